What follows belongs to an exercise in optimizing a design on an open flow for a short achievable clock period and few clock cycles; a production flow would make more cautious choices.
The RTL was checked by simulation tests, not by an equivalence proof against the original design.
Runs are listed by start time; runs that overlapped did not see each other's results, and the first one shown may already differ from the original design.
Some runs may be left out. An edit can pass the tests and still lose a function that they never use.
No activity file was given, so power comes from the tool's default toggle rates.

## run.sh

```bash
#!/bin/bash
# synth_recipe.tcl (not shown) runs the flow's synth.tcl, then flattens the netlist and writes it again
# the make line also repeats each setting of config.mk as NAME=value (left out here)
make -C /OpenROAD-flow-scripts/flow DESIGN_CONFIG=/design/flow/config.mk WORK_HOME=/design/flow/orfs CLKGATE_MAP_FILE= SYNTH_SCRIPT=/design/flow/synth_recipe.tcl finish
```

## config.mk

```make
export PLATFORM = sky130hd
export DESIGN_NAME = cpuTop
export DESIGN_NICKNAME = cpuTop
export VERILOG_FILES = /design/flow/design.v
export SDC_FILE = /design/flow/constraint.sdc
export NUM_CORES = 4
export LEC_CHECK = 0
export CAP_MARGIN = 20
export CORE_MARGIN = 2
export CORE_UTILIZATION = 40
export PLACE_DENSITY = 0.6
export SLEW_MARGIN = 20
```

## constraint.sdc

```tcl
create_clock -name core_clock -period 7.0 [get_ports {CLK}]
set_input_delay 1.4000 -clock core_clock [delete_from_list [all_inputs] [get_ports {CLK}]]
set_output_delay 1.4000 -clock core_clock [all_outputs]
set_load 0.01 [all_outputs]
```

## design.v

```verilog
`timescale 1ns/1ps
package cpuPkg;
    typedef logic [7:0]  data_t;
    typedef logic [7:0]  addr_t;
    typedef logic [15:0] instr_t;
    typedef logic [1:0]  regIdx_t;
    typedef logic [3:0]  flags_t;
    localparam int FLAG_Z = 3;
    localparam int FLAG_C = 2;
    localparam int FLAG_N = 1;
    localparam int FLAG_O = 0;
    localparam int MEM_DEPTH = 256;
    localparam int NUM_REGS  = 4;
    localparam int OPC_HI   = 15;
    localparam int OPC_LO   = 12;
    localparam int MODE_BIT = 10;   
    localparam int DST_HI   = 9;
    localparam int DST_LO   = 8;
    localparam int SRC1_HI  = 5;
    localparam int SRC1_LO  = 4;
    localparam int SRC2_HI  = 1;
    localparam int SRC2_LO  = 0;
    localparam int IMM_HI   = 7;
    localparam int IMM_LO   = 0;
    typedef enum logic [3:0] {
        opAnd, opOr, opNot, opAdd, opSub, opLsr, opLsl, opInc,
        opDec, opBra, opBne, opMov, opLd, opSt, opNopE, opNopF
    } opcode_t;
    typedef enum logic [2:0] {
        passA, andOp, orOp, notA, addOp, subOp, lsrOp, lslOp
    } aluOp_t;
    typedef enum logic [1:0] {regClear, regLoad, regDec, regInc} regFun_t;
    typedef enum logic [1:0] {srcAlu, srcMem, srcImm} wrSrc_t;
    typedef enum logic [1:0] {fetchHi, fetchLo, exec} phase_t;
endpackage
`timescale 1ns/1ps
module regFile (
    input  logic  CLK,
    input  logic  rstN_i,
    input  logic    ctlWrEn_i,
    input  cpuPkg::regFun_t ctlFun_i,
    input  cpuPkg::regIdx_t ctlDst_i,
    input  cpuPkg::regIdx_t ctlSrcA_i,
    input  cpuPkg::regIdx_t ctlSrcB_i,
    input  cpuPkg::wrSrc_t  ctlWrSrc_i,
    input  cpuPkg::data_t aluRes_i,
    input  cpuPkg::data_t memData_i,
    input  cpuPkg::data_t imm_i,
    output cpuPkg::data_t opA_o,
    output cpuPkg::data_t opB_o
);
    cpuPkg::data_t regs [cpuPkg::NUM_REGS];
    cpuPkg::data_t loadData;
    always_comb begin
        case (ctlWrSrc_i)
            cpuPkg::srcMem:  loadData = memData_i;
            cpuPkg::srcImm:  loadData = imm_i;
            default: loadData = aluRes_i;
        endcase
    end
    always_ff @(posedge CLK) begin
        if (!rstN_i) begin
            for (int i = 0; i < cpuPkg::NUM_REGS; i++) begin
                regs[i] <= '0;
            end
        end else if (ctlWrEn_i) begin
            case (ctlFun_i)
                cpuPkg::regClear: regs[ctlDst_i] <= '0;
                cpuPkg::regLoad:  regs[ctlDst_i] <= loadData;
                cpuPkg::regDec:   regs[ctlDst_i] <= regs[ctlDst_i] - 8'd1;
                cpuPkg::regInc:   regs[ctlDst_i] <= regs[ctlDst_i] + 8'd1;
            endcase
        end
    end
    assign opA_o = regs[ctlSrcA_i];
    assign opB_o = regs[ctlSrcB_i];
endmodule
`timescale 1ns/1ps
module alu (
    input  logic   CLK,
    input  logic   rstN_i,
    input  cpuPkg::aluOp_t op_i,
    input  cpuPkg::data_t  a_i,
    input  cpuPkg::data_t  b_i,
    input  logic   flagWe_i,
    output cpuPkg::data_t  result_o,
    output cpuPkg::flags_t flags_o
);
    logic [8:0] sum;
    logic [8:0] diff;
    cpuPkg::data_t      res;
    cpuPkg::flags_t     flagReg;
    cpuPkg::flags_t     nextFlags;
    assign sum  = {1'b0, a_i} + {1'b0, b_i};
    assign diff = {1'b0, a_i} - {1'b0, b_i};   
    always_comb begin
        nextFlags = flagReg;
        case (op_i)
            cpuPkg::andOp: res = a_i & b_i;
            cpuPkg::orOp:  res = a_i | b_i;
            cpuPkg::notA:  res = ~a_i;
            cpuPkg::addOp: begin
                res = sum[7:0];
                nextFlags[cpuPkg::FLAG_C] = sum[8];
                nextFlags[cpuPkg::FLAG_O] = (a_i[7] == b_i[7]) && (res[7] != a_i[7]);
            end
            cpuPkg::subOp: begin
                res = diff[7:0];
                nextFlags[cpuPkg::FLAG_C] = diff[8];
                nextFlags[cpuPkg::FLAG_O] = (a_i[7] != b_i[7]) && (res[7] != a_i[7]);
            end
            cpuPkg::lsrOp: begin
                res = a_i >> 1;
                nextFlags[cpuPkg::FLAG_C] = a_i[0];   
            end
            cpuPkg::lslOp: begin
                res = a_i << 1;
                nextFlags[cpuPkg::FLAG_C] = a_i[7];
            end
            default: res = a_i;
        endcase
        nextFlags[cpuPkg::FLAG_Z] = (res == '0);
        nextFlags[cpuPkg::FLAG_N] = res[7];
    end
    always_ff @(posedge CLK) begin
        if (!rstN_i) begin
            flagReg <= '0;
        end else if (flagWe_i) begin
            flagReg <= nextFlags;
        end
    end
    assign result_o = res;
    assign flags_o  = flagReg;
endmodule
`timescale 1ns/1ps
module addrUnit (
    input  logic  CLK,
    input  logic  rstN_i,
    input  logic  pcInc_i,
    input  logic  pcLoad_i,
    input  logic  addrSel_i,
    input  cpuPkg::addr_t target_i,
    output cpuPkg::addr_t memAddr_o
);
    cpuPkg::addr_t pc;
    always_ff @(posedge CLK) begin
        if (!rstN_i) begin
            pc <= '0;
        end else if (pcLoad_i) begin
            pc <= target_i;   
        end else if (pcInc_i) begin
            pc <= pc + 8'd1;
        end
    end
    assign memAddr_o = addrSel_i ? target_i : pc;
endmodule
`timescale 1ns/1ps
module dataMem (
    input  logic  CLK,
    input  logic  rstN_i,
    input  logic  we_i,
    input  cpuPkg::addr_t addr_i,
    input  cpuPkg::data_t wData_i,
    input  logic  progWe_i,
    input  cpuPkg::addr_t progAddr_i,
    input  cpuPkg::data_t progData_i,
    output cpuPkg::data_t rData_o
);
    cpuPkg::data_t mem [cpuPkg::MEM_DEPTH];
    always_ff @(posedge CLK) begin
        if (!rstN_i) begin
            if (progWe_i) begin
                mem[progAddr_i] <= progData_i;
            end
        end else if (we_i) begin
            mem[addr_i] <= wData_i;
        end
    end
    assign rData_o = mem[addr_i];
endmodule
`timescale 1ns/1ps
module ctrlUnit (
    input  logic   CLK,
    input  logic   rstN_i,
    input  cpuPkg::data_t  memData_i,
    input  cpuPkg::flags_t flags_i,
    output logic    rfWrEn_o,
    output cpuPkg::regFun_t rfFun_o,
    output cpuPkg::regIdx_t rfDst_o,
    output cpuPkg::regIdx_t rfSrcA_o,
    output cpuPkg::regIdx_t rfSrcB_o,
    output cpuPkg::wrSrc_t  rfWrSrc_o,
    output cpuPkg::data_t  imm_o,
    output cpuPkg::aluOp_t aluOp_o,
    output logic   flagWe_o,
    output logic   pcInc_o,
    output logic   pcLoad_o,
    output logic   addrSel_o,
    output logic   memWe_o,
    output logic   instrDone_o
);
    cpuPkg::phase_t  phase;
    cpuPkg::instr_t  ir;
    cpuPkg::opcode_t opc;
    always_ff @(posedge CLK) begin
        if (!rstN_i) begin
            phase <= cpuPkg::fetchHi;
        end else begin
            case (phase)
                cpuPkg::fetchHi: phase <= cpuPkg::fetchLo;
                cpuPkg::fetchLo: phase <= cpuPkg::exec;
                default: phase <= cpuPkg::fetchHi;
            endcase
        end
    end
    always_ff @(posedge CLK) begin
        if (phase == cpuPkg::fetchHi) begin
            ir[cpuPkg::OPC_HI:cpuPkg::IMM_HI+1] <= memData_i;
        end
        if (phase == cpuPkg::fetchLo) begin
            ir[cpuPkg::IMM_HI:cpuPkg::IMM_LO] <= memData_i;
        end
    end
    assign opc         = cpuPkg::opcode_t'(ir[cpuPkg::OPC_HI:cpuPkg::OPC_LO]);
    assign imm_o       = ir[cpuPkg::IMM_HI:cpuPkg::IMM_LO];
    assign instrDone_o = (phase == cpuPkg::exec);
    assign pcInc_o     = (phase != cpuPkg::exec);
    always_comb begin
        rfWrEn_o  = 1'b0;
        rfFun_o   = cpuPkg::regLoad;
        rfDst_o   = ir[cpuPkg::DST_HI:cpuPkg::DST_LO];
        rfSrcA_o  = ir[cpuPkg::SRC1_HI:cpuPkg::SRC1_LO];
        rfSrcB_o  = ir[cpuPkg::SRC2_HI:cpuPkg::SRC2_LO];
        rfWrSrc_o = cpuPkg::srcAlu;
        aluOp_o      = cpuPkg::passA;
        flagWe_o     = 1'b0;
        pcLoad_o     = 1'b0;
        addrSel_o    = 1'b0;
        memWe_o      = 1'b0;
        if (phase == cpuPkg::exec) begin
            case (opc)
                cpuPkg::opAnd, cpuPkg::opOr, cpuPkg::opNot, cpuPkg::opAdd, cpuPkg::opSub, cpuPkg::opLsr, cpuPkg::opLsl, cpuPkg::opMov: begin
                    rfWrEn_o = 1'b1;
                    flagWe_o    = 1'b1;
                    case (opc)
                        cpuPkg::opAnd:   aluOp_o = cpuPkg::andOp;
                        cpuPkg::opOr:    aluOp_o = cpuPkg::orOp;
                        cpuPkg::opNot:   aluOp_o = cpuPkg::notA;
                        cpuPkg::opAdd:   aluOp_o = cpuPkg::addOp;
                        cpuPkg::opSub:   aluOp_o = cpuPkg::subOp;
                        cpuPkg::opLsr:   aluOp_o = cpuPkg::lsrOp;
                        cpuPkg::opLsl:   aluOp_o = cpuPkg::lslOp;
                        default: aluOp_o = cpuPkg::passA;   
                    endcase
                end
                cpuPkg::opInc, cpuPkg::opDec: begin
                    rfWrEn_o = 1'b1;
                    rfFun_o  = (opc == cpuPkg::opInc) ? cpuPkg::regInc : cpuPkg::regDec;
                end
                cpuPkg::opLd: begin
                    rfWrEn_o  = 1'b1;
                    rfWrSrc_o = ir[cpuPkg::MODE_BIT] ? cpuPkg::srcImm : cpuPkg::srcMem;
                    addrSel_o    = 1'b1;
                end
                cpuPkg::opSt: begin
                    rfSrcB_o = ir[cpuPkg::DST_HI:cpuPkg::DST_LO];   
                    addrSel_o   = 1'b1;
                    memWe_o     = 1'b1;
                end
                cpuPkg::opBra: pcLoad_o = 1'b1;
                cpuPkg::opBne: pcLoad_o = !flags_i[cpuPkg::FLAG_Z];
                default: ;   
            endcase
        end
    end
endmodule
`timescale 1ns/1ps
module cpuTop (
    input  logic   CLK,
    input  logic   rstN_i,
    input  logic   progWe_i,
    input  cpuPkg::addr_t  progAddr_i,
    input  cpuPkg::data_t  progData_i,
    output logic   memWe_o,
    output cpuPkg::addr_t  memAddr_o,
    output cpuPkg::data_t  memWData_o,
    output cpuPkg::flags_t flags_o,
    output logic   instrDone_o
);
    cpuPkg::data_t  memData;
    cpuPkg::data_t  imm;
    cpuPkg::data_t  opA;
    cpuPkg::data_t  aluRes;
    cpuPkg::aluOp_t aluOp;
    logic   flagWe;
    logic   pcInc;
    logic   pcLoad;
    logic   addrSel;
    logic    rfWrEn;
    cpuPkg::regFun_t rfFun;
    cpuPkg::regIdx_t rfDst;
    cpuPkg::regIdx_t rfSrcA;
    cpuPkg::regIdx_t rfSrcB;
    cpuPkg::wrSrc_t  rfWrSrc;
    ctrlUnit uCtrl (
        .CLK         (CLK),
        .rstN_i      (rstN_i),
        .memData_i   (memData),
        .flags_i     (flags_o),
        .rfWrEn_o    (rfWrEn),
        .rfFun_o     (rfFun),
        .rfDst_o     (rfDst),
        .rfSrcA_o    (rfSrcA),
        .rfSrcB_o    (rfSrcB),
        .rfWrSrc_o   (rfWrSrc),
        .imm_o       (imm),
        .aluOp_o     (aluOp),
        .flagWe_o    (flagWe),
        .pcInc_o     (pcInc),
        .pcLoad_o    (pcLoad),
        .addrSel_o   (addrSel),
        .memWe_o     (memWe_o),
        .instrDone_o (instrDone_o)
    );
    regFile uRegFile (
        .CLK       (CLK),
        .rstN_i    (rstN_i),
        .ctlWrEn_i  (rfWrEn),
        .ctlFun_i   (rfFun),
        .ctlDst_i   (rfDst),
        .ctlSrcA_i  (rfSrcA),
        .ctlSrcB_i  (rfSrcB),
        .ctlWrSrc_i (rfWrSrc),
        .aluRes_i  (aluRes),
        .memData_i (memData),
        .imm_i     (imm),
        .opA_o     (opA),
        .opB_o     (memWData_o)   
    );
    alu uAlu (
        .CLK      (CLK),
        .rstN_i   (rstN_i),
        .op_i     (aluOp),
        .a_i      (opA),
        .b_i      (memWData_o),
        .flagWe_i (flagWe),
        .result_o (aluRes),
        .flags_o  (flags_o)
    );
    addrUnit uAddr (
        .CLK       (CLK),
        .rstN_i    (rstN_i),
        .pcInc_i   (pcInc),
        .pcLoad_i  (pcLoad),
        .addrSel_i (addrSel),
        .target_i  (imm),
        .memAddr_o (memAddr_o)
    );
    dataMem uMem (
        .CLK        (CLK),
        .rstN_i     (rstN_i),
        .we_i       (memWe_o),
        .addr_i     (memAddr_o),
        .wData_i    (memWData_o),
        .progWe_i   (progWe_i),
        .progAddr_i (progAddr_i),
        .progData_i (progData_i),
        .rData_o    (memData)
    );
endmodule
```

==> results of run 1 <==
worst max-delay path, delay by kind of cell (launching register included):
kind | cells | cell delay [ps]
AOI/OAI and AO/OA | 8 | 2940
and+or+nand+nor | 2 | 1340
DFF | 1 | 600
buffers and inverters | 2 | 860
how the worst min path moves through the flow:
| stage | end | depth (start not counted) | slack (ps) | startpoint |
|---|---|---|---|---|
| 4_1_cts | uAlu.flagReg[1] | 2 | 560 | uAlu.flagReg[1] |
| 5_1_grt | uAlu.flagReg[1] | 2 | 590 | uAlu.flagReg[1] |
| 3_3_place_gp | uAlu.flagReg[3] | 2 | 540 | uAlu.flagReg[3] |
| 6_report | uAlu.flagReg[1] | 2 | 560 | uAlu.flagReg[1] |
| 3_5_place_dp | uAlu.flagReg[3] | 2 | 540 | uAlu.flagReg[3] |
| 2_1_floorplan | uAlu.flagReg[3] | 2 | 500 | uAlu.flagReg[3] |
power by group through the flow:
stage          Combinational, mW  Sequential, mW  Clock [mW]
6_report                    3.94            14.1        11.1
5_1_grt                     4.08            14.1        11.6
4_1_cts                     3.83            14.1        11.1
3_5_place_dp                3.81            14.4           0
3_3_place_gp                3.80            14.4           0
2_1_floorplan               2.24            14.3           0
cell type report:
type                    count  area (um2)
diodes                      8       20.02
repair buffers            249        2415
clock buffers             255        5602
clock inverters           132        1064
well taps                2871        3592
inverters                  65       259.0
flip-flops and latches   2113       63270
fillers                 19290      120300
multi-input cells        3763       22570
state kept, by name, summed over array words and instances (netlist names), named ones only:
name	flops
uRegFile.regs	32
uCtrl.ir	15
uAlu.flagReg	4
uCtrl.phase	2
uAddr.pc	8
uMem.mem	2048
metrics by stage:
stage	hold WS [ps]	area, um2	utilization (%)
4_1_cts	559.7	98760	45.08
3_3_place_gp	537.6	92050	42.02
3_5_place_dp	543.0	92100	42.04
5_1_grt	585.4	98770	45.08
2_1_floorplan	501.7	87900	-
6_report	557.6	98790	45.09
cells in the mapped netlist (78+ instances only):
master | count | area share (%)
sky130_fd_sc_hd__nand2_1 | 1099 | 4.7
sky130_fd_sc_hd__a311oi_1 | 78 | 0.78
sky130_fd_sc_hd__o21ai_0 | 133 | 0.76
sky130_fd_sc_hd__and3_1 | 129 | 0.92
sky130_fd_sc_hd__a211oi_1 | 143 | 1.2
sky130_fd_sc_hd__o22ai_1 | 139 | 0.99
sky130_fd_sc_hd__nand3_1 | 170 | 0.97
sky130_fd_sc_hd__clkbuf_1 | 216 | 0.92
sky130_fd_sc_hd__mux2i_1 | 277 | 3.2
sky130_fd_sc_hd__a21oi_1 | 404 | 2.3
sky130_fd_sc_hd__nor2_1 | 341 | 1.5
sky130_fd_sc_hd__edfxtp_1 | 2095 | 72
sky130_fd_sc_hd__buf_2 | 196 | 1.1
per-layer routing:
metal  global-route usage, %  share of wire (%)  up-vias
li1                        -                  -    24650
met1                   35.80                 39    29950
met2                   39.78                 44     3879
met3                   7.020                 12      775
met4                   13.16                5.6       14
met5                       0              0.028        -
cell families (layout without fill, tap and decap cells):
logic type      after synthesis  after routing
flops                      2113           2113
simple gates               1985           1985
compound gates             1409           1409
buf+inv                     527            701
mux                         325            325
fa+ha+maj                    31             31
xor+xnor                     13             13
other cells                   0              8
==> results.py, run 1 <==
metrics = {
    "routing": {
        "drc": 0,
        "wl_mm": 303.9,
        "count_of_nets_left_with_antenna_violations_after_detail_routing": 0,
        "drt-wirelength-per-cell_um": 32.14,
        "drt-vias-per-instance": 6.267,
        "detailroute.via_count": 59260,
        "first_pass_drt_iterations": 9,
        "initialDrtViolationCount": 9339,
    },
    "clocking": {
        "insertion_delay_ps": 890,
        "cts.repair_timing.setup_buffer_count": 0,
        "holdBufCountCts": 0,
        "post_cts_resized": 0,
        "path_clk_slew_ps": 70,
        "tritoncts.num_buffers": 212,
        "clock_tree.root_cell": "sky130_fd_sc_hd__clkbuf_16",
        "clkSinkCount": 2113,
        "cts-htree-levels": 4,
        "clock_path_buffers": 3,
        "cts_tree": "done",
    },
    "hold_path": {
        "worstHoldPathType": "reg -> reg",
    },
    "die": {
        "initial_core_util_pct": 40.11,
        "floorplan.die_area_um2": 223500,
        "fp.dieH_um": 472.7,
        "placement_rows": 172,
        "chipWidth_um": 472.7,
        "core_area_um2": 219100,
        "number_of_top_level_pins": 41,
    },
    "placed_design": {
        "place_ws_ps": 1177,
        "numPlacedInstances": 9061,
        "dp_hpwl_mm": 187.8,
        "count_of_buffers_inserted_at_the_top_level_ports": 40,
        "routabilityCongestion": 0.9365,
    },
    "worst_setup_path": {
        "worst_setup_path_start_kind": "flop",
        "reg2reg_slack_ps": 750,
        "r2r_cells": 12,
        "setup.worst_path.end": "uRegFile.regs[0][6]",
        "critPathKind": "reg -> reg",
        "slowest_stage": "sky130_fd_sc_hd__a2111oi_0",
        "timing.critical_path.to_type": "flop",
        "r2r_start": "uCtrl.ir[13]",
        "timing.critical_path.arrival_ps": 6850,
        "required_time_worst_endpoint_ps": 7600,
        "r2r_end": "uRegFile.regs[0][6]",
        "timing.critical_path.fanout_max": 91,
        "critical-path-max-stage-delay_ps": 1060,
        "crit_start": "uCtrl.ir[13]",
        "crit_chain": "and3b_2, a21oi_4, nor2_4, inv_8, buf_4, a21oi_1, a22oi_1, a2111oi_0, o22ai_1, o2111a_1, a211oi_2, o21ai_0",
    },
    "global_route": {
        "remaining_overflow_grt": 0,
        "antenna_violations_before_repair": 22,
        "grt_pass1_wl_mm": 425.2,
        "grtUsageTotal_pct": 26.56,
        "grt_max_degree": 182,
        "vias_in_the_first_global_route": 55680,
    },
    "logic_synthesis": {
        "post_synth.cell_area_avg_um2": 13.72,
        "fraction_of_synthesis_flops_using_an_asynchronous_set_or_reset_pin_pct": 0,
        "post_synth_edffs": 2095,
        "synthesis.nets": 6453,
        "ys_seq_elements": 2113,
        "synth_cell_type_count": 99,
        "combinational_family_with_the_most_area_after_synthesis": "compound AO/OA/AOI/OAI gates",
        "mappedNetlistArea_um2": 87870,
        "post_synth_xor_area_fraction_pct": 0.1296,
        "synth_compound_area_share_pct": 10.84,
        "yosysWarningCount": 5,
        "synth-simple-area-share_pct": 9.806,
        "synth_adder_area_share_pct": 0.4585,
        "synth-seq-area-share_pct": 72.00,
        "muxShareOfSynthArea_pct": 4.094,
        "syn-instance-count": 6403,
        "synth_top_flop_cell": "sky130_fd_sc_hd__edfxtp_1",
    },
    "sta": {
        "finalSetupViolations": 0,
        "tns_ps": 0,
        "share_of_the_clock_period_used_by_the_worst_path_pct": 89.27,
        "max_freq_mhz": 160.0,
        "final.min_clock_period_ps": 6249,
        "final_max_slew_viol_count": 0,
        "unrepaired_setup_endpoints_after_global_routing": "no",
        "timing.final.ws_setup_ps": 750.9,
        "max_slew_margin_pct": 6.435,
        "worstMarginPinSlew_ps": 1403,
        "hold_fails_final_rpt": 0,
        "clock-skew-final_ps": 42.68,
    },
    "flow_run": {
        "drv_cap": 0,
    },
    "power_and_ir_drop": {
        "p_sw_mw": 7.914,
        "peakVddDrop_mv": 0.3078,
        "intPower_mw": 21.19,
        "design_power_total_mw": 29.10,
        "sw_ratio_pct": 27.20,
        "pwr-share-comb_pct": 13.5,
        "pwr-share-clk_pct": 38.0,
        "power.density_cell_area_nw_per_um2": 294.6,
        "pwr-share-seq_pct": 48.4,
        "leakage_nw": 32.45,
    },
    "outcome": {
        "outcome": "complete, no violations",
    },
    "cells_and_area": {
        "layout.cells.most_common_list": "sky130_fd_sc_hd__edfxtp_1 (2,095), sky130_fd_sc_hd__nand2_1 (1,096), sky130_fd_sc_hd__a21oi_1 (402)",
        "layout-area-overhead-vs-synth_pct": 12.42,
        "finish.net_count": 6454,
        "final_layout_size_suffix_gt1_share_pct": 9.868,
        "final_common_cell": "sky130_fd_sc_hd__edfxtp_1",
        "fin_cells": 9456,
    },
}
Testbench counts, summed over its fixed seeds: cycles 148,686.
==> run 2, diff against run 1 <==
==> design.v (replaced) <==
`timescale 1ns/1ps
package cpuPkg;
    typedef logic [7:0]  data_t;
    typedef logic [7:0]  addr_t;
    typedef logic [15:0] instr_t;
    typedef logic [1:0]  regIdx_t;
    typedef logic [3:0]  flags_t;
    localparam int FLAG_Z = 3;
    localparam int FLAG_C = 2;
    localparam int FLAG_N = 1;
    localparam int FLAG_O = 0;
    localparam int MEM_DEPTH = 256;
    localparam int NUM_REGS  = 4;
    localparam int OPC_HI   = 15;
    localparam int OPC_LO   = 12;
    localparam int MODE_BIT = 10;   
    localparam int DST_HI   = 9;
    localparam int DST_LO   = 8;
    localparam int SRC1_HI  = 5;
    localparam int SRC1_LO  = 4;
    localparam int SRC2_HI  = 1;
    localparam int SRC2_LO  = 0;
    localparam int IMM_HI   = 7;
    localparam int IMM_LO   = 0;
    function automatic logic [15:0] predec(input addr_t a);
        for (int l = 0; l < 4; l++) begin
            for (int j = 0; j < 4; j++) begin
                predec[4*l + j] = (a[2*l +: 2] == j[1:0]);
            end
        end
    endfunction
    function automatic logic [13:0] predec7(input logic [6:0] x);
        for (int l = 0; l < 3; l++) begin
            for (int j = 0; j < 4; j++) begin
                predec7[4*l + j] = (x[2*l +: 2] == j[1:0]);
            end
        end
        predec7[12] = !x[6];
        predec7[13] = x[6];
    endfunction
    function automatic logic [6:0] swizzle7(input logic [6:0] x);
        swizzle7 = {x[4], x[6], x[5], x[3], x[1], x[2], x[0]};
    endfunction
    function automatic addr_t swizzleC(input addr_t a);
        swizzleC = {a[7], a[3], a[6], a[2], a[5], a[1], a[4], a[0]};
    endfunction
endpackage
`timescale 1ns/1ps
module regFile (
    input  logic  CLK,
    input  logic  rstN_i,
    input  logic  we_i,
    input  cpuPkg::regIdx_t wIdx_i,
    input  cpuPkg::data_t   wData_i,
    input  cpuPkg::regIdx_t aIdx_i,
    input  cpuPkg::regIdx_t bIdx_i,
    input  cpuPkg::regIdx_t dIdx_i,
    output cpuPkg::data_t   a_o,
    output cpuPkg::data_t   b_o,
    output cpuPkg::data_t   d_o
);
    cpuPkg::data_t regs [cpuPkg::NUM_REGS];
    always_ff @(posedge CLK) begin
        if (!rstN_i) begin
            for (int i = 0; i < cpuPkg::NUM_REGS; i++) begin
                regs[i] <= '0;
            end
        end else if (we_i) begin
            regs[wIdx_i] <= wData_i;
        end
    end
    assign a_o = regs[aIdx_i];
    assign b_o = regs[bIdx_i];
    assign d_o = regs[dIdx_i];
endmodule
`timescale 1ns/1ps
module alu (
    input  logic [3:0]     opc_i,
    input  cpuPkg::data_t  a_i,
    input  cpuPkg::data_t  b_i,
    input  cpuPkg::flags_t flags_i,
    output cpuPkg::data_t  result_o,
    output cpuPkg::flags_t flags_o
);
    logic [8:0] sum;
    logic [8:0] diff;
    cpuPkg::data_t res;
    assign sum  = {1'b0, a_i} + {1'b0, b_i};
    assign diff = {1'b0, a_i} - {1'b0, b_i};
    always_comb begin
        flags_o = flags_i;
        case (opc_i)
            4'h0: res = a_i & b_i;
            4'h1: res = a_i | b_i;
            4'h2: res = ~a_i;
            4'h3: begin
                res = sum[7:0];
                flags_o[cpuPkg::FLAG_C] = sum[8];
                flags_o[cpuPkg::FLAG_O] = (a_i[7] == b_i[7]) && (sum[7] != a_i[7]);
            end
            4'h4: begin
                res = diff[7:0];
                flags_o[cpuPkg::FLAG_C] = diff[8];
                flags_o[cpuPkg::FLAG_O] = (a_i[7] != b_i[7]) && (diff[7] != a_i[7]);
            end
            4'h5: begin
                res = a_i >> 1;
                flags_o[cpuPkg::FLAG_C] = a_i[0];
            end
            4'h6: begin
                res = a_i << 1;
                flags_o[cpuPkg::FLAG_C] = a_i[7];
            end
            default: res = a_i;
        endcase
        flags_o[cpuPkg::FLAG_Z] = (res == '0);
        flags_o[cpuPkg::FLAG_N] = res[7];
    end
    assign result_o = res;
endmodule
`timescale 1ns/1ps
module addrUnit (
    input  logic  CLK,
    input  logic  rstN_i,
    input  logic  taken_i,
    input  cpuPkg::addr_t target_i,
    output cpuPkg::addr_t pc_o,
    output cpuPkg::addr_t pc1_o,
    output logic [13:0]   sEA_o, sEAN_o, sEB_o, sEBN_o,    
    output logic [13:0]   sOA_o, sOAN_o, sOB_o, sOBN_o,    
    output logic          sPar_o                           
);
    cpuPkg::addr_t pcNext, pc1Next;
    always_comb begin
        if (!rstN_i) begin
            pcNext  = 8'd2;    
            pc1Next = 8'd3;
        end else if (taken_i) begin
            pcNext  = target_i + 8'd2;
            pc1Next = target_i + 8'd3;
        end else begin
            pcNext  = pc_o + 8'd2;
            pc1Next = pc1_o + 8'd2;
        end
    end
    always_ff @(posedge CLK) begin
        pc_o      <= pcNext;
        pc1_o     <= pc1Next;
        sEA_o  <= cpuPkg::predec7(pc1Next[7:1]);
        sEAN_o <= ~cpuPkg::predec7(pc1Next[7:1]);
        sEB_o  <= cpuPkg::predec7(cpuPkg::swizzle7(pc1Next[7:1]));
        sEBN_o <= ~cpuPkg::predec7(cpuPkg::swizzle7(pc1Next[7:1]));
        sOA_o  <= cpuPkg::predec7(pcNext[7:1]);
        sOAN_o <= ~cpuPkg::predec7(pcNext[7:1]);
        sOB_o  <= cpuPkg::predec7(cpuPkg::swizzle7(pcNext[7:1]));
        sOBN_o <= ~cpuPkg::predec7(cpuPkg::swizzle7(pcNext[7:1]));
        sPar_o <= pcNext[0];
    end
endmodule
`timescale 1ns/1ps
module dataMem (
    input  logic  CLK,
    input  logic  rstN_i,
    input  logic        stWe_i,       
    input  logic [15:0] stSel_i,      
    input  cpuPkg::data_t wData_i,
    input  logic  progWe_i,
    input  cpuPkg::addr_t progAddr_i,
    input  cpuPkg::data_t progData_i,
    input  logic [13:0] sEA_i, sEAN_i, sEB_i, sEBN_i,    
    input  logic [13:0] sOA_i, sOAN_i, sOB_i, sOBN_i,    
    input  logic        sPar_i,                          
    input  logic [13:0] tA_i, tAN_i, tB_i, tBN_i,        
    input  logic        tPar_i,                          
    output cpuPkg::data_t ra0_o,      
    output cpuPkg::data_t ra1_o,      
    output cpuPkg::data_t rb0_o,      
    output cpuPkg::data_t rb1_o,      
    output cpuPkg::data_t m0_o,       
    output cpuPkg::data_t m1_o        
);
    cpuPkg::data_t mem [cpuPkg::MEM_DEPTH];
    logic [3:0]    stGo;
    logic [255:0]  stHit;
    logic [15:0]   ldHi, ldLo;
    cpuPkg::data_t wrData;
    always_comb begin
        for (int j = 0; j < 4; j++) begin
            stGo[j] = rstN_i && stWe_i && stSel_i[12 + j];
        end
        for (int i = 0; i < 256; i++) begin
            stHit[i] = stSel_i[0 + {i[4], i[0]}] && stSel_i[4 + {i[5], i[1]}]
                    && stSel_i[8 + {i[6], i[2]}] && stGo[{i[7], i[3]}];
        end
        for (int j = 0; j < 16; j++) begin
            ldHi[j] = !rstN_i && progWe_i && (progAddr_i[7:4] == j[3:0]);
            ldLo[j] = (progAddr_i[3:0] == j[3:0]);
        end
    end
    assign wrData = rstN_i ? wData_i : progData_i;
    always_ff @(posedge CLK) begin
        for (int i = 0; i < 256; i++) begin
            if (stHit[i] || (ldHi[i / 16] && ldLo[i % 16])) begin
                mem[i] <= wrData;
            end
        end
    end
    logic [255:0] bankE [4];    
    logic [255:0] bankE1 [4];   
    logic [255:0] bankO [4];
    always_comb begin
        for (int q = 0; q < 4; q++) begin
            for (int k = 0; k < 128; k++) begin
                bankE[q][k*2 +: 2]  = mem[2*k][2*q +: 2];
                bankE1[q][k*2 +: 2] = mem[(2*k + 2) % 256][2*q +: 2];
                bankO[q][k*2 +: 2]  = mem[2*k + 1][2*q +: 2];
            end
        end
    end
    cpuPkg::data_t sE, sO, tE, tE1, tO;
    bankTree #(.SWZ(0)) uSE0 (.d_i(bankE[0]), .sel_i(sEA_i),   .q_o(sE[1:0]));
    bankTree #(.SWZ(0)) uSE1 (.d_i(bankE[1]), .sel_i(~sEAN_i), .q_o(sE[3:2]));
    bankTree #(.SWZ(1)) uSE2 (.d_i(bankE[2]), .sel_i(sEB_i),   .q_o(sE[5:4]));
    bankTree #(.SWZ(1)) uSE3 (.d_i(bankE[3]), .sel_i(~sEBN_i), .q_o(sE[7:6]));
    bankTree #(.SWZ(0)) uSO0 (.d_i(bankO[0]), .sel_i(sOA_i),   .q_o(sO[1:0]));
    bankTree #(.SWZ(0)) uSO1 (.d_i(bankO[1]), .sel_i(~sOAN_i), .q_o(sO[3:2]));
    bankTree #(.SWZ(1)) uSO2 (.d_i(bankO[2]), .sel_i(sOB_i),   .q_o(sO[5:4]));
    bankTree #(.SWZ(1)) uSO3 (.d_i(bankO[3]), .sel_i(~sOBN_i), .q_o(sO[7:6]));
    bankTree #(.SWZ(0)) uTE0 (.d_i(bankE[0]), .sel_i(tA_i),   .q_o(tE[1:0]));
    bankTree #(.SWZ(0)) uTE1 (.d_i(bankE[1]), .sel_i(~tAN_i), .q_o(tE[3:2]));
    bankTree #(.SWZ(1)) uTE2 (.d_i(bankE[2]), .sel_i(tB_i),   .q_o(tE[5:4]));
    bankTree #(.SWZ(1)) uTE3 (.d_i(bankE[3]), .sel_i(~tBN_i), .q_o(tE[7:6]));
    bankTree #(.SWZ(0)) uTF0 (.d_i(bankE1[0]), .sel_i(tA_i),   .q_o(tE1[1:0]));
    bankTree #(.SWZ(0)) uTF1 (.d_i(bankE1[1]), .sel_i(~tAN_i), .q_o(tE1[3:2]));
    bankTree #(.SWZ(1)) uTF2 (.d_i(bankE1[2]), .sel_i(tB_i),   .q_o(tE1[5:4]));
    bankTree #(.SWZ(1)) uTF3 (.d_i(bankE1[3]), .sel_i(~tBN_i), .q_o(tE1[7:6]));
    bankTree #(.SWZ(0)) uTO0 (.d_i(bankO[0]), .sel_i(tA_i),   .q_o(tO[1:0]));
    bankTree #(.SWZ(0)) uTO1 (.d_i(bankO[1]), .sel_i(~tAN_i), .q_o(tO[3:2]));
    bankTree #(.SWZ(1)) uTO2 (.d_i(bankO[2]), .sel_i(tB_i),   .q_o(tO[5:4]));
    bankTree #(.SWZ(1)) uTO3 (.d_i(bankO[3]), .sel_i(~tBN_i), .q_o(tO[7:6]));
    assign ra0_o = sPar_i ? sO : sE;
    assign ra1_o = sPar_i ? sE : sO;
    assign rb0_o = tPar_i ? tO : tE;
    assign rb1_o = tPar_i ? tE1 : tO;
    assign m0_o = (progWe_i && progAddr_i == 8'd0) ? progData_i : mem[0];
    assign m1_o = (progWe_i && progAddr_i == 8'd1) ? progData_i : mem[1];
endmodule
module bankTree #(
    parameter bit SWZ = 1'b0
) (
    input  logic [255:0] d_i,
    input  logic [13:0]  sel_i,
    output logic [1:0]   q_o
);
    logic [255:0] lvl [4];
    genvar k, n;
    generate
        for (n = 0; n < 128; n++) begin : gLeaf
            localparam int X = SWZ ? ((((n >> 5) & 1) << 6) | (((n >> 4) & 1) << 5)
                                   | (((n >> 6) & 1) << 4) | (((n >> 3) & 1) << 3)
                                   | (((n >> 1) & 1) << 2) | (((n >> 2) & 1) << 1)
                                   | (n & 1))
                                : n;
            assign lvl[0][n*2 +: 2] = d_i[X*2 +: 2];
        end
        for (k = 0; k < 3; k++) begin : gLvl
            for (n = 0; n < (32 >> (2*k)); n++) begin : gNode
                assign lvl[k+1][n*2 +: 2] =
                      ({2{sel_i[4*k+0]}} & lvl[k][(4*n+0)*2 +: 2])
                    | ({2{sel_i[4*k+1]}} & lvl[k][(4*n+1)*2 +: 2])
                    | ({2{sel_i[4*k+2]}} & lvl[k][(4*n+2)*2 +: 2])
                    | ({2{sel_i[4*k+3]}} & lvl[k][(4*n+3)*2 +: 2]);
            end
            assign lvl[k+1][255 : (32 >> (2*k))*2] = '0;
        end
    endgenerate
    assign q_o = ({2{sel_i[12]}} & lvl[3][1:0]) | ({2{sel_i[13]}} & lvl[3][3:2]);
endmodule
`timescale 1ns/1ps
module ctrlUnit (
    input  logic   CLK,
    input  logic   rstN_i,
    input  cpuPkg::instr_t rstInstr_i,   
    input  cpuPkg::instr_t seqInstr_i,   
    input  cpuPkg::instr_t tgtInstr_i,   
    input  cpuPkg::addr_t  pc_i,
    input  cpuPkg::addr_t  pc1_i,        
    input  cpuPkg::data_t  stData_i,
    input  logic           z_i,          
    output cpuPkg::instr_t ir_o,
    output cpuPkg::instr_t irNext_o,
    output cpuPkg::instr_t runNext_o,    
    output logic [13:0]    tA_o,         
    output logic [13:0]    tAN_o,        
    output logic [13:0]    tB_o,
    output logic [13:0]    tBN_o,
    output logic [15:0]    immSelC_o,    
    output logic   taken_o,
    output logic   isSt_o
);
    logic [3:0] opc;
    logic [7:0] imm;
    logic       hitHi, hitLo;
    cpuPkg::instr_t runNext;
    cpuPkg::instr_t irNext;
    assign opc = ir_o[15:12];
    assign imm = ir_o[7:0];
    assign taken_o = (opc == 4'h9) || ((opc == 4'hA) && !z_i);
    assign isSt_o  = (opc == 4'hD);
    assign hitHi = isSt_o && (imm == pc_i);
    assign hitLo = isSt_o && (imm == pc1_i);
    always_comb begin
        if (taken_o) begin
            runNext = tgtInstr_i;
        end else begin
            runNext[15:8] = hitHi ? stData_i : seqInstr_i[15:8];
            runNext[7:0]  = hitLo ? stData_i : seqInstr_i[7:0];
        end
    end
    assign irNext   = rstN_i ? runNext : rstInstr_i;
    assign irNext_o  = irNext;
    assign runNext_o = runNext;
    always_ff @(posedge CLK) begin
        ir_o       <= irNext;
        tA_o       <= cpuPkg::predec7(irNext[7:1]);
        tAN_o      <= ~cpuPkg::predec7(irNext[7:1]);
        tB_o       <= cpuPkg::predec7(cpuPkg::swizzle7(irNext[7:1]));
        tBN_o      <= ~cpuPkg::predec7(cpuPkg::swizzle7(irNext[7:1]));
        immSelC_o  <= cpuPkg::predec(cpuPkg::swizzleC(irNext[7:0]));
    end
endmodule
`timescale 1ns/1ps
module cpuTop (
    input  logic   CLK,
    input  logic   rstN_i,
    input  logic   progWe_i,
    input  cpuPkg::addr_t  progAddr_i,
    input  cpuPkg::data_t  progData_i,
    output logic   memWe_o,
    output cpuPkg::addr_t  memAddr_o,
    output cpuPkg::data_t  memWData_o,
    output cpuPkg::flags_t flags_o,
    output logic   instrDone_o
);
    cpuPkg::instr_t ir;
    cpuPkg::instr_t irNext;
    cpuPkg::instr_t runNext;
    logic [13:0]    tA, tAN, tB, tBN;
    logic [15:0]    immSelC;
    logic [3:0]     opc;
    cpuPkg::data_t  imm;
    cpuPkg::addr_t  pc, pc1;
    logic [13:0]    sEA, sEAN, sEB, sEBN, sOA, sOAN, sOB, sOBN;
    logic           sPar;
    logic           taken;
    logic           isSt;
    cpuPkg::data_t  seqHi, seqLo, tgtHi, tgtLo, m0, m1;
    cpuPkg::data_t  opA, opB, opD;
    cpuPkg::data_t  aluRes;
    cpuPkg::flags_t aluFlags;
    cpuPkg::flags_t flagReg;
    cpuPkg::flags_t outFlags;
    logic           outDone;
    logic           flagWe;
    logic           rfWe;
    cpuPkg::data_t  rfWData;
    cpuPkg::data_t  outData;
    cpuPkg::addr_t  outAddr;
    logic           outWe;
    assign opc = ir[15:12];
    assign imm = ir[7:0];
    ctrlUnit uCtrl (
        .CLK        (CLK),
        .rstN_i     (rstN_i),
        .rstInstr_i ({m0, m1}),
        .seqInstr_i ({seqHi, seqLo}),
        .tgtInstr_i ({tgtHi, tgtLo}),
        .pc_i       (pc),
        .pc1_i      (pc1),
        .stData_i   (opD),
        .z_i        (flagReg[cpuPkg::FLAG_Z]),
        .ir_o       (ir),
        .irNext_o   (irNext),
        .runNext_o  (runNext),
        .tA_o       (tA),
        .tAN_o      (tAN),
        .tB_o       (tB),
        .tBN_o      (tBN),
        .immSelC_o  (immSelC),
        .taken_o    (taken),
        .isSt_o     (isSt)
    );
    addrUnit uAddr (
        .CLK      (CLK),
        .rstN_i   (rstN_i),
        .taken_i  (taken),
        .target_i (imm),
        .pc_o      (pc),
        .pc1_o     (pc1),
        .sEA_o      (sEA),
        .sEAN_o     (sEAN),
        .sEB_o      (sEB),
        .sEBN_o     (sEBN),
        .sOA_o      (sOA),
        .sOAN_o     (sOAN),
        .sOB_o      (sOB),
        .sOBN_o     (sOBN),
        .sPar_o     (sPar)
    );
    regFile uRegFile (
        .CLK     (CLK),
        .rstN_i  (rstN_i),
        .we_i    (rfWe),
        .wIdx_i  (ir[9:8]),
        .wData_i (rfWData),
        .aIdx_i  (ir[5:4]),
        .bIdx_i  (ir[1:0]),
        .dIdx_i  (ir[9:8]),
        .a_o     (opA),
        .b_o     (opB),
        .d_o     (opD)
    );
    alu uAlu (
        .opc_i    (opc),
        .a_i      (opA),
        .b_i      (opB),
        .flags_i  (flagReg),
        .result_o (aluRes),
        .flags_o  (aluFlags)
    );
    always_comb begin
        rfWe    = 1'b0;
        rfWData = aluRes;
        case (opc)
            4'h0, 4'h1, 4'h2, 4'h3, 4'h4, 4'h5, 4'h6, 4'hB: rfWe = 1'b1;
            4'h7: begin rfWe = 1'b1; rfWData = opD + 8'd1; end
            4'h8: begin rfWe = 1'b1; rfWData = opD - 8'd1; end
            4'hC: begin rfWe = 1'b1; rfWData = ir[cpuPkg::MODE_BIT] ? imm : tgtHi; end
            default: ;
        endcase
    end
    always_comb begin
        case (opc)
            4'h0, 4'h1, 4'h2, 4'h3, 4'h4, 4'h5, 4'h6, 4'hB: flagWe = 1'b1;
            default: flagWe = 1'b0;
        endcase
    end
    always_ff @(posedge CLK) begin
        if (!rstN_i) begin
            flagReg <= '0;
        end else if (flagWe) begin
            flagReg <= aluFlags;
        end
    end
    dataMem uMem (
        .CLK        (CLK),
        .rstN_i     (rstN_i),
        .stWe_i     (isSt),
        .stSel_i    (immSelC),
        .wData_i    (opD),
        .progWe_i   (progWe_i),
        .progAddr_i (progAddr_i),
        .progData_i (progData_i),
        .sEA_i      (sEA),
        .sEAN_i     (sEAN),
        .sEB_i      (sEB),
        .sEBN_i     (sEBN),
        .sOA_i      (sOA),
        .sOAN_i     (sOAN),
        .sOB_i      (sOB),
        .sOBN_i     (sOBN),
        .sPar_i     (sPar),
        .tA_i       (tA),
        .tAN_i      (tAN),
        .tB_i       (tB),
        .tBN_i      (tBN),
        .tPar_i     (imm[0]),
        .ra0_o      (seqHi),
        .ra1_o      (seqLo),
        .rb0_o      (tgtHi),
        .rb1_o      (tgtLo),
        .m0_o       (m0),
        .m1_o       (m1)
    );
    always_ff @(posedge CLK) begin
        outDone  <= rstN_i;
        outWe    <= rstN_i && isSt;
        outAddr  <= imm;
        outData  <= opD;
        outFlags <= rstN_i ? flagReg : 4'd0;
    end
    assign memWe_o     = outWe;
    assign memAddr_o   = outAddr;
    assign memWData_o  = outData;
    assign flags_o     = outFlags;
    assign instrDone_o = outDone;
endmodule
--- a/config.mk
+++ b/config.mk
@@ -8,5 +8,9 @@
 export CAP_MARGIN = 20
 export CORE_MARGIN = 2
 export CORE_UTILIZATION = 40
+export CTS_CLUSTER_DIAMETER = 100
+export CTS_CLUSTER_SIZE = 20
 export PLACE_DENSITY = 0.6
+export SETUP_SLACK_MARGIN = 3.6
 export SLEW_MARGIN = 20
+export TNS_END_PERCENT = 30
==> results.py, run 2 <==
metrics = {
    "power_and_ir_drop": {
        "peakVddDrop_mv": 0.3951,
        "sw_ratio_pct": 47.35,
        "pwr-share-comb_pct": 53.7,
        "pwr-share-seq_pct": 31.5,
        "p_sw_mw": 29.41,
        "leakage_nw": 42.82,
        "power.density_cell_area_nw_per_um2": 438.3,
        "intPower_mw": 32.71,
        "pwr-share-clk_pct": 14.8,
    },
    "logic_synthesis": {
        "fraction_of_synthesis_flops_using_an_asynchronous_set_or_reset_pin_pct": 0,
        "yosysWarningCount": 18,
        "post_synth_edffs": 2080,
        "post-synth-top-count-cell": "sky130_fd_sc_hd__nand2b_1",
        "synth_top_flop_cell": "sky130_fd_sc_hd__edfxtp_1",
        "synth.top_cells.by_area": "sky130_fd_sc_hd__edfxtp_1 (53%), sky130_fd_sc_hd__nand2b_1 (14%), sky130_fd_sc_hd__a22oi_1 (8.2%)",
        "ys_seq_elements": 2304,
        "synth-seq-area-share_pct": 56.85,
        "synth_cell_type_count": 79,
        "syn-instance-count": 9910,
        "yosys-top-cells-count": "sky130_fd_sc_hd__nand2b_1 (2,573), sky130_fd_sc_hd__edfxtp_1 (2,080), sky130_fd_sc_hd__a22oi_1 (1,287), sky130_fd_sc_hd__a41oi_1 (681), sky130_fd_sc_hd__a21boi_0 (575)",
        "post_synth.cell_area_avg_um2": 11.88,
        "top_cell_type_s_share_of_synthesized_area_pct": 53.04,
        "mappedNetlistArea_um2": 117800,
        "synthesis.nets": 9965,
        "synth.largest_area_cell": "sky130_fd_sc_hd__edfxtp_1",
    },
    "sta": {
        "tns_ps": 0,
        "final.min_clock_period_ps": 4103,
        "max_slew_margin_pct": 13.51,
        "clock-skew-final_ps": 100.9,
        "hold_fails_final_rpt": 0,
        "max_freq_mhz": 243.7,
        "unrepaired_setup_endpoints_after_global_routing": "yes",
        "share_of_the_clock_period_used_by_the_worst_path_pct": 58.61,
        "final_max_slew_viol_count": 0,
        "finalSetupViolations": 0,
        "worstMarginPinSlew_ps": 1294,
    },
    "worst_setup_path": {
        "critical-path-max-stage-delay_ps": 760,
        "critPathKind": "reg -> reg",
        "r2r_start": "uCtrl.tA_o[2]",
        "timing.critical_path.fanout_max": 7,
        "slowest_stage": "sky130_fd_sc_hd__nand4_1",
        "timing.critical_path.buf_inv": 3,
        "crit_chain": "buf_12, buf_12, buf_16, a22oi_2, a21boi_2, o41ai_4, nand4_1, a221oi_2, a21o_1, o211a_1, or3_4, nor2_1",
        "path_common_cell": "sky130_fd_sc_hd__buf_12",
        "required_time_worst_endpoint_ps": 7680,
        "reg2reg_slack_ps": 2900,
        "r2r_end": "uRegFile.regs[0][1]",
        "timing.critical_path.to_type": "flop",
        "timing.critical_path.arrival_ps": 4780,
        "r2r_cells": 12,
        "worst_setup_path_start_kind": "flop",
        "timing.critical_path.max_delay_family": "compound AO/OA/AOI/OAI gates",
    },
    "global_route": {
        "grtUsageTotal_pct": 39.83,
        "grt_pass1_wl_mm": 823.0,
        "antenna_violations_before_repair": 93,
        "grt_max_degree": 158,
        "vias_in_the_first_global_route": 96160,
        "remaining_overflow_grt": 0,
    },
    "hold_path": {
        "min-delay-start": "uAddr.pc1_o[0]",
        "worst_hold_path_ep": "uAddr.pc1_o[0]",
        "worstHoldPathType": "reg -> reg",
        "number_of_cells_on_the_worst_hold_path": 2,
    },
    "clocking": {
        "tritoncts.num_buffers": 148,
        "clock_tree.root_cell": "sky130_fd_sc_hd__clkbuf_16",
        "clock_path_buffers": 4,
        "cts-htree-levels": 4,
        "holdBufCountCts": 0,
        "clkSinkCount": 2304,
        "insertion_delay_ps": 960,
        "cts_tree": "done",
        "path_clk_slew_ps": 100,
    },
    "routing": {
        "drt-wirelength-per-cell_um": 44.47,
        "first_pass_drt_iterations": 17,
        "wl_mm": 631.4,
        "drt-vias-per-instance": 7.418,
        "drc": 0,
        "initialDrtViolationCount": 22580,
        "detailroute.via_count": 105300,
        "count_of_nets_left_with_antenna_violations_after_detail_routing": 0,
    },
    "die": {
        "fp.dieH_um": 546.6,
        "initial_core_util_pct": 40.15,
        "placement_rows": 199,
        "chipWidth_um": 546.6,
        "number_of_top_level_pins": 41,
        "core_area_um2": 293300,
        "floorplan.die_area_um2": 298700,
    },
    "placed_design": {
        "dpl-instance-area_um2": 123900,
        "routabilityCongestion": 1.068,
        "dp_hpwl_mm": 378.9,
        "count_of_buffers_inserted_at_the_top_level_ports": 40,
    },
    "cells_and_area": {
        "largest_register_ff_count": 2048,
        "stdcell_area_um2": 141700,
        "layout-area-overhead-vs-synth_pct": 20.37,
        "finish.net_count": 10120,
        "final_common_cell": "sky130_fd_sc_hd__nand2b_1",
        "regMostFlops": "uMem.mem",
        "layout.cells.most_common_list": "sky130_fd_sc_hd__nand2b_1 (2,560), sky130_fd_sc_hd__edfxtp_1 (2,080), sky130_fd_sc_hd__a22oi_1 (1,231)",
        "largest_registers": "uMem.mem x2048, uRegFile.regs x32, uCtrl.immSelC_o x16",
        "final_layout_size_suffix_gt1_share_pct": 18.56,
        "finish.utilization_pct": 48.32,
    },
    "outcome": {
        "outcome": "complete, no violations",
    },
    "flow_run": {
        "drv_cap": 0,
    },
}
run 2: cell count changes after synthesis, sizes merged, moves of 252 or more:
| cell | previous run | this run |
|---|---|---|
| a22oi | 45 | 1287 |
| nor2 | 343 | 91 |
| a21boi | 10 | 576 |
| mux2i | 279 | 25 |
| o41ai | 2 | 304 |
| a21oi | 409 | 60 |
| nand2b | 28 | 2573 |
| nand2 | 1101 | 212 |
| a41oi | 2 | 681 |
run 2: layout make-up:
class	count	area (um2)
inverters	128	498.0
fillers	25370	151600
multi-input cells	6638	53980
well taps	3919	4903
clock buffers	219	4055
diodes	120	300.3
repair buffers	849	10490
clock inverters	21	255.2
flip-flops and latches	2304	67260
run 2: power by group through the flow:
stage,logic [mW],clock network [mW],registers [mW]
final,33.4,9.20,19.5
after global placement,21.7,0,20.8
after floorplan,13.7,0,17.6
after global routing,32.9,9.55,19.3
after CTS,29.2,9.09,19.3
after detailed placement,22.0,0,20.8
run 2: worst max path at each step:
stage                   from                  end  slack, ps  cells past startpoint
2_1_floorplan    uMem.tPar_i  uRegFile.regs[3][6]       3330                     14
6_report       uCtrl.tA_o[2]  uRegFile.regs[0][1]       2900                     12
3_3_place_gp        progWe_i     uMem.mem[216][5]       1740                      5
4_1_cts        progAddr_i[2]     uMem.mem[228][3]       3270                      5
5_1_grt        uCtrl.tA_o[2]        uCtrl.tA_o[2]       3140                     16
3_5_place_dp        progWe_i     uMem.mem[216][1]       1690                      5
run 2: stage by stage:
stage	cells	power [mW]	setup WS [ps]	hold slack, ps
finish	14200	62.12	2897	513.4
global route	14110	61.76	3135	556.1
CTS	13980	57.58	3266	511.6
detailed placement	13440	42.80	1691	499.2
global placement	13430	42.49	1737	489.3
floorplan	9910	31.34	3335	329.0
run 2: kinds of logic (layout without fill, tap and decap cells):
kind of cell / Yosys count / after routing / share of synthesized area (%)
XOR/XNOR: 44 / 44 / 0.3273
AO/OA/AOI/OAI: 3363 / 3364 / 22.17
AND/OR/NAND/NOR: 3128 / 3130 / 15.87
other: 0 / 120 / 0
flip-flops: 2304 / 2304 / 56.85
multiplexers: 63 / 64 / 0.8054
buffers and inverters: 972 / 1217 / 3.567
adder cells (fa/ha/maj): 36 / 36 / 0.4017
run 2: tightest hold or removal path, stage by stage, from the launching register on:
cell and delay [ps]:
sky130_fd_sc_hd__dfxtp_1 330, sky130_fd_sc_hd__nand2_1 60, sky130_fd_sc_hd__o211ai_1 70
run 2: what timing repair did:
item / CTS / global route
pin swaps: 165 / 134
resized for setup: 1054 / 333
setup endpoints to repair: 2542 / 2151
cloned: 38 / 22
setup buffers: 263 / 78
run 2: metal layers:
metal,track usage [%],wire length [um],up-vias
met5,1.282,1118,-
met1,45.60,204500,52030
met3,19.05,102700,3328
li1,-,-,39090
met4,34.39,71600,45
met2,55.39,251500,10820
Testbench counts for the RTL of run 2, summed over its fixed seeds: cycles 49,679.
==> run 3, diff against run 2 <==
--- a/config.mk
+++ b/config.mk
@@ -10,6 +10,7 @@
 export CORE_UTILIZATION = 40
 export CTS_CLUSTER_DIAMETER = 100
 export CTS_CLUSTER_SIZE = 20
+export MIN_ROUTING_LAYER = met2
 export PLACE_DENSITY = 0.6
 export SETUP_SLACK_MARGIN = 3.6
 export SLEW_MARGIN = 20
==> results.py, run 3 <==
metrics = {
    "clocking": {
        "holdBufCountCts": 0,
        "clock_tree.root_cell": "sky130_fd_sc_hd__clkbuf_16",
        "clock_path_buffers": 4,
        "clkSinkCount": 2304,
        "tritoncts.num_buffers": 145,
        "cts-htree-levels": 4,
    },
    "logic_synthesis": {
        "synth_cell_type_count": 79,
        "yosysWarningCount": 18,
        "top_cell_type_s_share_of_synthesized_area_pct": 53.04,
        "mappedNetlistArea_um2": 117800,
        "synth-seq-area-share_pct": 56.85,
        "fraction_of_synthesis_flops_using_an_asynchronous_set_or_reset_pin_pct": 0,
        "synthesis.nets": 9965,
        "post_synth.cell_area_avg_um2": 11.88,
        "ys_seq_elements": 2304,
        "post_synth_edffs": 2080,
        "post-synth-top-count-cell": "sky130_fd_sc_hd__nand2b_1",
        "yosys-top-cells-count": "sky130_fd_sc_hd__nand2b_1 (2,573), sky130_fd_sc_hd__edfxtp_1 (2,080), sky130_fd_sc_hd__a22oi_1 (1,287), sky130_fd_sc_hd__a41oi_1 (681), sky130_fd_sc_hd__a21boi_0 (575)",
        "syn-instance-count": 9910,
        "synth.top_cells.by_area": "sky130_fd_sc_hd__edfxtp_1 (53%), sky130_fd_sc_hd__nand2b_1 (14%), sky130_fd_sc_hd__a22oi_1 (8.2%)",
        "synth_top_flop_cell": "sky130_fd_sc_hd__edfxtp_1",
        "synth.largest_area_cell": "sky130_fd_sc_hd__edfxtp_1",
    },
    "die": {
        "chipWidth_um": 546.6,
        "placement_rows": 199,
        "fp.dieH_um": 546.6,
        "number_of_top_level_pins": 41,
        "initial_core_util_pct": 40.15,
    },
    "global_route": {
        "vias_in_the_first_global_route": 148700,
        "remaining_overflow_grt": 3,
        "grt_max_degree": 126,
        "grtUsageTotal_pct": 72.45,
        "grt_pass1_wl_mm": 989.1,
    },
    "outcome": {
        "outcome": "did not finish",
        "lastStage": "5_1_grt",
        "tool.error": "[ERROR GRT-0116] Global routing finished with congestion. Check the congestion regions in the DRC Viewer.",
    },
    "placed_design": {
        "count_of_buffers_inserted_at_the_top_level_ports": 40,
        "dp_hpwl_mm": 428.2,
        "place_ws_ps": 1817,
        "routabilityCongestion": 1.227,
    },
}
## run 3: cell counts after synthesis
No cell type changed its count.
## run 3: cell families after synthesis
group | after synthesis | synth area share [%]
buf+inv | 972 | 3.567
compound gates | 3363 | 22.17
flops | 2304 | 56.85
fa+ha+maj | 36 | 0.4017
xor+xnor | 44 | 0.3273
simple gates | 3128 | 15.87
mux | 63 | 0.8054
## run 3: power by group through the flow
stage	logic [mW]	registers (mW)	clock network, mW
2_1_floorplan	13.7	17.6	0
4_1_cts	32.6	19.1	9.30
3_5_place_dp	23.7	20.9	0
3_3_place_gp	23.5	20.8	0
## run 3: routing by layer
metal / GRT overflow / GRT usage, %
met5: 0 / 57.17
met4: 0 / 56.51
met3: 3 / 80.29
met2: 0 / 75.30
met1: - / -
## run 3: per-stage QoR
stage	cells	cell area, um2
4_1_cts	14190	141200
3_5_place_dp	13530	125100
3_3_place_gp	13510	124400
2_1_floorplan	9910	117900
## run 3: how the worst min path moves through the flow
stage / startpoint / cells after the start / slack (ps) / to
2_1_floorplan: uCtrl.ir_o[1] / 0 / 330 / outAddr[1]
3_5_place_dp: uAddr.pc1_o[0] / 2 / 500 / uAddr.pc1_o[0]
4_1_cts: uAddr.pc1_o[0] / 2 / 510 / uAddr.pc1_o[0]
3_3_place_gp: uAddr.pc1_o[0] / 2 / 490 / uAddr.pc1_o[0]
## run 3: what timing repair did
item                                    4_1_cts
cloned                                       63
resized for setup                          1096
setup buffers                               354
endpoints found under the setup margin     2215
pin swaps                                   215
==> run 4, diff against run 3 <==
--- a/design.v
+++ b/design.v
@@ -29,17 +29,8 @@
             end
         end
     endfunction
-    function automatic logic [13:0] predec7(input logic [6:0] x);
-        for (int l = 0; l < 3; l++) begin
-            for (int j = 0; j < 4; j++) begin
-                predec7[4*l + j] = (x[2*l +: 2] == j[1:0]);
-            end
-        end
-        predec7[12] = !x[6];
-        predec7[13] = x[6];
-    endfunction
-    function automatic logic [6:0] swizzle7(input logic [6:0] x);
-        swizzle7 = {x[4], x[6], x[5], x[3], x[1], x[2], x[0]};
+    function automatic addr_t swizzle(input addr_t a);
+        swizzle = {a[7], a[5], a[6], a[4], a[3], a[1], a[2], a[0]};
     endfunction
     function automatic addr_t swizzleC(input addr_t a);
         swizzleC = {a[7], a[3], a[6], a[2], a[5], a[1], a[4], a[0]};
@@ -126,9 +117,7 @@
     input  cpuPkg::addr_t target_i,
     output cpuPkg::addr_t pc_o,
     output cpuPkg::addr_t pc1_o,
-    output logic [13:0]   sEA_o, sEAN_o, sEB_o, sEBN_o,    
-    output logic [13:0]   sOA_o, sOAN_o, sOB_o, sOBN_o,    
-    output logic          sPar_o                           
+    output cpuPkg::addr_t pcN_o         
 );
     cpuPkg::addr_t pcNext, pc1Next;
     always_comb begin
@@ -146,15 +135,7 @@
     always_ff @(posedge CLK) begin
         pc_o      <= pcNext;
         pc1_o     <= pc1Next;
-        sEA_o  <= cpuPkg::predec7(pc1Next[7:1]);
-        sEAN_o <= ~cpuPkg::predec7(pc1Next[7:1]);
-        sEB_o  <= cpuPkg::predec7(cpuPkg::swizzle7(pc1Next[7:1]));
-        sEBN_o <= ~cpuPkg::predec7(cpuPkg::swizzle7(pc1Next[7:1]));
-        sOA_o  <= cpuPkg::predec7(pcNext[7:1]);
-        sOAN_o <= ~cpuPkg::predec7(pcNext[7:1]);
-        sOB_o  <= cpuPkg::predec7(cpuPkg::swizzle7(pcNext[7:1]));
-        sOBN_o <= ~cpuPkg::predec7(cpuPkg::swizzle7(pcNext[7:1]));
-        sPar_o <= pcNext[0];
+        pcN_o  <= ~pcNext;
     end
 endmodule
 `timescale 1ns/1ps
@@ -167,11 +148,10 @@
     input  logic  progWe_i,
     input  cpuPkg::addr_t progAddr_i,
     input  cpuPkg::data_t progData_i,
-    input  logic [13:0] sEA_i, sEAN_i, sEB_i, sEBN_i,    
-    input  logic [13:0] sOA_i, sOAN_i, sOB_i, sOBN_i,    
-    input  logic        sPar_i,                          
-    input  logic [13:0] tA_i, tAN_i, tB_i, tBN_i,        
-    input  logic        tPar_i,                          
+    input  cpuPkg::addr_t a_i,        
+    input  cpuPkg::addr_t aN_i,       
+    input  cpuPkg::addr_t b_i,        
+    input  cpuPkg::addr_t bN_i,       
     output cpuPkg::data_t ra0_o,      
     output cpuPkg::data_t ra1_o,      
     output cpuPkg::data_t rb0_o,      
@@ -205,76 +185,37 @@
             end
         end
     end
-    logic [255:0] bankE [4];    
-    logic [255:0] bankE1 [4];   
-    logic [255:0] bankO [4];
+    logic [2047:0] flat, rot;
     always_comb begin
-        for (int q = 0; q < 4; q++) begin
-            for (int k = 0; k < 128; k++) begin
-                bankE[q][k*2 +: 2]  = mem[2*k][2*q +: 2];
-                bankE1[q][k*2 +: 2] = mem[(2*k + 2) % 256][2*q +: 2];
-                bankO[q][k*2 +: 2]  = mem[2*k + 1][2*q +: 2];
-            end
+        for (int i = 0; i < 256; i++) begin
+            flat[i*8 +: 8] = mem[i];
+            rot[i*8 +: 8]  = mem[(i + 1) % 256];
         end
     end
-    cpuPkg::data_t sE, sO, tE, tE1, tO;
-    bankTree #(.SWZ(0)) uSE0 (.d_i(bankE[0]), .sel_i(sEA_i),   .q_o(sE[1:0]));
-    bankTree #(.SWZ(0)) uSE1 (.d_i(bankE[1]), .sel_i(~sEAN_i), .q_o(sE[3:2]));
-    bankTree #(.SWZ(1)) uSE2 (.d_i(bankE[2]), .sel_i(sEB_i),   .q_o(sE[5:4]));
-    bankTree #(.SWZ(1)) uSE3 (.d_i(bankE[3]), .sel_i(~sEBN_i), .q_o(sE[7:6]));
-    bankTree #(.SWZ(0)) uSO0 (.d_i(bankO[0]), .sel_i(sOA_i),   .q_o(sO[1:0]));
-    bankTree #(.SWZ(0)) uSO1 (.d_i(bankO[1]), .sel_i(~sOAN_i), .q_o(sO[3:2]));
-    bankTree #(.SWZ(1)) uSO2 (.d_i(bankO[2]), .sel_i(sOB_i),   .q_o(sO[5:4]));
-    bankTree #(.SWZ(1)) uSO3 (.d_i(bankO[3]), .sel_i(~sOBN_i), .q_o(sO[7:6]));
-    bankTree #(.SWZ(0)) uTE0 (.d_i(bankE[0]), .sel_i(tA_i),   .q_o(tE[1:0]));
-    bankTree #(.SWZ(0)) uTE1 (.d_i(bankE[1]), .sel_i(~tAN_i), .q_o(tE[3:2]));
-    bankTree #(.SWZ(1)) uTE2 (.d_i(bankE[2]), .sel_i(tB_i),   .q_o(tE[5:4]));
-    bankTree #(.SWZ(1)) uTE3 (.d_i(bankE[3]), .sel_i(~tBN_i), .q_o(tE[7:6]));
-    bankTree #(.SWZ(0)) uTF0 (.d_i(bankE1[0]), .sel_i(tA_i),   .q_o(tE1[1:0]));
-    bankTree #(.SWZ(0)) uTF1 (.d_i(bankE1[1]), .sel_i(~tAN_i), .q_o(tE1[3:2]));
-    bankTree #(.SWZ(1)) uTF2 (.d_i(bankE1[2]), .sel_i(tB_i),   .q_o(tE1[5:4]));
-    bankTree #(.SWZ(1)) uTF3 (.d_i(bankE1[3]), .sel_i(~tBN_i), .q_o(tE1[7:6]));
-    bankTree #(.SWZ(0)) uTO0 (.d_i(bankO[0]), .sel_i(tA_i),   .q_o(tO[1:0]));
-    bankTree #(.SWZ(0)) uTO1 (.d_i(bankO[1]), .sel_i(~tAN_i), .q_o(tO[3:2]));
-    bankTree #(.SWZ(1)) uTO2 (.d_i(bankO[2]), .sel_i(tB_i),   .q_o(tO[5:4]));
-    bankTree #(.SWZ(1)) uTO3 (.d_i(bankO[3]), .sel_i(~tBN_i), .q_o(tO[7:6]));
-    assign ra0_o = sPar_i ? sO : sE;
-    assign ra1_o = sPar_i ? sE : sO;
-    assign rb0_o = tPar_i ? tO : tE;
-    assign rb1_o = tPar_i ? tE1 : tO;
+    muxTree uRa0 (.d_i(flat), .sel_i(a_i),   .q_o(ra0_o));
+    muxTree uRa1 (.d_i(rot),  .sel_i(~aN_i), .q_o(ra1_o));
+    muxTree uRb0 (.d_i(flat), .sel_i(b_i),   .q_o(rb0_o));
+    muxTree uRb1 (.d_i(rot),  .sel_i(~bN_i), .q_o(rb1_o));
     assign m0_o = (progWe_i && progAddr_i == 8'd0) ? progData_i : mem[0];
     assign m1_o = (progWe_i && progAddr_i == 8'd1) ? progData_i : mem[1];
 endmodule
-module bankTree #(
-    parameter bit SWZ = 1'b0
-) (
-    input  logic [255:0] d_i,
-    input  logic [13:0]  sel_i,
-    output logic [1:0]   q_o
+module muxTree (
+    input  logic [2047:0] d_i,
+    input  cpuPkg::addr_t sel_i,
+    output cpuPkg::data_t q_o
 );
-    logic [255:0] lvl [4];
+    logic [2047:0] lvl [9];
+    assign lvl[0] = d_i;
     genvar k, n;
     generate
-        for (n = 0; n < 128; n++) begin : gLeaf
-            localparam int X = SWZ ? ((((n >> 5) & 1) << 6) | (((n >> 4) & 1) << 5)
-                                   | (((n >> 6) & 1) << 4) | (((n >> 3) & 1) << 3)
-                                   | (((n >> 1) & 1) << 2) | (((n >> 2) & 1) << 1)
-                                   | (n & 1))
-                                : n;
-            assign lvl[0][n*2 +: 2] = d_i[X*2 +: 2];
-        end
-        for (k = 0; k < 3; k++) begin : gLvl
-            for (n = 0; n < (32 >> (2*k)); n++) begin : gNode
-                assign lvl[k+1][n*2 +: 2] =
-                      ({2{sel_i[4*k+0]}} & lvl[k][(4*n+0)*2 +: 2])
-                    | ({2{sel_i[4*k+1]}} & lvl[k][(4*n+1)*2 +: 2])
-                    | ({2{sel_i[4*k+2]}} & lvl[k][(4*n+2)*2 +: 2])
-                    | ({2{sel_i[4*k+3]}} & lvl[k][(4*n+3)*2 +: 2]);
+        for (k = 0; k < 8; k++) begin : gLvl
+            for (n = 0; n < (128 >> k); n++) begin : gNode
+                assign lvl[k+1][n*8 +: 8] = sel_i[k] ? lvl[k][(2*n+1)*8 +: 8] : lvl[k][(2*n)*8 +: 8];
             end
-            assign lvl[k+1][255 : (32 >> (2*k))*2] = '0;
+            assign lvl[k+1][2047 : (128 >> k)*8] = '0;
         end
     endgenerate
-    assign q_o = ({2{sel_i[12]}} & lvl[3][1:0]) | ({2{sel_i[13]}} & lvl[3][3:2]);
+    assign q_o = lvl[8][7:0];
 endmodule
 `timescale 1ns/1ps
 module ctrlUnit (
@@ -290,10 +231,7 @@
     output cpuPkg::instr_t ir_o,
     output cpuPkg::instr_t irNext_o,
     output cpuPkg::instr_t runNext_o,    
-    output logic [13:0]    tA_o,         
-    output logic [13:0]    tAN_o,        
-    output logic [13:0]    tB_o,
-    output logic [13:0]    tBN_o,
+    output cpuPkg::addr_t  immN_o,       
     output logic [15:0]    immSelC_o,    
     output logic   taken_o,
     output logic   isSt_o
@@ -322,10 +260,7 @@
     assign runNext_o = runNext;
     always_ff @(posedge CLK) begin
         ir_o       <= irNext;
-        tA_o       <= cpuPkg::predec7(irNext[7:1]);
-        tAN_o      <= ~cpuPkg::predec7(irNext[7:1]);
-        tB_o       <= cpuPkg::predec7(cpuPkg::swizzle7(irNext[7:1]));
-        tBN_o      <= ~cpuPkg::predec7(cpuPkg::swizzle7(irNext[7:1]));
+        immN_o     <= ~irNext[7:0];
         immSelC_o  <= cpuPkg::predec(cpuPkg::swizzleC(irNext[7:0]));
     end
 endmodule
@@ -345,13 +280,12 @@
     cpuPkg::instr_t ir;
     cpuPkg::instr_t irNext;
     cpuPkg::instr_t runNext;
-    logic [13:0]    tA, tAN, tB, tBN;
+    cpuPkg::addr_t  immN;
     logic [15:0]    immSelC;
     logic [3:0]     opc;
     cpuPkg::data_t  imm;
     cpuPkg::addr_t  pc, pc1;
-    logic [13:0]    sEA, sEAN, sEB, sEBN, sOA, sOAN, sOB, sOBN;
-    logic           sPar;
+    cpuPkg::addr_t  pcN;
     logic           taken;
     logic           isSt;
     cpuPkg::data_t  seqHi, seqLo, tgtHi, tgtLo, m0, m1;
@@ -382,10 +316,7 @@
         .ir_o       (ir),
         .irNext_o   (irNext),
         .runNext_o  (runNext),
-        .tA_o       (tA),
-        .tAN_o      (tAN),
-        .tB_o       (tB),
-        .tBN_o      (tBN),
+        .immN_o     (immN),
         .immSelC_o  (immSelC),
         .taken_o    (taken),
         .isSt_o     (isSt)
@@ -397,15 +328,7 @@
         .target_i (imm),
         .pc_o      (pc),
         .pc1_o     (pc1),
-        .sEA_o      (sEA),
-        .sEAN_o     (sEAN),
-        .sEB_o      (sEB),
-        .sEBN_o     (sEBN),
-        .sOA_o      (sOA),
-        .sOAN_o     (sOAN),
-        .sOB_o      (sOB),
-        .sOBN_o     (sOBN),
-        .sPar_o     (sPar)
+        .pcN_o      (pcN)
     );
     regFile uRegFile (
         .CLK     (CLK),
@@ -461,20 +384,10 @@
         .progWe_i   (progWe_i),
         .progAddr_i (progAddr_i),
         .progData_i (progData_i),
-        .sEA_i      (sEA),
-        .sEAN_i     (sEAN),
-        .sEB_i      (sEB),
-        .sEBN_i     (sEBN),
-        .sOA_i      (sOA),
-        .sOAN_i     (sOAN),
-        .sOB_i      (sOB),
-        .sOBN_i     (sOBN),
-        .sPar_i     (sPar),
-        .tA_i       (tA),
-        .tAN_i      (tAN),
-        .tB_i       (tB),
-        .tBN_i      (tBN),
-        .tPar_i     (imm[0]),
+        .a_i        (pc),
+        .aN_i       (pcN),
+        .b_i        (imm),
+        .bN_i       (immN),
         .ra0_o      (seqHi),
         .ra1_o      (seqLo),
         .rb0_o      (tgtHi),
--- a/config.mk
+++ b/config.mk
@@ -10,7 +10,6 @@
 export CORE_UTILIZATION = 40
 export CTS_CLUSTER_DIAMETER = 100
 export CTS_CLUSTER_SIZE = 20
-export MIN_ROUTING_LAYER = met2
 export PLACE_DENSITY = 0.6
 export SETUP_SLACK_MARGIN = 3.6
 export SLEW_MARGIN = 20
==> results.py, run 4 <==
metrics = {
    "logic_synthesis": {
        "mappedNetlistArea_um2": 134400,
        "syn-instance-count": 7170,
        "fraction_of_synthesis_flops_using_an_asynchronous_set_or_reset_pin_pct": 0,
        "post-synth-top-count-cell": "sky130_fd_sc_hd__mux4_2",
        "synthesis.nets": 7225,
        "ys_seq_elements": 2170,
        "synth-seq-area-share_pct": 47.81,
        "top_cell_type_s_share_of_synthesized_area_pct": 46.46,
        "yosys-top-cells-count": "sky130_fd_sc_hd__mux4_2 (2,413), sky130_fd_sc_hd__edfxtp_1 (2,080), sky130_fd_sc_hd__clkbuf_1 (353), sky130_fd_sc_hd__o22ai_1 (298), sky130_fd_sc_hd__buf_2 (230)",
        "post_synth.cell_area_avg_um2": 18.75,
        "yosysWarningCount": 9,
        "synth.top_cells.by_area": "sky130_fd_sc_hd__edfxtp_1 (46%), sky130_fd_sc_hd__mux4_2 (40%), sky130_fd_sc_hd__mux2i_1 (1.4%)",
        "post_synth_edffs": 2080,
        "synth_cell_type_count": 88,
        "synth.largest_area_cell": "sky130_fd_sc_hd__edfxtp_1",
        "synth_top_flop_cell": "sky130_fd_sc_hd__edfxtp_1",
    },
    "sta": {
        "worstMarginPinSlew_ps": 1243,
        "tns_ps": 0,
        "max_freq_mhz": 243.6,
        "hold_fails_final_rpt": 0,
        "unrepaired_setup_endpoints_after_global_routing": "yes",
        "max_slew_margin_pct": 16.95,
        "finalSetupViolations": 0,
        "worst_hold_slack_ps": 459.6,
        "clock-skew-final_ps": 69.17,
        "final_max_slew_viol_count": 0,
        "final.min_clock_period_ps": 4105,
        "share_of_the_clock_period_used_by_the_worst_path_pct": 58.64,
    },
    "worst_setup_path": {
        "worst_setup_path_start_kind": "flop",
        "reg2reg_slack_ps": 2890,
        "r2r_end": "uRegFile.regs[0][3]",
        "timing.critical_path.to_type": "flop",
        "required_time_worst_endpoint_ps": 7670,
        "r2r_start": "uCtrl.ir_o[0]",
        "timing.critical_path.fanout_max": 5,
        "timing.critical_path.arrival_ps": 4780,
        "r2r_cells": 12,
        "critPathKind": "reg -> reg",
    },
    "clocking": {
        "holdBufCountCts": 0,
        "insertion_delay_ps": 940,
        "clkSinkCount": 2170,
        "tritoncts.num_buffers": 139,
        "cts_tree": "done",
        "clock_path_buffers": 4,
        "cts-htree-levels": 4,
        "clock_tree.root_cell": "sky130_fd_sc_hd__clkbuf_16",
        "path_clk_slew_ps": 100,
    },
    "die": {
        "floorplan.die_area_um2": 340700,
        "initial_core_util_pct": 40.25,
        "number_of_top_level_pins": 41,
        "core_area_um2": 334000,
        "fp.dieH_um": 583.7,
        "placement_rows": 212,
        "chipWidth_um": 583.7,
    },
    "routing": {
        "count_of_nets_left_with_antenna_violations_after_detail_routing": 0,
        "drc": 0,
        "drt-vias-per-instance": 8.130,
        "initialDrtViolationCount": 19790,
        "first_pass_drt_iterations": 9,
        "drt-wirelength-per-cell_um": 52.26,
        "detailroute.via_count": 97510,
        "wl_mm": 626.8,
    },
    "global_route": {
        "met2_grt_util_pct": 50.27,
        "grt_max_degree": 152,
        "grt_pass1_wl_mm": 825.2,
        "grtUsageTotal_pct": 35.89,
        "gr-usage-met3_pct": 17.42,
        "remaining_overflow_grt": 0,
        "vias_in_the_first_global_route": 90500,
        "antenna_violations_before_repair": 63,
        "grt-busiest-layer": "met2",
        "use_met1_pct": 43.71,
    },
    "cells_and_area": {
        "final_layout_size_suffix_gt1_share_pct": 51.94,
        "finish.net_count": 7537,
        "finish.utilization_pct": 46.76,
        "regMostFlops": "uMem.mem",
        "layout.cells.most_common_list": "sky130_fd_sc_hd__mux4_2 (2,413), sky130_fd_sc_hd__edfxtp_1 (2,080), sky130_fd_sc_hd__buf_4 (504)",
        "stdcell_area_um2": 156200,
        "fin_cells": 11990,
        "layout-area-overhead-vs-synth_pct": 16.16,
        "largest_register_ff_count": 2048,
        "largest_registers": "uMem.mem x2048, uRegFile.regs x32, uCtrl.immSelC_o x16",
        "final_common_cell": "sky130_fd_sc_hd__mux4_2",
    },
    "hold_path": {
        "min-delay-start": "flagReg[0]",
        "number_of_cells_on_the_worst_hold_path": 1,
        "worst_hold_path_ep": "outFlags[0]",
        "worstHoldPathType": "reg -> reg",
    },
    "placed_design": {
        "dp_hpwl_mm": 388.2,
        "count_of_buffers_inserted_at_the_top_level_ports": 40,
        "routabilityCongestion": 1.057,
        "dpl-instance-area_um2": 141400,
        "numPlacedInstances": 11270,
    },
    "outcome": {
        "outcome": "complete, no violations",
    },
    "power_and_ir_drop": {
        "leakage_nw": 48.49,
        "peakVddDrop_mv": 0.3221,
        "power.density_cell_area_nw_per_um2": 434.2,
    },
    "flow_run": {
        "drv_cap": 0,
    },
}
-- run 4: cells by family after synthesis --
| family | after synthesis | share of synthesized area, % |
|---|---|---|
| buffers and inverters | 828 | 2.966 |
| DFF | 2170 | 47.81 |
| muxes | 2650 | 42.24 |
| adders and majority gates | 36 | 0.3518 |
| and+or+nand+nor | 643 | 2.326 |
| AOI/OAI and AO/OA | 798 | 4.021 |
| xor gates and xnor gates | 45 | 0.2932 |
-- run 4: worst max-delay path by stage --
| stage | startpoint | end | slack [ps] | cells past startpoint |
|---|---|---|---|---|
| after detailed placement | uCtrl.ir_o[0] | uRegFile.regs[2][1] | 1570 | 12 |
| after CTS | uCtrl.ir_o[0] | uRegFile.regs[2][0] | 3070 | 16 |
| after global placement | uCtrl.ir_o[0] | uRegFile.regs[2][1] | 1600 | 12 |
| after floorplan | uCtrl.ir_o[0] | uRegFile.regs[0][6] | 2700 | 21 |
| after global routing | uCtrl.ir_o[0] | uRegFile.regs[2][0] | 2930 | 17 |
| final | uCtrl.ir_o[0] | uRegFile.regs[0][3] | 2890 | 12 |
-- run 4: area by class of cell --
type,count,area [um2]
Tap cell,4387,5489
Sequential cell,2170,64350
Multi-Input combinational cell,4175,69350
Clock buffer,197,3822
Clock inverter,19,235.2
Inverter,66,275.3
Antenna cell,50,125.1
Fill cell,27320,177800
Timing Repair inverter,1,8.758
Timing Repair Buffer,929,12490
-- run 4: worst max-delay path, stage by stage, from the launching register on --
cell,delay (ps)
sky130_fd_sc_hd__dfxtp_4,370
sky130_fd_sc_hd__buf_12,130
sky130_fd_sc_hd__buf_16,180
sky130_fd_sc_hd__buf_12,140
sky130_fd_sc_hd__buf_12,120
sky130_fd_sc_hd__buf_12,120
sky130_fd_sc_hd__mux4_2,490
sky130_fd_sc_hd__mux4_2,550
sky130_fd_sc_hd__mux4_2,480
sky130_fd_sc_hd__mux2_4,350
sky130_fd_sc_hd__a211oi_4,480
sky130_fd_sc_hd__o221ai_2,200
sky130_fd_sc_hd__nor2b_2,190
-- run 4: metrics by stage --
stage	power, mW	worst slack (ps)
6_report	67.80	2895
5_1_grt	68.05	2932
4_1_cts	64.21	3070
3_5_place_dp	50.95	1573
3_3_place_gp	50.78	1605
2_1_floorplan	38.02	2700
-- run 4: repair_timing --
item | 4_1_cts | 5_1_grt
setup endpoints to repair | 2331 | 2344
resized for setup | 571 | 191
gates cloned | 78 | 25
pin swaps | 117 | 93
setup buffers | 234 | 118
-- run 4: layer usage --
layer	routed length [um]	share of wire (%)	up-vias
met5	1437	0.23	-
met4	54760	8.7	50
met3	110400	18	2281
met2	261400	42	10920
met1	198800	32	51180
li1	-	-	33070
-- run 4: where the power goes --
| part | leakage, nW | total, mW | internal [mW] | switching, mW |
|---|---|---|---|---|
| combinational | 26.9 | 42.1 | 17.6 | 24.5 |
| clock | 1.96 | 8.73 | 3.96 | 4.77 |
| sequential | 19.6 | 17.0 | 16.1 | 0.872 |
Testbench counts for the RTL of run 4, summed over its fixed seeds: cycles 49,679.

-- port drivers added, routing unchanged --
How much do the figures lean on ideal ports? The routed layouts below were timed once more, with nothing changed but the port constraints.
Step 1: set_driving_cell puts a clkbuf_16 on CLK and a buf_2 on each other input, an assumption about the parent block.
Step 2 times the ports against the registers' clock, not the clock port: input delays grow and output delays shrink by t, the midpoint of the rising clock arrivals with the driver on.
Slacks: no drivers / after step 1 / after step 2; pairs: no drivers / after step 1.
run	t, ns	slack for setup (ns)	hold slack, ns	worst register clock-pin slew, ns
run 1	0.959	0.751 / 0.751 / 0.751	0.558 / 0.558 / 0.558	0.07 / 0.07
run 2	1.018	2.897 / 2.897 / 2.373	0.513 / 0.513 / 0.513	0.10 / 0.10
run 4	1.000	2.895 / 2.895 / 2.356	0.460 / 0.460 / 0.460	0.11 / 0.11
After both steps setup and hold are still met in every run listed. For run 4, which loses most, drivers alone change the setup slack by 0.000 ns; drivers and shift together by -0.539 ns.
